From an optimization exercise on the open Yosys and OpenROAD flow, aimed at small area, a short achievable clock period and few clock cycles per item; shortcuts taken in it are not production practice. Where RTL was checked, it was by simulation tests only, not by an equivalence proof against the original. The runs stand in the order in which they began. Some may have run side by side, so a run need not build on the results above it, and the first need not be the original design. The series may have gaps, and a smaller design here may also do less where the tests do not look. For runs 2 to 6 and 9, only the layout was checked, not whether the RTL still works. Power figures rest on the tool's default switching activity, not on a simulated workload.

--- design/flow/run.sh ---
#!/bin/bash
# synth_recipe.tcl (not shown) runs the flow's synth.tcl, then flattens the netlist and writes it again
# the make line also repeats each setting of config.mk as NAME=value (left out here)
make -C /OpenROAD-flow-scripts/flow DESIGN_CONFIG=/design/flow/config.mk WORK_HOME=/design/flow/orfs CLKGATE_MAP_FILE= SYNTH_SCRIPT=/design/flow/synth_recipe.tcl finish
--- design/flow/constraint.sdc ---
create_clock -name core_clock -period 7.0 [get_ports {clk}]
set_input_delay 1.4000 -clock core_clock [delete_from_list [all_inputs] [get_ports {clk}]]
set_output_delay 1.4000 -clock core_clock [all_outputs]
set_load 0.01 [all_outputs]
--- design/flow/config.mk ---
export PLATFORM = sky130hd
export DESIGN_NAME = ordered_list_engine_top
export DESIGN_NICKNAME = ordered_list_engine_top
export VERILOG_FILES = /design/flow/design.v
export SDC_FILE = /design/flow/constraint.sdc
export NUM_CORES = 4
export LEC_CHECK = 0
export CAP_MARGIN = 20
export CORE_MARGIN = 2
export CORE_UTILIZATION = 30
export SLEW_MARGIN = 20
--- design/flow/design.v ---
package ole_pkg;
    localparam int CAPACITY   = 16;
    localparam int DATA_WIDTH = 32;
    localparam int IDX_W      = (CAPACITY > 1) ? $clog2(CAPACITY) : 1;
    localparam int CNT_W      = $clog2(CAPACITY + 1);
    localparam int KIND_W     = 3;
    localparam int KEY_W      = 32;
    localparam int VALUE_W    = 32;
    localparam int INDEX_W    = 4;
    localparam int STATUS_W   = 2;
    localparam int POSITION_W = 4;
    localparam int RDATA_W    = 32;
    localparam int COUNT_W    = 5;
    localparam int CMP_W      = INDEX_W + CNT_W;
    typedef enum logic [KIND_W-1:0] {
        KIND_APPEND  = 3'd0,
        KIND_PREPEND = 3'd1,
        KIND_FIND    = 3'd2,
        KIND_DELETE  = 3'd3,
        KIND_INSERT  = 3'd4,
        KIND_READ    = 3'd5,
        KIND_WRITE   = 3'd6
    } kind_t;
    typedef enum logic [STATUS_W-1:0] {
        ST_OK    = 2'd0,
        ST_MISS  = 2'd1,
        ST_FULL  = 2'd2,
        ST_RANGE = 2'd3
    } status_t;
    typedef enum logic [1:0] {
        CELL_HOLD       = 2'd0,
        CELL_LOAD       = 2'd1,
        CELL_TAKE_LOWER = 2'd2,
        CELL_TAKE_UPPER = 2'd3
    } cell_op_t;
    typedef enum logic [1:0] {
        MODE_HOLD  = 2'd0,
        MODE_LOAD  = 2'd1,
        MODE_OPEN  = 2'd2,
        MODE_CLOSE = 2'd3
    } chain_mode_t;
    typedef struct packed {
        chain_mode_t            mode;
        logic [IDX_W-1:0]       pos;
    } chain_cmd_t;
    typedef struct packed {
        logic                   hit;
        logic [IDX_W-1:0]       hit_pos;
    } match_info_t;
endpackage
import ole_pkg::*;
module ole_cell (
    input  logic                            clk,
    input  ole_pkg::cell_op_t               op,
    input  logic                            live,
    input  logic [ole_pkg::DATA_WIDTH-1:0]  key,
    input  logic [ole_pkg::DATA_WIDTH-1:0]  value,
    input  logic [ole_pkg::DATA_WIDTH-1:0]  lower,
    input  logic [ole_pkg::DATA_WIDTH-1:0]  upper,
    output logic [ole_pkg::DATA_WIDTH-1:0]  entry,
    output logic                            match
);
    logic [DATA_WIDTH-1:0] entry_reg;
    logic [DATA_WIDTH-1:0] entry_next;
    always_comb
    begin
        case (op)
            CELL_HOLD:       entry_next = entry_reg;
            CELL_LOAD:       entry_next = value;
            CELL_TAKE_LOWER: entry_next = lower;
            CELL_TAKE_UPPER: entry_next = upper;
            default:         entry_next = entry_reg;
        endcase
    end
    always_ff @(posedge clk)
    begin
        entry_reg <= entry_next;
    end
    assign match = live && (entry_reg == key);
    assign entry = entry_reg;
endmodule
import ole_pkg::*;
module ole_chain (
    input  logic                            clk,
    input  ole_pkg::chain_cmd_t             cmd,
    input  logic [ole_pkg::CNT_W-1:0]       cnt,
    input  logic [ole_pkg::DATA_WIDTH-1:0]  key,
    input  logic [ole_pkg::DATA_WIDTH-1:0]  value,
    input  logic [ole_pkg::IDX_W-1:0]       rd_idx,
    output ole_pkg::match_info_t            info,
    output logic [ole_pkg::DATA_WIDTH-1:0]  rd_entry
);
    logic [DATA_WIDTH-1:0] entry_q [CAPACITY];
    logic [CAPACITY-1:0]   match;
    genvar i;
    generate
        for (i = 0; i < CAPACITY; i++)
        begin : g_cell
            ole_pkg::cell_op_t     op;
            logic                  live;
            logic [DATA_WIDTH-1:0] lower;
            logic [DATA_WIDTH-1:0] upper;
            assign live = CNT_W'(i) < cnt;
            if (i == 0)
            begin : g_bottom
                assign lower = '0;
            end
            else
            begin : g_lower
                assign lower = entry_q[i-1];
            end
            if (i == CAPACITY - 1)
            begin : g_top
                assign upper = entry_q[i];
            end
            else
            begin : g_upper
                assign upper = entry_q[i+1];
            end
            always_comb
            begin
                case (cmd.mode)
                    MODE_HOLD:
                        op = CELL_HOLD;
                    MODE_LOAD:
                        op = (IDX_W'(i) == cmd.pos) ? CELL_LOAD : CELL_HOLD;
                    MODE_OPEN:
                        if (IDX_W'(i) == cmd.pos)
                            op = CELL_LOAD;
                        else if (IDX_W'(i) > cmd.pos)
                            op = CELL_TAKE_LOWER;
                        else
                            op = CELL_HOLD;
                    MODE_CLOSE:
                        op = (IDX_W'(i) >= cmd.pos) ? CELL_TAKE_UPPER : CELL_HOLD;
                    default:
                        op = CELL_HOLD;
                endcase
            end
            ole_cell u_cell (
                .clk   (clk),
                .op    (op),
                .live  (live),
                .key   (key),
                .value (value),
                .lower (lower),
                .upper (upper),
                .entry (entry_q[i]),
                .match (match[i])
            );
        end
    endgenerate
    always_comb
    begin
        info.hit     = |match;
        info.hit_pos = '0;
        for (int j = CAPACITY - 1; j >= 0; j--)
        begin
            if (match[j])
                info.hit_pos = IDX_W'(j);
        end
    end
    assign rd_entry = entry_q[rd_idx];
endmodule
import ole_pkg::*;
module ordered_list_engine_top (
    input  logic                            clk,
    input  logic                            rst_n,
    input  logic                            start,
    output logic                            busy,
    input  logic [ole_pkg::KIND_W-1:0]      kind,
    input  logic [ole_pkg::KEY_W-1:0]       key,
    input  logic [ole_pkg::VALUE_W-1:0]     value,
    input  logic [ole_pkg::INDEX_W-1:0]     index,
    output logic                            done,
    output logic [ole_pkg::STATUS_W-1:0]    status,
    output logic [ole_pkg::POSITION_W-1:0]  position,
    output logic [ole_pkg::RDATA_W-1:0]     read_data,
    output logic [ole_pkg::COUNT_W-1:0]     count
);
    logic                   accept;
    logic                   full;
    logic                   idx_ok;
    logic [DATA_WIDTH-1:0]  key_d;
    logic [DATA_WIDTH-1:0]  value_d;
    logic [IDX_W-1:0]       idx_sel;
    logic [DATA_WIDTH-1:0]  rd_entry;
    ole_pkg::match_info_t info;
    ole_pkg::chain_cmd_t cmd;
    logic [CNT_W-1:0]       cnt_reg;
    logic [CNT_W-1:0]       cnt_next;
    logic                   done_reg;
    ole_pkg::status_t status_reg;
    ole_pkg::status_t status_next;
    logic [IDX_W-1:0]       pos_reg;
    logic [IDX_W-1:0]       pos_next;
    logic [RDATA_W-1:0]     rdata_reg;
    logic [RDATA_W-1:0]     rdata_next;
    assign busy   = 1'b0;
    assign accept = start && !busy;
    assign key_d   = DATA_WIDTH'(key);
    assign value_d = DATA_WIDTH'(value);
    assign idx_sel = IDX_W'(index);
    assign full    = (cnt_reg == CNT_W'(CAPACITY));
    assign idx_ok  = CMP_W'(index) < CMP_W'(cnt_reg);
    ole_chain u_chain (
        .clk      (clk),
        .cmd      (cmd),
        .cnt      (cnt_reg),
        .key      (key_d),
        .value    (value_d),
        .rd_idx   (idx_sel),
        .info     (info),
        .rd_entry (rd_entry)
    );
    always_comb
    begin
        cmd.mode    = MODE_HOLD;
        cmd.pos     = '0;
        cnt_next    = cnt_reg;
        status_next = ST_OK;
        pos_next    = '0;
        rdata_next  = '0;
        if (accept)
        begin
            case (kind)
                KIND_APPEND:
                    if (full)
                        status_next = ST_FULL;
                    else
                    begin
                        cmd.mode = MODE_LOAD;
                        cmd.pos  = IDX_W'(cnt_reg);
                        pos_next = IDX_W'(cnt_reg);
                        cnt_next = cnt_reg + CNT_W'(1);
                    end
                KIND_PREPEND:
                    if (full)
                        status_next = ST_FULL;
                    else
                    begin
                        cmd.mode = MODE_OPEN;
                        cmd.pos  = '0;
                        cnt_next = cnt_reg + CNT_W'(1);
                    end
                KIND_FIND:
                    if (!info.hit)
                        status_next = ST_MISS;
                    else
                    begin
                        pos_next   = info.hit_pos;
                        rdata_next = RDATA_W'(key_d);
                    end
                KIND_DELETE:
                    if (!info.hit)
                        status_next = ST_MISS;
                    else
                    begin
                        cmd.mode = MODE_CLOSE;
                        cmd.pos  = info.hit_pos;
                        pos_next = info.hit_pos;
                        cnt_next = cnt_reg - CNT_W'(1);
                    end
                KIND_INSERT:
                    if (!info.hit)
                        status_next = ST_MISS;
                    else if (full)
                        status_next = ST_FULL;
                    else
                    begin
                        cmd.mode = MODE_OPEN;
                        cmd.pos  = info.hit_pos;
                        pos_next = info.hit_pos;
                        cnt_next = cnt_reg + CNT_W'(1);
                    end
                KIND_READ:
                    if (!idx_ok)
                        status_next = ST_RANGE;
                    else
                    begin
                        pos_next   = idx_sel;
                        rdata_next = RDATA_W'(rd_entry);
                    end
                KIND_WRITE:
                    if (!idx_ok)
                        status_next = ST_RANGE;
                    else
                    begin
                        cmd.mode = MODE_LOAD;
                        cmd.pos  = idx_sel;
                        pos_next = idx_sel;
                    end
                default:
                    status_next = ST_OK;
            endcase
        end
    end
    always_ff @(posedge clk or negedge rst_n)
    begin
        if (!rst_n)
        begin
            cnt_reg  <= '0;
            done_reg <= 1'b0;
        end
        else
        begin
            cnt_reg  <= cnt_next;
            done_reg <= accept;
        end
    end
    always_ff @(posedge clk)
    begin
        if (accept)
        begin
            status_reg <= status_next;
            pos_reg    <= pos_next;
            rdata_reg  <= rdata_next;
        end
    end
    assign done      = done_reg;
    assign status    = status_reg;
    assign position  = POSITION_W'(pos_reg);
    assign read_data = rdata_reg;
    assign count     = COUNT_W'(cnt_reg);
endmodule
==> metrics.csv, run 1 <==
metric,value,unit
nets,4013,
Worst Tran Pin Value,1.210,ns
core box area,0.1241,mm2
full die area,0.1283,mm2
vias per inst,7.131,
max incr delay on CP,0.68,ns
slew margin rel.,0.1858,
clock slew at reported path FFs,0.06,ns
crit path DAT,6.86,ns
final hold vios,0,
post-synthesis cell count,3593,
maximum vdd drop,0.1741,mV
Post-CTS Setup Bufs,0,
CTS H-tree lvls,3,
Crit Path Class,in -> reg,
nature of the critical path endpoint,flip-flop,
Ports,119,
IO buf count,117,
utilization after layout,0.3872,
fillers,12060,
Cell Pwr Density,211.8,mW/mm2
root buffer cell,clkbuf_16,
syn_area_per_cell,10.48,um2
area post-placement,0.04558,mm2
CP Launch Type,input pin,
"critical path, cell by cell",clkdlybuf4s50_1 -> buf_12 -> xnor2_1 -> nand4_1 -> nor4_1 -> buf_4 -> and4_1 -> buf_4 -> nor3b_1 -> a2111oi_1 -> buf_4 -> a2111oi_2 -> o21ai_1 -> or4_2 -> a221oi_4 -> buf_12,
register area,0.01667,mm2
DP Cell Count,5494,
post-synthesis cell area,0.03764,mm2
worst path required time,7.38,ns
outcome,"complete, no violations",
GRT Residual Overflow,0,
Synth top cells by count,"550 x edfxtp_1, 383 x xor2_1, 256 x a221o_1",
Bufs and invs on worst path,6,
first-pass GRT wire length,360000,um
worst-path fanout max,24,
Critical-path top delay cell,or4_2,
RSZ-0062 raised after global routing,no,
final setup violating endpoints,0,
Slew Limit Fails,0,
vias in the first global route,36260,
CTS tree,done,
PostCTS Resize Cnt,0,
multi-input logic area,0.01951,mm2
Sink Count,556,
leading area contributor after synthesis,edfxtp_1,
row count,129,
Starting Density,0.3033,
"Cell Count, Final, Fillers Out",5633,
Top delay family on crit path,simple AND/OR/NAND/NOR gates,
via count,40170,
Syn Nets,3674,
"count leader, synth",edfxtp_1,
remaining antenna violation count,0,
f_max,154.5,MHz
Final Cell Area,0.04806,mm2
P&R area growth vs syn,27.68,%
fin worst setup slack,0.5264,ns
total track usage,0.4235,
post-DP HPWL,207000,um
total power,10180,uW
register area share after synthesis,0.4428,
top_reg_cell synth,edfxtp_1,
DRT iter0 DRCs,9160,
# hold bufs at CTS,0,
worst hold path type,reg -> reg,
"most used cell, CP",buf_4,
area share of the largest cell type after synthesis,0.4388,
Synth Register Bits,556,
Clock Path Buffers,3,
fraction of layout cells with a size suffix above 1,0.1839,
Area contributors post-synth,"edfxtp_1 44%, xor2_1 8.9%, a221o_1 6.8%",
Static Leak,0.01712,uW
Post-synth EDFFs,550,
WL/cell,49.52,um
Die Y,358.2,um
Synth async-reset ratio,0.01079,
MaxCap Viol Count,0,
total CTS buffers,73,
GP Congestion,1.108,
minimum clock period,6.474,ns
Largest register FFs,512,
Yosys cell types,75,
Final Skew,0.03658,ns
synthesis warning total,4,
largest net degree at the start of global routing,45,
DRT Pass-1 Iters,11,
die width,358.2,um
"Clk Latency, worst-skew pair",0.73,ns
final critical-path share of the clock period,0.9248,
final routed DRC violation total,0,
initial antenna violation count,31,
dpl ws,0.005199,ns
Post-Route WL,278900,um
placed cells by master (no fill, tap or decap), drive strengths merged, types with 88 or more instances in the layout:
cell type / count
edfxtp: 550
buf: 530
xor2: 383
a221o: 256
a22oi: 255
nand2: 176
xnor2: 135
and3: 134
nor2: 123
clkdlybuf4s50: 116
nor4: 108
o21ai: 91
clkbuf: 90
a21oi: 88
power breakdown:
part	switching (uW)	total, uW	leakage, uW	internal (uW)
Clock	1690	4070	0.00119	2380
Sequential	185	3990	0.00509	3810
Combinational	1390	2120	0.0108	729
worst register-to-register path, delay by kind of cell, from the launching register on:
family / cells / cell delay [ns]
DFF: 1 / 0.70
AOI/OAI and AO/OA: 5 / 1.43
buffers and inverters: 5 / 1.02
and+or+nand+nor: 5 / 2.11
kinds of logic (layout without fill, tap and decap cells):
logic type      count (synthesis)  in the layout  synth area share
other cells                     1             11        0.00009963
simple gates                  848            848            0.1200
flops                         556            556            0.4428
compound gates               1111           1111            0.2308
mux                            95             95           0.02736
xor+xnor                      518            518            0.1205
fa+ha+maj                       7              7          0.002327
buf+inv                       457            850           0.05608
routing by layer:
metal,global-route usage,part of all wire,up-vias
met3,0.1714,0.14,1074
met5,0.006296,0.0012,-
met2,0.6088,0.41,4147
met1,0.5234,0.37,20070
met4,0.2695,0.083,30
li1,-,-,14850
layout make-up:
cell class	count	area share
well taps	1637	0.04262
repair buffers	646	0.1473
multi-input cells	2580	0.4060
inverters	75	0.005858
flip-flops and latches	556	0.3468
diodes	10	0.0005207
clock inverters	39	0.009763
clock buffers	90	0.04111
per-stage QoR:
step                      hold slack [ns]  setup TNS (ns)
after floorplan                    0.5881               0
after global placement             0.6281         -160.08
after detailed placement           0.6461               0
after CTS                          0.6609               0
after global routing               0.6876               0
final                              0.6650               0
worst paths after layout:
check	startpoint	endpoint	slack (ns)	cells past startpoint
min in group asynchronous	rst_n	done_reg	0.96	1
min	u_chain.g_cell[2].u_cell.entry_reg[18]	u_chain.g_cell[1].u_cell.entry_reg[18]	0.67	1
max in group asynchronous	rst_n	cnt_reg[4]	5.76	1
max reg2reg	cnt_reg[2]	u_chain.g_cell[5].u_cell.entry_reg[4]	1.37	15
min reg2reg	u_chain.g_cell[2].u_cell.entry_reg[18]	u_chain.g_cell[1].u_cell.entry_reg[18]	0.67	1
max	key[8]	u_chain.g_cell[5].u_cell.entry_reg[4]	0.53	16
Testbench counts, summed over its fixed seeds: cycles 16,008, items 16,000.
==> run 2: changes to the inputs <==
==> design/flow/design.v (replaced) <==
package ole_pkg;
    localparam int CAPACITY   = 16;
    localparam int DATA_WIDTH = 32;
    localparam int IDX_W      = (CAPACITY > 1) ? $clog2(CAPACITY) : 1;
    localparam int CNT_W      = $clog2(CAPACITY + 1);
    localparam int KIND_W     = 3;
    localparam int KEY_W      = 32;
    localparam int VALUE_W    = 32;
    localparam int INDEX_W    = 4;
    localparam int STATUS_W   = 2;
    localparam int POSITION_W = 4;
    localparam int RDATA_W    = 32;
    localparam int COUNT_W    = 5;
    localparam int CMP_W      = INDEX_W + CNT_W;
    typedef enum logic [KIND_W-1:0] {
        KIND_APPEND  = 3'd0,
        KIND_PREPEND = 3'd1,
        KIND_FIND    = 3'd2,
        KIND_DELETE  = 3'd3,
        KIND_INSERT  = 3'd4,
        KIND_READ    = 3'd5,
        KIND_WRITE   = 3'd6
    } kind_t;
    typedef enum logic [STATUS_W-1:0] {
        ST_OK    = 2'd0,
        ST_MISS  = 2'd1,
        ST_FULL  = 2'd2,
        ST_RANGE = 2'd3
    } status_t;
    typedef enum logic [1:0] {
        CELL_HOLD       = 2'd0,
        CELL_LOAD       = 2'd1,
        CELL_TAKE_LOWER = 2'd2,
        CELL_TAKE_UPPER = 2'd3
    } cell_op_t;
    typedef enum logic [1:0] {
        MODE_HOLD  = 2'd0,
        MODE_LOAD  = 2'd1,
        MODE_OPEN  = 2'd2,
        MODE_CLOSE = 2'd3
    } chain_mode_t;
    typedef struct packed {
        chain_mode_t            mode;
        logic [IDX_W-1:0]       pos;
    } chain_cmd_t;
    typedef struct packed {
        logic                   hit;
        logic [IDX_W-1:0]       hit_pos;
    } match_info_t;
endpackage
import ole_pkg::*;
module ole_cell (
    input  logic                            clk,
    input  logic                            we,
    input  logic [ole_pkg::DATA_WIDTH-1:0]  value,
    input  logic [ole_pkg::DATA_WIDTH-1:0]  key,
    output logic [ole_pkg::DATA_WIDTH-1:0]  entry,
    output logic                            match
);
    logic [DATA_WIDTH-1:0] entry_reg;
    always_ff @(posedge clk)
    begin
        if (we)
            entry_reg <= value;
    end
    assign match = (entry_reg == key);
    assign entry = entry_reg;
endmodule
import ole_pkg::*;
module ole_chain (
    input  logic                            clk,
    input  logic                            rst_n,
    input  ole_pkg::chain_cmd_t             cmd,
    input  logic [CAPACITY-1:0]             sel,       
    output logic [CAPACITY*IDX_W-1:0]       slots
);
    logic [IDX_W-1:0] pos_slot [CAPACITY];
    logic [IDX_W-1:0] pos_next [CAPACITY];
    logic [IDX_W-1:0] sel_slot;
    logic [CAPACITY-1:0] ge;
    always_comb
    begin
        sel_slot = '0;
        for (int p = 0; p < CAPACITY; p++)
            sel_slot = sel_slot | (sel[p] ? pos_slot[p] : '0);
    end
    always_comb
    begin
        ge[0] = sel[0];
        for (int p = 1; p < CAPACITY; p++)
            ge[p] = ge[p-1] | sel[p];
    end
    always_comb
    begin
        for (int p = 0; p < CAPACITY; p++)
        begin
            pos_next[p] = pos_slot[p];
            case (cmd.mode)
                MODE_OPEN:
                    if (sel[p])
                        pos_next[p] = pos_slot[CAPACITY-1];
                    else if (ge[p] && p > 0)
                        pos_next[p] = pos_slot[(p > 0) ? p-1 : 0];
                MODE_CLOSE:
                    if (p == CAPACITY - 1)
                    begin
                        if (ge[p])
                            pos_next[p] = sel_slot;
                    end
                    else if (ge[p])
                        pos_next[p] = pos_slot[(p < CAPACITY-1) ? p+1 : p];
                default: ;
            endcase
        end
    end
    always_ff @(posedge clk or negedge rst_n)
    begin
        if (!rst_n)
        begin
            for (int p = 0; p < CAPACITY; p++)
                pos_slot[p] <= IDX_W'(p);
        end
        else
        begin
            for (int p = 0; p < CAPACITY; p++)
                pos_slot[p] <= pos_next[p];
        end
    end
    always_comb
    begin
        for (int p = 0; p < CAPACITY; p++)
            slots[p*IDX_W +: IDX_W] = pos_slot[p];
    end
endmodule
import ole_pkg::*;
module ordered_list_engine_top (
    input  logic                            clk,
    input  logic                            rst_n,
    input  logic                            start,
    output logic                            busy,
    input  logic [ole_pkg::KIND_W-1:0]      kind,
    input  logic [ole_pkg::KEY_W-1:0]       key,
    input  logic [ole_pkg::VALUE_W-1:0]     value,
    input  logic [ole_pkg::INDEX_W-1:0]     index,
    output logic                            done,
    output logic [ole_pkg::STATUS_W-1:0]    status,
    output logic [ole_pkg::POSITION_W-1:0]  position,
    output logic [ole_pkg::RDATA_W-1:0]     read_data,
    output logic [ole_pkg::COUNT_W-1:0]     count
);
    logic                   v1;
    logic [KIND_W-1:0]      kind1;
    logic [DATA_WIDTH-1:0]  key1;
    logic [DATA_WIDTH-1:0]  value1;
    logic [IDX_W-1:0]       idx1;
    logic [CAPACITY-1:0]    m1;         
    logic [CNT_W-1:0]       cnt_reg;
    logic [CNT_W-1:0]       cnt_next;
    logic [CAPACITY*IDX_W-1:0] slots;
    logic [DATA_WIDTH-1:0]  entry_q [CAPACITY];
    logic [CAPACITY-1:0]    match;
    logic [CAPACITY-1:0]    we;
    logic                   done_reg;
    ole_pkg::status_t       status_reg;
    ole_pkg::status_t       status_next;
    logic [IDX_W-1:0]       pos_reg;
    logic [IDX_W-1:0]       pos_next;
    logic [RDATA_W-1:0]     rdata_reg;
    logic [RDATA_W-1:0]     rdata_next;
    assign busy = 1'b0;
    logic                   full;
    logic                   idx_ok;
    logic [IDX_W-1:0]       top_slot;
    logic [IDX_W-1:0]       idx_slot;
    logic [CAPACITY-1:0]    live;
    logic [CAPACITY-1:0]    pm;
    logic [CAPACITY-1:0]    first;
    logic                   hit;
    logic [IDX_W-1:0]       hit_pos;
    logic [CAPACITY-1:0]    cnt_hot;
    logic [CAPACITY-1:0]    sel;
    logic                   do_add;
    logic                   do_write;
    logic                   wv_match;
    ole_pkg::chain_cmd_t    cmd;
    assign full     = cnt_reg[CNT_W-1];
    assign idx_ok   = CNT_W'(idx1) < cnt_reg;
    assign top_slot = slots[(CAPACITY-1)*IDX_W +: IDX_W];
    assign idx_slot = slots[idx1*IDX_W +: IDX_W];
    always_comb
    begin
        for (int p = 0; p < CAPACITY; p++)
        begin
            live[p]    = CNT_W'(p) < cnt_reg;
            cnt_hot[p] = CNT_W'(p) == cnt_reg;
            pm[p]      = live[p] && m1[slots[p*IDX_W +: IDX_W]];
        end
    end
    always_comb
    begin
        logic seen;
        seen    = 1'b0;
        hit_pos = '0;
        for (int p = 0; p < CAPACITY; p++)
        begin
            first[p] = pm[p] && !seen;
            seen     = seen || pm[p];
        end
        for (int p = CAPACITY - 1; p >= 0; p--)
            if (pm[p])
                hit_pos = IDX_W'(p);
        hit = seen;
    end
    assign do_add   = v1 && !full && (kind1 == KIND_APPEND || kind1 == KIND_PREPEND ||
                                      kind1 == KIND_INSERT);
    assign do_write = v1 && idx_ok && (kind1 == KIND_WRITE);
    always_comb
    begin
        for (int s = 0; s < CAPACITY; s++)
            we[s] = (do_add && top_slot == IDX_W'(s)) ||
                    (do_write && idx_slot == IDX_W'(s));
    end
    genvar gs;
    generate
        for (gs = 0; gs < CAPACITY; gs++)
        begin : g_slot
            ole_cell u_cell (
                .clk   (clk),
                .we    (we[gs]),
                .value (value1),
                .key   (key),
                .entry (entry_q[gs]),
                .match (match[gs])
            );
        end
    endgenerate
    always_comb
    begin
        cmd.mode    = MODE_HOLD;
        cmd.pos     = '0;
        sel         = '0;
        cnt_next    = cnt_reg;
        status_next = ST_OK;
        pos_next    = '0;
        rdata_next  = '0;
        case (kind1)
            KIND_APPEND:
                if (full)
                    status_next = ST_FULL;
                else
                begin
                    cmd.mode = MODE_OPEN;
                    sel      = cnt_hot;
                    pos_next = IDX_W'(cnt_reg);
                    cnt_next = cnt_reg + CNT_W'(1);
                end
            KIND_PREPEND:
                if (full)
                    status_next = ST_FULL;
                else
                begin
                    cmd.mode = MODE_OPEN;
                    sel      = CAPACITY'(1);
                    cnt_next = cnt_reg + CNT_W'(1);
                end
            KIND_FIND:
                if (!hit)
                    status_next = ST_MISS;
                else
                begin
                    pos_next   = hit_pos;
                    rdata_next = key1;
                end
            KIND_DELETE:
                if (!hit)
                    status_next = ST_MISS;
                else
                begin
                    cmd.mode = MODE_CLOSE;
                    sel      = first;
                    pos_next = hit_pos;
                    cnt_next = cnt_reg - CNT_W'(1);
                end
            KIND_INSERT:
                if (!hit)
                    status_next = ST_MISS;
                else if (full)
                    status_next = ST_FULL;
                else
                begin
                    cmd.mode = MODE_OPEN;
                    sel      = first;
                    pos_next = hit_pos;
                    cnt_next = cnt_reg + CNT_W'(1);
                end
            KIND_READ:
                if (!idx_ok)
                    status_next = ST_RANGE;
                else
                begin
                    pos_next   = idx1;
                    rdata_next = entry_q[idx_slot];
                end
            KIND_WRITE:
                if (!idx_ok)
                    status_next = ST_RANGE;
                else
                    pos_next = idx1;
            default:
                status_next = ST_OK;
        endcase
        if (!v1)
        begin
            cmd.mode = MODE_HOLD;
            cnt_next = cnt_reg;
        end
    end
    ole_chain u_chain (
        .clk   (clk),
        .rst_n (rst_n),
        .cmd   (cmd),
        .sel   (sel),
        .slots (slots)
    );
    assign wv_match = (value1 == key);
    always_ff @(posedge clk)
    begin
        kind1  <= kind;
        key1   <= key;
        value1 <= value;
        idx1   <= IDX_W'(index);
        for (int s = 0; s < CAPACITY; s++)
            m1[s] <= we[s] ? wv_match : match[s];
    end
    always_ff @(posedge clk or negedge rst_n)
    begin
        if (!rst_n)
        begin
            v1       <= 1'b0;
            cnt_reg  <= '0;
            done_reg <= 1'b0;
        end
        else
        begin
            v1       <= start;
            cnt_reg  <= cnt_next;
            done_reg <= v1;
        end
    end
    always_ff @(posedge clk)
    begin
        status_reg <= status_next;
        pos_reg    <= pos_next;
        rdata_reg  <= rdata_next;
    end
    assign done      = done_reg;
    assign status    = status_reg;
    assign position  = POSITION_W'(pos_reg);
    assign read_data = rdata_reg;
    assign count     = COUNT_W'(cnt_reg);
endmodule
==> run 2 against run 1 <==
Still clean on timing, DRC and antenna; total power is 7.3% higher; non-clock buffer count fell by 446; register-to-register slack better by 0.37 ns; flip-flop and latch count grew 152; synthesized cell count shrank 17%; sequential share of layout area rose by 12 points; core utilization decreased by 3.7 points; worst hold slack worse by 0.25 ns; sequential power up 23%; setup slack better by 1.2 ns; clock skew decreased by 0.0032 ns; clock power up 5.4%.
==> metrics.csv, run 2 <==
metric,value,unit
Die Y,353.2,um
Synth async-reset ratio,0.1003,
Largest register FFs,512,
Area contributors post-synth,"edfxtp_1 42%, xnor2_1 13%, dfxtp_1 6.8%",
via count,28120,
minimum clock period,5.264,ns
syn_area_per_cell,12.31,um2
Slew Limit Fails,0,
final critical-path share of the clock period,0.7519,
Synth top cells by count,"546 x xnor2_1, 512 x edfxtp_1, 211 x nand2_1",
post-synthesis cell area,0.03658,mm2
top_reg_cell synth,edfxtp_1,
CTS H-tree lvls,3,
first-pass GRT wire length,219800,um
root buffer cell,clkbuf_16,
Post-synth EDFFs,512,
leading area contributor after synthesis,edfxtp_1,
total track usage,0.2478,
nets,3092,
final routed DRC violation total,0,
Worst Tran Pin Value,1.275,ns
PostCTS Resize Cnt,0,
synthesis warning total,6,
clock slew at reported path FFs,0.06,ns
"commonest non-fill, non-tap cells in the layout","546 x xnor2_1, 512 x edfxtp_1, 211 x nand2_1",
utilization after layout,0.3499,
remaining antenna violation count,0,
vias per inst,5.977,
Clock Path Buffers,3,
register area share after synthesis,0.5383,
full die area,0.1248,mm2
nature of the critical path endpoint,flip-flop,
Bufs and invs on worst path,3,
outcome,"complete, no violations",
crit path DAT,5.60,ns
die width,353.2,um
vias in the first global route,26480,
DRT iter0 DRCs,4657,
row count,128,
slew margin rel.,0.1439,
initial antenna violation count,5,
CTS tree,done,
Synth Register Bits,708,
Ports,119,
final setup violating endpoints,0,
Sink Count,708,
fraction of layout cells with a size suffix above 1,0.1398,
multi-input logic area,0.01615,mm2
"count leader, synth",xnor2_1,
Static Leak,0.01308,uW
Cell Pwr Density,257.3,mW/mm2
worst path required time,7.34,ns
f_max,190.0,MHz
Crit Path Class,reg -> reg,
GRT Residual Overflow,0,
"critical path, cell by cell",mux4_2 -> mux4_2 -> nand2b_1 -> nor3_2 -> buf_4 -> inv_1 -> o22ai_4 -> buf_4,
maximum vdd drop,0.2012,mV
total CTS buffers,79,
WL/cell,33.86,um
worst hold path type,reg -> reg,
"commonest non-fill, non-tap cell in the layout",xnor2_1,
# hold bufs at CTS,0,
max incr delay on CP,1.03,ns
Syn Nets,3055,
DRT Pass-1 Iters,7,
Top delay family on crit path,multiplexers,
core box area,0.1214,mm2
largest net degree at the start of global routing,72,
RSZ-0062 raised after global routing,no,
MaxCap Viol Count,0,
post-synthesis cell count,2973,
Yosys cell types,99,
fillers,11940,
Post-Route WL,159300,um
area share of the largest cell type after synthesis,0.4203,
Post-CTS Setup Bufs,0,
Starting Density,0.3014,
worst-path fanout max,33,
Setup TNS Final,0,ns
final hold vios,0,
GP Congestion,1.033,
register area,0.01969,mm2
IO buf count,117,
P&R area growth vs syn,16.10,%
"Clk Latency, worst-skew pair",0.71,ns
post-DP HPWL,110300,um
CP Launch Type,flip-flop,
Final Skew,0.03337,ns
Critical-path top delay cell,dfxtp_1,
[run 2: changes by cell type in the layout (fill, tap and decap cells not counted), moves of 64 or more]
cell,before,now
nand4_1,82,178
buf_4,375,81
mux2i_1,32,102
mux4_2,0,64
a22oi_1,255,110
xnor2_1,135,546
a221o_1,256,12
and3_1,132,7
dfxtp_1,0,125
buf_12,155,3
xor2_1,383,1
[run 2: worst min-delay path: cells and delay by family (launching register included)]
| family | cells | cell delay, ns |
|---|---|---|
| DFF | 1 | 0.30 |
| and+or+nand+nor | 2 | 0.08 |
[run 2: stage by stage]
| step | power (uW) | cell area [um2] | hold slack (ns) | std cells | setup WS, ns |
|---|---|---|---|---|---|
| after CTS | 10900 | 42460 | 0.4075 | 4701 | 1.862 |
| after global placement | 6667 | 39820 | 0.3956 | 4554 | 2.025 |
| after floorplan | 5848 | 36580 | 0.3918 | 2973 | 1.609 |
| final | 10930 | 42470 | 0.4135 | 4704 | 1.736 |
| after global routing | 11190 | 42470 | 0.4252 | 4702 | 1.597 |
| after detailed placement | 6664 | 39820 | 0.3987 | 4554 | 1.894 |
[run 2: area by class of cell]
cell class,count,area share
Sequential cell,708,0.4637
Clock buffer,126,0.05597
Clock inverter,21,0.006157
Inverter,35,0.003093
Timing Repair Buffer,200,0.04295
Multi-Input combinational cell,1986,0.3801
Tap cell,1625,0.04787
Antenna cell,3,0.0001767
[run 2: cell families (layout without fill, tap and decap cells)]
| logic type | count (synthesis) | after routing | share of synthesized area |
|---|---|---|---|
| AND/OR/NAND/NOR | 674 | 674 | 0.09771 |
| XOR/XNOR | 547 | 547 | 0.1310 |
| adder cells (fa/ha/maj) | 8 | 8 | 0.002736 |
| AO/OA/AOI/OAI | 516 | 516 | 0.1077 |
| multiplexers | 240 | 240 | 0.09132 |
| flip-flops | 708 | 708 | 0.5383 |
| buffers and inverters | 279 | 382 | 0.03112 |
| other | 1 | 4 | 0.0001025 |
[run 2: path summary, 6_finish.rpt]
path	slack [ns]	cells past startpoint	startpoint	end
worst max-delay path	1.74	8	idx1[0]	g_slot[2].u_cell.entry_reg[7]
worst min-delay path	0.41	2	key1[24]	rdata_reg[24]
worst max register to register	1.74	8	idx1[0]	g_slot[2].u_cell.entry_reg[7]
worst min register to register	0.41	2	key1[24]	rdata_reg[24]
max in group asynchronous	5.49	1	rst_n	u_chain.pos_slot[8][0]
min in group asynchronous	0.84	1	rst_n	cnt_reg[3]
[run 2: layer usage]
metal,vias up,part of all wire,track usage
li1,11400,-,-
met1,14110,0.38,0.3265
met2,2160,0.43,0.3717
met3,436,0.12,0.05943
met4,4,0.070,0.1415
met5,-,0.00012,0
[run 2: power by group]
part	switching (uW)	internal, uW	leakage (uW)
Sequential	258	4660	0.00651
Combinational	1140	577	0.00530
Clock	1830	2450	0.00128
Total	3230	7690	0.0131
==> run 3: changes to the inputs <==
--- a/design/flow/config.mk
+++ b/design/flow/config.mk
@@ -10,2 +10,3 @@
 export CORE_UTILIZATION = 30
+export SETUP_SLACK_MARGIN = 3.5
 export SLEW_MARGIN = 20
==> run 3 against run 2 <==
Final area grew 9.9%; combinational power grew 37%; total power is 7.0% higher; clock skew rose by 0.010 ns; worst hold slack improved by 0.0039 ns; area after synthesis stayed put; first-iteration DRC count rose by 12%; critical path type unchanged; largest cell class unchanged.
==> metrics.csv, run 3 <==
metric,value,unit
outcome,"complete, no violations",
die width,353.2,um
remaining antenna violation count,0,
Static Leak,0.01494,uW
DRT iter0 DRCs,5229,
Die Y,353.2,um
Syn Nets,3055,
WL/cell,35.81,um
r2r setup slk,3.19,ns
Critical-path top delay cell,dfstp_4,
GP Congestion,1.056,
total CTS buffers,79,
Reg-to-Reg Start,u_chain.pos_slot[5][0],
final critical-path share of the clock period,0.5440,
"Clk Latency, worst-skew pair",0.67,ns
RSZ-0062 raised after global routing,yes,
core box area,0.1214,mm2
Yosys cell types,99,
CP Launch Type,flip-flop,
vias in the first global route,28450,
via count,30570,
"Cell Count, Final, Fillers Out",4941,
P&R area growth vs syn,27.55,%
final setup violating endpoints,0,
worst path required time,7.57,ns
synthesis warning total,6,
crit path DAT,4.38,ns
slew margin rel.,0.09154,
root buffer cell,clkbuf_16,
first-pass GRT wire length,234500,um
Slew Limit Fails,0,
Cell Pwr Density,250.5,mW/mm2
row count,128,
register area share after synthesis,0.5383,
clock slew at reported path FFs,0.06,ns
fraction of layout cells with a size suffix above 1,0.2639,
Sink Count,708,
Crit Path Class,reg -> reg,
DRT Pass-1 Iters,6,
IO buf count,117,
Starting Density,0.3014,
"count leader, synth",xnor2_1,
initial antenna violation count,13,
full die area,0.1248,mm2
nets,3325,
CTS H-tree lvls,3,
minimum clock period,3.808,ns
worst-path fanout max,5,
Area contributors post-synth,"edfxtp_1 42%, xnor2_1 13%, dfxtp_1 6.8%",
post-DP HPWL,111000,um
DP Cell Count,4568,
maximum vdd drop,0.2148,mV
syn_area_per_cell,12.31,um2
leading area contributor after synthesis,edfxtp_1,
MaxCap Viol Count,0,
post-synthesis cell area,0.03658,mm2
worst hold path type,reg -> reg,
Synth top cells by count,"546 x xnor2_1, 512 x edfxtp_1, 211 x nand2_1",
Worst Tran Pin Value,1.361,ns
final routed DRC violation total,0,
"commonest non-fill, non-tap cells in the layout","535 x xnor2_1, 512 x edfxtp_1, 211 x buf_4",
Largest register FFs,512,
Hold EP,rdata_reg[11],
GRT Residual Overflow,0,
"commonest non-fill, non-tap cell in the layout",xnor2_1,
Ports,119,
Synth Register Bits,708,
"critical path, cell by cell",mux4_2 -> nand2b_1 -> and4b_1 -> a41o_4 -> or3_4 -> o41ai_4 -> a21oi_2 -> o21ai_4 -> buf_12 -> buf_12 -> a31o_2 -> mux2_2,
# hold bufs at CTS,0,
HP Start,key1[11],
vias per inst,6.187,
Final Skew,0.04342,ns
top_reg_cell synth,edfxtp_1,
Post-Route WL,176900,um
nature of the critical path endpoint,flip-flop,
Synth async-reset ratio,0.1003,
largest net degree at the start of global routing,83,
CTS tree,done,
Post-synth EDFFs,512,
WHS Path Cells,2,
worst reg2reg endpoint,u_chain.pos_slot[7][2],
Setup TNS Final,0,ns
final hold vios,0,
"most used cell, CP",buf_12,
post-synthesis cell count,2973,
total track usage,0.2665,
worst reg2reg path depth,12,
Clock Path Buffers,3,
area share of the largest cell type after synthesis,0.4203,
max incr delay on CP,0.64,ns
f_max,262.6,MHz
## run 3: metrics by stage
step	hold WS, ns	utilization	worst slack (ns)	instance area (um2)	power, uW
2_1_floorplan	0.3918	-	3.327	37250	5928
3_3_place_gp	0.3959	0.3306	1.885	40130	6670
3_5_place_dp	0.3968	0.3314	1.929	40230	6685
4_1_cts	0.4050	0.3743	3.254	45430	11380
5_1_grt	0.4398	0.3842	3.110	46640	11910
6_report	0.4174	0.3844	3.192	46660	11690
## run 3: critical path, delay by kind of cell (launching register included)
kind                   cells  cell delay [ns]
AO/OA/AOI/OAI              5             1.17
AND/OR/NAND/NOR            3             0.79
multiplexers               2             0.83
flip-flops                 1             0.64
buffers and inverters      2             0.28
## run 3: cell type report
type / instances / area [um2]
fill: 11530 / 74730
tap: 1625 / 2033
antenna: 8 / 20.02
sequential: 708 / 19790
inverter: 35 / 140.1
clock buffer: 108 / 2188
multi-input combinational: 1995 / 17470
clock inverter: 38 / 524.3
timing repair buffer: 424 / 4494
## run 3: timing repair
action,CTS,global route
pin swaps,64,69
cloned,14,16
endpoints found under the setup margin,634,557
setup buffers,151,37
resized for setup,246,142
## run 3: routing by layer
| metal | track usage | vias up | share of wire |
|---|---|---|---|
| met2 | 0.3929 | 2865 | 0.41 |
| met5 | 0 | - | 0.0012 |
| li1 | - | 11900 | - |
| met3 | 0.09194 | 768 | 0.15 |
| met1 | 0.3317 | 15020 | 0.35 |
| met4 | 0.1715 | 18 | 0.090 |
## run 3: cell families after synthesis
| family | synth area share |
|---|---|
| buffers and inverters | 0.03112 |
| AOI/OAI and AO/OA | 0.1077 |
| xor gates and xnor gates | 0.1310 |
| muxes | 0.09132 |
| adders and majority gates | 0.002736 |
| DFF | 0.5383 |
| other | 0.0001025 |
| and+or+nand+nor | 0.09771 |
## run 3: power breakdown
part           leakage [uW]  switching (uW)  total, uW  internal, uW
Combinational       0.00714            1450       2360           913
Clock               0.00131            1820       4400          2580
Sequential          0.00649             256       4920          4670
## run 3: worst max-delay path by stage
stage | end | slack, ns | startpoint
finish | u_chain.pos_slot[7][2] | 3.19 | u_chain.pos_slot[5][0]
global route | u_chain.pos_slot[13][1] | 3.11 | cnt_reg[0]
CTS | u_chain.pos_slot[13][1] | 3.25 | u_chain.pos_slot[3][0]
detailed placement | m1[1] | 1.93 | key[8]
global placement | g_slot[0].u_cell.entry_reg[20] | 1.89 | idx1[0]
floorplan | u_chain.pos_slot[13][1] | 3.33 | u_chain.pos_slot[3][0]
==> run 4: changes to the inputs <==
--- a/design/flow/design.v
+++ b/design/flow/design.v
@@ -72,4 +72,7 @@
     input  logic                            rst_n,
-    input  ole_pkg::chain_cmd_t             cmd,
-    input  logic [CAPACITY-1:0]             sel,       
+    input  logic                            open,
+    input  logic                            close,
+    input  logic [CAPACITY-1:0]             ge,
+    input  logic [CAPACITY-1:0]             sel,
+    input  logic [IDX_W-1:0]                sel_slot,  
     output logic [CAPACITY*IDX_W-1:0]       slots
@@ -78,16 +81,2 @@
     logic [IDX_W-1:0] pos_next [CAPACITY];
-    logic [IDX_W-1:0] sel_slot;
-    logic [CAPACITY-1:0] ge;
-    always_comb
-    begin
-        sel_slot = '0;
-        for (int p = 0; p < CAPACITY; p++)
-            sel_slot = sel_slot | (sel[p] ? pos_slot[p] : '0);
-    end
-    always_comb
-    begin
-        ge[0] = sel[0];
-        for (int p = 1; p < CAPACITY; p++)
-            ge[p] = ge[p-1] | sel[p];
-    end
     always_comb
@@ -97,18 +86,10 @@
             pos_next[p] = pos_slot[p];
-            case (cmd.mode)
-                MODE_OPEN:
-                    if (sel[p])
-                        pos_next[p] = pos_slot[CAPACITY-1];
-                    else if (ge[p] && p > 0)
-                        pos_next[p] = pos_slot[(p > 0) ? p-1 : 0];
-                MODE_CLOSE:
-                    if (p == CAPACITY - 1)
-                    begin
-                        if (ge[p])
-                            pos_next[p] = sel_slot;
-                    end
-                    else if (ge[p])
-                        pos_next[p] = pos_slot[(p < CAPACITY-1) ? p+1 : p];
-                default: ;
-            endcase
+            if (open && sel[p])
+                pos_next[p] = pos_slot[CAPACITY-1];
+            else if (open && ge[p] && p > 0)
+                pos_next[p] = pos_slot[(p > 0) ? p-1 : 0];
+            else if (close && ge[p] && p < CAPACITY - 1)
+                pos_next[p] = pos_slot[(p < CAPACITY-1) ? p+1 : p];
+            else if (close && ge[p])
+                pos_next[p] = sel_slot;
         end
@@ -150,8 +131,23 @@
 );
+    logic                   v0;
+    logic [KIND_W-1:0]      kind0;
+    logic [DATA_WIDTH-1:0]  value0;
+    logic [IDX_W-1:0]       idx0;
+    logic [CAPACITY-1:0]    m0;         
+    logic                   eqv0;       
     logic                   v1;
     logic [KIND_W-1:0]      kind1;
-    logic [DATA_WIDTH-1:0]  key1;
     logic [DATA_WIDTH-1:0]  value1;
     logic [IDX_W-1:0]       idx1;
-    logic [CAPACITY-1:0]    m1;         
+    logic [CAPACITY-1:0]    pm1;        
+    logic                   v2;
+    ole_pkg::status_t       status2;
+    logic [IDX_W-1:0]       pos2;
+    logic                   rd2;
+    logic [IDX_W-1:0]       rslot2;
+    logic                   done3;
+    ole_pkg::status_t       status3;
+    logic [IDX_W-1:0]       pos3;
+    logic [RDATA_W-1:0]     rdata3;
+    logic [CNT_W-1:0]       count3;
     logic [CNT_W-1:0]       cnt_reg;
@@ -162,9 +158,2 @@
     logic [CAPACITY-1:0]    we;
-    logic                   done_reg;
-    ole_pkg::status_t       status_reg;
-    ole_pkg::status_t       status_next;
-    logic [IDX_W-1:0]       pos_reg;
-    logic [IDX_W-1:0]       pos_next;
-    logic [RDATA_W-1:0]     rdata_reg;
-    logic [RDATA_W-1:0]     rdata_next;
     assign busy = 1'b0;
@@ -174,4 +163,6 @@
     logic [IDX_W-1:0]       idx_slot;
+    logic [IDX_W-1:0]       hit_slot;
     logic [CAPACITY-1:0]    live;
-    logic [CAPACITY-1:0]    pm;
+    logic [CAPACITY-1:0]    hp;
+    logic [CAPACITY-1:0]    hge;
     logic [CAPACITY-1:0]    first;
@@ -179,8 +170,21 @@
     logic [IDX_W-1:0]       hit_pos;
-    logic [CAPACITY-1:0]    cnt_hot;
-    logic [CAPACITY-1:0]    sel;
+    logic [CAPACITY-1:0]    idx_hot;
+    logic                   k_app, k_pre, k_find, k_del, k_ins, k_read, k_write;
     logic                   do_add;
     logic                   do_write;
-    logic                   wv_match;
-    ole_pkg::chain_cmd_t    cmd;
+    logic                   open;
+    logic                   close;
+    logic [CAPACITY-1:0]    ge;
+    logic [CAPACITY-1:0]    sel;
+    logic [CAPACITY-1:0]    wpos;
+    ole_pkg::status_t       status_next;
+    logic [IDX_W-1:0]       pos_next;
+    logic                   rd_next;
+    assign k_app   = v1 && kind1 == KIND_APPEND;
+    assign k_pre   = v1 && kind1 == KIND_PREPEND;
+    assign k_find  = v1 && kind1 == KIND_FIND;
+    assign k_del   = v1 && kind1 == KIND_DELETE;
+    assign k_ins   = v1 && kind1 == KIND_INSERT;
+    assign k_read  = v1 && kind1 == KIND_READ;
+    assign k_write = v1 && kind1 == KIND_WRITE;
     assign full     = cnt_reg[CNT_W-1];
@@ -194,4 +198,4 @@
             live[p]    = CNT_W'(p) < cnt_reg;
-            cnt_hot[p] = CNT_W'(p) == cnt_reg;
-            pm[p]      = live[p] && m1[slots[p*IDX_W +: IDX_W]];
+            idx_hot[p] = idx1 == IDX_W'(p);
+            hp[p]      = live[p] && pm1[p];
         end
@@ -200,18 +204,36 @@
     begin
-        logic seen;
-        seen    = 1'b0;
-        hit_pos = '0;
+        for (int p = 0; p < CAPACITY; p++)
+            hge[p] = |(hp & CAPACITY'((32'd2 << p) - 32'd1));
+        first[0] = hge[0];
+        for (int p = 1; p < CAPACITY; p++)
+            first[p] = hge[p] && !hge[p-1];
+        hit = hge[CAPACITY-1];
+    end
+    always_comb
+    begin
+        hit_pos  = '0;
+        hit_slot = '0;
         for (int p = 0; p < CAPACITY; p++)
         begin
-            first[p] = pm[p] && !seen;
-            seen     = seen || pm[p];
+            hit_pos  = hit_pos  | (first[p] ? IDX_W'(p) : '0);
+            hit_slot = hit_slot | (first[p] ? slots[p*IDX_W +: IDX_W] : '0);
         end
-        for (int p = CAPACITY - 1; p >= 0; p--)
-            if (pm[p])
-                hit_pos = IDX_W'(p);
-        hit = seen;
-    end
-    assign do_add   = v1 && !full && (kind1 == KIND_APPEND || kind1 == KIND_PREPEND ||
-                                      kind1 == KIND_INSERT);
-    assign do_write = v1 && idx_ok && (kind1 == KIND_WRITE);
+    end
+    assign do_add   = !full && (k_app || k_pre || (k_ins && hit));
+    assign do_write = k_write && idx_ok;
+    assign open     = do_add;
+    assign close    = k_del && hit;
+    always_comb
+    begin
+        if (k_app)
+            ge = ~live;
+        else if (k_pre)
+            ge = '1;
+        else
+            ge = hge;
+        sel[0] = ge[0];
+        for (int p = 1; p < CAPACITY; p++)
+            sel[p] = ge[p] && !ge[p-1];
+        wpos = open ? sel : (do_write ? idx_hot : '0);
+    end
     always_comb
@@ -219,5 +241,15 @@
         for (int s = 0; s < CAPACITY; s++)
-            we[s] = (do_add && top_slot == IDX_W'(s)) ||
+            we[s] = (!full && (k_app || k_pre || k_ins) && top_slot == IDX_W'(s)) ||
                     (do_write && idx_slot == IDX_W'(s));
     end
+    ole_chain u_chain (
+        .clk      (clk),
+        .rst_n    (rst_n),
+        .open     (open),
+        .close    (close),
+        .ge       (ge),
+        .sel      (sel),
+        .sel_slot (hit_slot),
+        .slots    (slots)
+    );
     genvar gs;
@@ -238,5 +270,2 @@
     begin
-        cmd.mode    = MODE_HOLD;
-        cmd.pos     = '0;
-        sel         = '0;
         cnt_next    = cnt_reg;
@@ -244,3 +273,3 @@
         pos_next    = '0;
-        rdata_next  = '0;
+        rd_next     = 1'b0;
         case (kind1)
@@ -251,4 +280,2 @@
                 begin
-                    cmd.mode = MODE_OPEN;
-                    sel      = cnt_hot;
                     pos_next = IDX_W'(cnt_reg);
@@ -260,7 +287,3 @@
                 else
-                begin
-                    cmd.mode = MODE_OPEN;
-                    sel      = CAPACITY'(1);
                     cnt_next = cnt_reg + CNT_W'(1);
-                end
             KIND_FIND:
@@ -270,4 +293,4 @@
                 begin
-                    pos_next   = hit_pos;
-                    rdata_next = key1;
+                    pos_next = hit_pos;
+                    rd_next  = 1'b1;
                 end
@@ -278,4 +301,2 @@
                 begin
-                    cmd.mode = MODE_CLOSE;
-                    sel      = first;
                     pos_next = hit_pos;
@@ -290,4 +311,2 @@
                 begin
-                    cmd.mode = MODE_OPEN;
-                    sel      = first;
                     pos_next = hit_pos;
@@ -300,4 +319,4 @@
                 begin
-                    pos_next   = idx1;
-                    rdata_next = entry_q[idx_slot];
+                    pos_next = idx1;
+                    rd_next  = 1'b1;
                 end
@@ -312,23 +331,43 @@
         if (!v1)
-        begin
-            cmd.mode = MODE_HOLD;
             cnt_next = cnt_reg;
+    end
+    logic [CAPACITY-1:0]    pma;
+    logic [CAPACITY-1:0]    pm_next;
+    always_comb
+    begin
+        for (int p = 0; p < CAPACITY; p++)
+            pma[p] = m0[slots[p*IDX_W +: IDX_W]];
+        for (int p = 0; p < CAPACITY; p++)
+        begin
+            pm_next[p] = pma[p];
+            if (wpos[p])
+                pm_next[p] = eqv0;
+            else if (open && ge[p] && p > 0)
+                pm_next[p] = pma[(p > 0) ? p-1 : 0];
+            else if (close && ge[p] && p < CAPACITY - 1)
+                pm_next[p] = pma[(p < CAPACITY-1) ? p+1 : p];
+            else if (close && ge[p])
+                pm_next[p] = 1'b0;
         end
     end
-    ole_chain u_chain (
-        .clk   (clk),
-        .rst_n (rst_n),
-        .cmd   (cmd),
-        .sel   (sel),
-        .slots (slots)
-    );
-    assign wv_match = (value1 == key);
     always_ff @(posedge clk)
     begin
-        kind1  <= kind;
-        key1   <= key;
-        value1 <= value;
-        idx1   <= IDX_W'(index);
+        kind0  <= kind;
+        value0 <= value;
+        idx0   <= IDX_W'(index);
+        eqv0   <= (value0 == key);
         for (int s = 0; s < CAPACITY; s++)
-            m1[s] <= we[s] ? wv_match : match[s];
+            m0[s] <= we[s] ? (value1 == key) : match[s];
+        kind1  <= kind0;
+        value1 <= value0;
+        idx1   <= idx0;
+        pm1    <= pm_next;
+        status2 <= status_next;
+        pos2    <= pos_next;
+        rd2     <= rd_next;
+        rslot2  <= k_find ? hit_slot : idx_slot;
+        status3 <= status2;
+        pos3    <= pos2;
+        count3  <= cnt_reg;
+        rdata3  <= rd2 ? entry_q[rslot2] : '0;
     end
@@ -338,5 +377,7 @@
         begin
-            v1       <= 1'b0;
-            cnt_reg  <= '0;
-            done_reg <= 1'b0;
+            v0      <= 1'b0;
+            v1      <= 1'b0;
+            v2      <= 1'b0;
+            done3   <= 1'b0;
+            cnt_reg <= '0;
         end
@@ -344,18 +385,14 @@
         begin
-            v1       <= start;
-            cnt_reg  <= cnt_next;
-            done_reg <= v1;
+            v0      <= start;
+            v1      <= v0;
+            v2      <= v1;
+            done3   <= v2;
+            cnt_reg <= cnt_next;
         end
     end
-    always_ff @(posedge clk)
-    begin
-        status_reg <= status_next;
-        pos_reg    <= pos_next;
-        rdata_reg  <= rdata_next;
-    end
-    assign done      = done_reg;
-    assign status    = status_reg;
-    assign position  = POSITION_W'(pos_reg);
-    assign read_data = rdata_reg;
-    assign count     = COUNT_W'(cnt_reg);
+    assign done      = done3;
+    assign status    = status3;
+    assign position  = POSITION_W'(pos3);
+    assign read_data = rdata3;
+    assign count     = COUNT_W'(count3);
 endmodule
--- a/design/flow/config.mk
+++ b/design/flow/config.mk
@@ -10,3 +10,2 @@
 export CORE_UTILIZATION = 30
-export SETUP_SLACK_MARGIN = 3.5
 export SLEW_MARGIN = 20
==> run 4 against run 3 <==
Maximum frequency is 8.4% lower; flip-flop and latch count increased by 42; cell count down 3.3%; still clean on timing, DRC and antenna; area after synthesis increased by 3.6%; global-route usage down 1.6 points; non-clock buffer count shrank 228; highest routed layer unchanged; worst hold slack lost 0.093 ns; sequential power is 12% higher; setup slack got worse by 0.35 ns; clock power grew 3%; via count fell by 3.3%.
==> metrics.csv, run 4 <==
metric,value,unit
outcome,"complete, no violations",
f_max,240.4,MHz
crit path DAT,4.73,ns
MaxCap Viol Count,0,
total CTS buffers,81,
GRT busiest layer,met2,
post-DP HPWL,114800,um
vias in the first global route,27880,
CTS H-tree lvls,3,
GRT Residual Overflow,0,
leading area contributor after synthesis,edfxtp_1,
Synth Register Bits,750,
clock slew at reported path FFs,0.06,ns
"commonest non-fill, non-tap cells in the layout","549 x xnor2_1, 512 x edfxtp_1, 185 x nand4_1",
Post-Route WL,166900,um
"commonest non-fill, non-tap cell in the layout",xnor2_1,
Synth top cells by count,"549 x xnor2_1, 512 x edfxtp_1, 185 x nand4_1",
Synth async-reset ratio,0.09733,
final routed DRC violation total,0,
Starting Density,0.3022,
RSZ-0062 raised after global routing,no,
Yosys cell types,94,
M1 GR Usage,0.3377,
minimum clock period,4.159,ns
total power,12190,uW
Cell Pwr Density,278.4,mW/mm2
Crit Path Class,reg -> reg,
slew margin rel.,0.2434,
Critical-path top delay cell,dfrtp_1,
Post-synth EDFFs,512,
area share of the largest cell type after synthesis,0.4057,
Top delay family on crit path,compound AO/OA/AOI/OAI gates,
met3 Usage GRT,0.05662,
max incr delay on CP,0.90,ns
Worst Tran Pin Value,1.125,ns
CTS tree,done,
"count leader, synth",xnor2_1,
final setup violating endpoints,0,
post-synthesis cell area,0.03790,mm2
Final Skew,0.05413,ns
via count,29560,
top_reg_cell synth,edfxtp_1,
WL/cell,34.92,um
Clock Path Buffers,3,
GP Congestion,1.048,
post-synthesis cell count,3024,
PostCTS Resize Cnt,0,
maximum vdd drop,0.2214,mV
worst path required time,7.57,ns
Syn Nets,3104,
full die area,0.1292,mm2
"critical path, cell by cell",o21ai_1 -> a211oi_2 -> nor2_1 -> and4_1 -> o21ai_2 -> o21ai_0 -> o31ai_1,
fraction of layout cells with a size suffix above 1,0.1478,
nets,3140,
DRT Pass-1 Iters,6,
core box area,0.1254,mm2
Ports,119,
synthesis warning total,6,
Sink Count,750,
worst hold slack,0.3247,ns
initial antenna violation count,7,
largest net degree at the start of global routing,74,
Largest register FFs,512,
"Clk Latency, worst-skew pair",0.69,ns
Die Y,359.4,um
nature of the critical path endpoint,flip-flop,
vias per inst,6.184,
# hold bufs at CTS,0,
Static Leak,0.01340,uW
root buffer cell,clkbuf_16,
Bufs and invs on worst path,0,
remaining antenna violation count,0,
M2 GR Usage,0.3712,
row count,130,
total track usage,0.2504,
first-pass GRT wire length,229400,um
P&R area growth vs syn,15.50,%
die width,359.4,um
register area share after synthesis,0.5421,
Area contributors post-synth,"edfxtp_1 41%, xnor2_1 13%, dfxtp_1 8.7%",
Slew Limit Fails,0,
Setup TNS Final,0,ns
final critical-path share of the clock period,0.5942,
worst-path fanout max,25,
Post-CTS Setup Bufs,0,
final hold vios,0,
IO buf count,117,
worst hold path type,reg -> reg,
syn_area_per_cell,12.53,um2
utilization after layout,0.3490,
CP Launch Type,flip-flop,
DRT iter0 DRCs,5728,
run 4: changes by cell type in the layout (fill, tap and decap cells not counted), moves of 35 or more:
cell,before,now
mux2i_1,102,51
nor2_1,50,90
buf_4,211,78
dfxtp_1,108,164
nand2_1,162,93
a22o_1,69,34
mux2_4,43,0
a22oi_1,110,173
a21oi_1,31,82
run 4: power by group:
part | switching [uW] | internal (uW) | leakage, uW | total (uW)
Combinational | 1360 | 801 | 0.00519 | 2160
Clock | 1940 | 2590 | 0.00136 | 4530
Sequential | 516 | 4980 | 0.00685 | 5500
Total | 3820 | 8370 | 0.0134 | 12200
run 4: final cells by class:
type	instances	area, um2
Fill cell	12260	81640
Antenna cell	4	10.01
Timing Repair Buffer	196	1763
Tap cell	1650	2064
Clock inverter	35	384.1
Inverter	30	112.6
Multi-Input combinational cell	2001	16510
Sequential cell	750	20550
Clock buffer	114	2380
run 4: path summary, 6_finish.rpt:
kind                       startpoint                 endpoint  slack (ns)  cells past startpoint
setup / recovery           cnt_reg[2]  u_chain.pos_slot[15][0]        2.84                      7
hold / removal             status2[1]               status3[1]        0.32                      0
setup reg to reg           cnt_reg[2]  u_chain.pos_slot[15][0]        2.84                      7
hold reg to reg            status2[1]               status3[1]        0.32                      0
max in group asynchronous       rst_n  u_chain.pos_slot[12][0]        5.70                      1
min in group asynchronous       rst_n               cnt_reg[4]        0.77                      1
run 4: per-layer routing:
layer | share of wire | routed length (um)
met5 | 0.00014 | 23
met4 | 0.070 | 11620
met2 | 0.43 | 71140
met3 | 0.12 | 20480
met1 | 0.38 | 63640
run 4: cell families after synthesis:
family          synth area share
flops                     0.5421
compound gates            0.1314
xor+xnor                  0.1343
simple gates             0.08198
buf+inv                  0.02902
mux                      0.07914
fa+ha+maj               0.001981
other cells           0.00009895
run 4: per-stage QoR:
step                instances  instance area [um2]  setup WS, ns
finish                   4780                43770         2.841
global route             4776                43760         2.566
floorplan                3024                37900         2.016
detailed placement       4627                41000         2.535
global placement         4626                40980         2.445
CTS                      4776                43760         2.978
==> run 5: changes to the inputs <==
--- a/design/flow/config.mk
+++ b/design/flow/config.mk
@@ -7,2 +7,3 @@
 export LEC_CHECK = 0
+export ABC_CLOCK_PERIOD_IN_PS = 3000
 export CAP_MARGIN = 20
@@ -10,2 +11,3 @@
 export CORE_UTILIZATION = 30
+export SETUP_SLACK_MARGIN = 4.0
 export SLEW_MARGIN = 20
==> run 5 against run 4 <==
Flip-flop and latch count unchanged; critical path type unchanged; worst hold slack worse by 0.022 ns; combinational power up 21%; first-iteration DRC count down 1.4%; critical path depth up 2; area after synthesis unchanged; still clean on timing, DRC and antenna; die area unchanged; highest routed layer unchanged.
==> metrics.csv, run 5 <==
metric,value,unit
total power,12580,uW
CTS H-tree lvls,3,
Setup TNS Final,0,ns
Clock Path Buffers,3,
clock slew at reported path FFs,0.06,ns
core box area,0.1254,mm2
largest net degree at the start of global routing,74,
Critical-path top delay cell,mux4_2,
"count leader, synth",xnor2_1,
post-synthesis cell area,0.03790,mm2
leading area contributor after synthesis,edfxtp_1,
Final Skew,0.04085,ns
"most used cell, CP",buf_12,
Die Y,359.4,um
Post-Route WL,183700,um
worst-path fanout max,5,
full die area,0.1292,mm2
Syn Nets,3104,
area share of the largest cell type after synthesis,0.4057,
f_max,305.2,MHz
Largest register FFs,512,
post-DP HPWL,115000,um
final critical-path share of the clock period,0.4681,
WL/cell,37.25,um
MaxCap Viol Count,0,
RSZ-0062 raised after global routing,yes,
fillers,11890,
total track usage,0.2616,
P&R area growth vs syn,23.91,%
root buffer cell,clkbuf_16,
die width,359.4,um
post-synthesis cell count,3024,
Crit Path Class,reg -> reg,
remaining antenna violation count,0,
row count,130,
"commonest non-fill, non-tap cells in the layout","531 x xnor2_1, 512 x edfxtp_1, 185 x nand4_1",
crit path DAT,3.60,ns
"commonest non-fill, non-tap cell in the layout",xnor2_1,
outcome,"complete, no violations",
IO buf count,117,
register area,0.02058,mm2
worst path required time,7.32,ns
Synth async-reset ratio,0.09733,
"critical path, cell by cell",buf_12 -> clkbuf_16 -> buf_6 -> mux4_2 -> mux4_2 -> buf_12 -> nor2_4 -> buf_12 -> a32o_2,
via count,31530,
final routed DRC violation total,0,
GP Congestion,1.068,
Cell Pwr Density,267.9,mW/mm2
slew margin rel.,0.1439,
top_reg_cell synth,edfxtp_1,
Sink Count,750,
Worst Tran Pin Value,1.275,ns
final hold vios,0,
GRT Residual Overflow,0,
"Clk Latency, worst-skew pair",0.70,ns
final setup violating endpoints,0,
minimum clock period,3.277,ns
nets,3291,
Post-synth EDFFs,512,
vias in the first global route,28190,
Slew Limit Fails,0,
CTS tree,done,
Yosys cell types,94,
CP Launch Type,flip-flop,
vias per inst,6.393,
first-pass GRT wire length,237700,um
maximum vdd drop,0.1952,mV
initial antenna violation count,7,
Area contributors post-synth,"edfxtp_1 41%, xnor2_1 13%, dfxtp_1 8.7%",
Ports,119,
# hold bufs at CTS,0,
total CTS buffers,81,
Static Leak,0.01486,uW
syn_area_per_cell,12.53,um2
worst hold path type,reg -> reg,
fraction of layout cells with a size suffix above 1,0.2167,
Starting Density,0.3022,
multi-input logic area,0.01731,mm2
DRT Pass-1 Iters,8,
nature of the critical path endpoint,flip-flop,
synthesis warning total,6,
Synth Register Bits,750,
Synth top cells by count,"549 x xnor2_1, 512 x edfxtp_1, 185 x nand4_1",
DRT iter0 DRCs,5649,
max incr delay on CP,0.62,ns
register area share after synthesis,0.5421,
run 5: area by class of cell:
| type | instances | share of cell area |
|---|---|---|
| Antenna cell | 5 | 0.0002664 |
| Clock inverter | 23 | 0.006581 |
| Sequential cell | 750 | 0.4383 |
| Timing Repair Buffer | 343 | 0.08739 |
| Clock buffer | 126 | 0.05249 |
| Tap cell | 1650 | 0.04396 |
| Inverter | 30 | 0.002398 |
| Multi-Input combinational cell | 2005 | 0.3686 |
run 5: timing repair:
item	4_1_cts	5_1_grt
endpoints found under the setup margin	633	505
resized for setup	141	157
pin swaps	20	27
setup buffers	66	53
gates cloned	5	29
run 5: logic make-up (layout without fill, tap and decap cells):
logic type,after synthesis,after routing,share of synthesized area
other,1,6,0.00009895
AOI/OAI and AO/OA,662,666,0.1314
muxes,176,176,0.07914
xor gates and xnor gates,581,581,0.1343
DFF,750,750,0.5421
and+or+nand+nor,575,575,0.08198
buffers and inverters,273,522,0.02902
adders and majority gates,6,6,0.001981
run 5: final timing paths:
check / startpoint / end / slack, ns / cells past startpoint
hold reg to reg: idx0[3] / idx1[3] / 0.30 / 0
max in group asynchronous: rst_n / cnt_reg[1] / 5.65 / 1
hold / removal: idx0[3] / idx1[3] / 0.30 / 0
setup reg to reg: idx1[0] / g_slot[3].u_cell.entry_reg[26] / 3.72 / 9
setup / recovery: idx1[0] / g_slot[3].u_cell.entry_reg[26] / 3.72 / 9
min in group asynchronous: rst_n / cnt_reg[4] / 0.78 / 1
run 5: per-stage QoR:
stage	std cells	setup WS [ns]	instance area, um2	hold slack, ns	utilization
2_1_floorplan	3024	3.966	38120	0.3089	-
3_3_place_gp	4625	2.458	41020	0.3121	0.3271
3_5_place_dp	4625	2.478	41000	0.3121	0.3269
4_1_cts	4845	3.860	45150	0.2970	0.3600
5_1_grt	4928	3.816	46950	0.3154	0.3744
6_report	4932	3.723	46960	0.3031	0.3744
run 5: report_power, final:
group / switching, uW / leakage, uW / internal [uW]
Sequential: 452 / 0.00684 / 4990
Combinational: 1610 / 0.00668 / 1010
Clock: 1900 / 0.00134 / 2620
Total: 3960 / 0.0149 / 8620
run 5: critical path: cells and delay by family (launching register included):
family | cells | cell delay (ns)
compound gates | 1 | 0.54
buf+inv | 5 | 0.69
flops | 1 | 0.39
mux | 2 | 1.14
simple gates | 1 | 0.13
run 5: metal layers:
metal  wire [um]  part of all wire  global-route usage
met1       63550              0.35              0.3330
met2       76530              0.42              0.3864
met3       27960              0.15             0.09052
met4       15640             0.085              0.1471
met5          65           0.00035                   0
==> run 6: changes to the inputs <==
--- a/design/flow/config.mk
+++ b/design/flow/config.mk
@@ -7,3 +7,2 @@
 export LEC_CHECK = 0
-export ABC_CLOCK_PERIOD_IN_PS = 3000
 export CAP_MARGIN = 20
==> run 6 against run 5 <==
Critical endpoint unchanged; count of clock-buffer cells in the layout is the same; global-route usage stayed put; area after synthesis did not move; clock skew is the same; sequential share of layout area unchanged; critical path type unchanged; maximum frequency stayed put; flip-flop and latch count is the same; routed wire length is the same; cell count unchanged; highest routed layer unchanged.
==> metrics.csv, run 6 <==
metric,value,unit
CTS H-tree lvls,3,
Crit Path Class,reg -> reg,
Setup TNS Final,0,ns
"Cell Count, Final, Fillers Out",4932,
minimum clock period,3.277,ns
DP Cell Count,4625,
post-DP HPWL,115000,um
row count,130,
syn_area_per_cell,12.53,um2
WHS Path Cells,0,
worst-path fanout max,5,
core box area,0.1254,mm2
register area share after synthesis,0.5421,
Static Leak,0.01486,uW
clock slew at reported path FFs,0.06,ns
post-synthesis cell count,3024,
first-pass GRT wire length,237700,um
RSZ-0062 raised after global routing,yes,
final hold vios,0,
IO buf count,117,
vias per inst,6.393,
initial antenna violation count,7,
fin worst setup slack,3.723,ns
"most used cell, CP",buf_12,
Area contributors post-synth,"edfxtp_1 41%, xnor2_1 13%, dfxtp_1 8.7%",
met3 Usage GRT,0.09052,
total CTS buffers,81,
P&R area growth vs syn,23.91,%
HP Start,idx0[3],
GRT busiest layer,met2,
slew margin rel.,0.1439,
Synth top cells by count,"549 x xnor2_1, 512 x edfxtp_1, 185 x nand4_1",
final setup violating endpoints,0,
"commonest non-fill, non-tap cells in the layout","531 x xnor2_1, 512 x edfxtp_1, 185 x nand4_1",
worst reg2reg path depth,9,
Cell Pwr Density,267.9,mW/mm2
"Clk Latency, worst-skew pair",0.70,ns
fillers,11890,
full die area,0.1292,mm2
Post-Route WL,183700,um
register area,0.02058,mm2
Die Y,359.4,um
post-synthesis cell area,0.03790,mm2
total track usage,0.2616,
max incr delay on CP,0.62,ns
crit path DAT,3.60,ns
area share of the largest cell type after synthesis,0.4057,
Syn Nets,3104,
Largest register FFs,512,
final critical-path share of the clock period,0.4681,
Sink Count,750,
CTS tree,done,
remaining antenna violation count,0,
vias in the first global route,28190,
Ports,119,
DRT Pass-1 Iters,8,
synthesis warning total,6,
GP Congestion,1.068,
Clock Path Buffers,3,
f_max,305.2,MHz
CP Launch Type,flip-flop,
worst path required time,7.32,ns
dpl ws,2.478,ns
Worst Tran Pin Value,1.275,ns
# hold bufs at CTS,0,
"commonest non-fill, non-tap cell in the layout",xnor2_1,
Hold EP,idx1[3],
M1 GR Usage,0.3330,
leading area contributor after synthesis,edfxtp_1,
Synth Register Bits,750,
maximum vdd drop,0.1952,mV
final routed DRC violation total,0,
nature of the critical path endpoint,flip-flop,
Synth async-reset ratio,0.09733,
Reg-to-Reg Start,idx1[0],
Yosys cell types,94,
GRT Residual Overflow,0,
Starting Density,0.3022,
worst hold path type,reg -> reg,
outcome,"complete, no violations",
fraction of layout cells with a size suffix above 1,0.2167,
Final Skew,0.04085,ns
root buffer cell,clkbuf_16,
multi-input logic area,0.01731,mm2
r2r setup slk,3.72,ns
via count,31530,
nets,3291,
die width,359.4,um
Critical-path top delay cell,mux4_2,
M2 GR Usage,0.3864,
"critical path, cell by cell",buf_12 -> clkbuf_16 -> buf_6 -> mux4_2 -> mux4_2 -> buf_12 -> nor2_4 -> buf_12 -> a32o_2,
WL/cell,37.25,um
MaxCap Viol Count,0,
top_reg_cell synth,edfxtp_1,
"count leader, synth",xnor2_1,
DRT iter0 DRCs,5649,
Slew Limit Fails,0,
largest net degree at the start of global routing,74,
worst reg2reg endpoint,g_slot[3].u_cell.entry_reg[26],
Post-synth EDFFs,512,
run 6: cell counts after synthesis:
No cell type changed its count.
run 6: worst max path at each step:
stage | cells past startpoint | from | end
5_1_grt | 9 | idx1[0] | g_slot[3].u_cell.entry_reg[26]
2_1_floorplan | 9 | cnt_reg[2] | g_slot[7].u_cell.entry_reg[0]
6_report | 9 | idx1[0] | g_slot[3].u_cell.entry_reg[26]
3_5_place_dp | 6 | key[30] | eqv0
3_3_place_gp | 6 | key[30] | eqv0
4_1_cts | 8 | idx1[0] | g_slot[3].u_cell.entry_reg[22]
run 6: power by group:
part	internal, uW	switching [uW]	total, uW	leakage (uW)
clock	2620	1900	4520	0.00134
combinational	1010	1610	2620	0.00668
sequential	4990	452	5440	0.00684
run 6: critical path: cells and delay by family, from the launching register on:
family | cells | cell delay [ns]
flops | 1 | 0.39
simple gates | 1 | 0.13
compound gates | 1 | 0.54
buf+inv | 5 | 0.69
mux | 2 | 1.14
run 6: kinds of logic after synthesis:
family / count (synthesis) / synth area share
buffers and inverters: 273 / 0.02902
AND/OR/NAND/NOR: 575 / 0.08198
XOR/XNOR: 581 / 0.1343
multiplexers: 176 / 0.07914
flip-flops: 750 / 0.5421
adder cells (fa/ha/maj): 6 / 0.001981
AO/OA/AOI/OAI: 662 / 0.1314
other: 1 / 0.00009895
run 6: area by class of cell:
class	count	area share
Clock inverter	23	0.006581
Clock buffer	126	0.05249
Timing Repair Buffer	343	0.08739
Inverter	30	0.002398
Multi-Input combinational cell	2005	0.3686
Antenna cell	5	0.0002664
Tap cell	1650	0.04396
Sequential cell	750	0.4383
run 6: repair_timing:
| action | CTS | global route |
|---|---|---|
| resized for setup | 141 | 157 |
| gates cloned | 5 | 29 |
| setup buffers | 66 | 53 |
| endpoints found under the hold margin | 0 | 0 |
| pin swaps | 20 | 27 |
| endpoints found under the setup margin | 633 | 505 |
run 6: per-layer routing:
layer	routed length [um]	vias to the layer above	part of all wire
met5	65	-	0.00035
met4	15640	8	0.085
met3	27960	793	0.15
met2	76530	3005	0.42
met1	63550	15600	0.35
li1	-	12120	-
run 6: metrics by stage:
step | total power [uW] | instance area, um2 | utilization | hold WS (ns)
final | 12580 | 46960 | 0.3744 | 0.3031
after floorplan | 6676 | 38120 | - | 0.3089
after CTS | 12250 | 45150 | 0.3600 | 0.2970
after detailed placement | 7640 | 41000 | 0.3269 | 0.3121
after global routing | 12840 | 46950 | 0.3744 | 0.3154
after global placement | 7649 | 41020 | 0.3271 | 0.3121
==> run 7: changes to the inputs <==
--- a/design/flow/design.v
+++ b/design/flow/design.v
@@ -152,4 +152,5 @@
     logic [CNT_W-1:0]       count3;
-    logic [CNT_W-1:0]       cnt_reg;
-    logic [CNT_W-1:0]       cnt_next;
+    logic [CAPACITY-1:0]    live;       
+    logic [CAPACITY-1:0]    live_next;
+    logic [CNT_W-1:0]       cnt;
     logic [CAPACITY*IDX_W-1:0] slots;
@@ -164,3 +165,5 @@
     logic [IDX_W-1:0]       hit_slot;
-    logic [CAPACITY-1:0]    live;
+    logic [CAPACITY-1:0]    cnt_hot;
+    logic                   inc;
+    logic                   dec;
     logic [CAPACITY-1:0]    hp;
@@ -189,4 +192,4 @@
     assign k_write = v1 && kind1 == KIND_WRITE;
-    assign full     = cnt_reg[CNT_W-1];
-    assign idx_ok   = CNT_W'(idx1) < cnt_reg;
+    assign full     = live[CAPACITY-1];
+    assign idx_ok   = live[idx1];
     assign top_slot = slots[(CAPACITY-1)*IDX_W +: IDX_W];
@@ -197,3 +200,3 @@
         begin
-            live[p]    = CNT_W'(p) < cnt_reg;
+            cnt_hot[p] = !live[p] && (p == 0 || live[(p > 0) ? p-1 : 0]);
             idx_hot[p] = idx1 == IDX_W'(p);
@@ -270,3 +273,12 @@
     begin
-        cnt_next    = cnt_reg;
+        cnt = '0;
+        for (int p = 0; p < CAPACITY; p++)
+            cnt = cnt | (cnt_hot[p] ? CNT_W'(p) : '0);
+        if (full)
+            cnt = CNT_W'(CAPACITY);
+    end
+    always_comb
+    begin
+        inc         = 1'b0;
+        dec         = 1'b0;
         status_next = ST_OK;
@@ -280,4 +292,4 @@
                 begin
-                    pos_next = IDX_W'(cnt_reg);
-                    cnt_next = cnt_reg + CNT_W'(1);
+                    pos_next = IDX_W'(cnt);
+                    inc      = 1'b1;
                 end
@@ -287,3 +299,3 @@
                 else
-                    cnt_next = cnt_reg + CNT_W'(1);
+                    inc      = 1'b1;
             KIND_FIND:
@@ -302,3 +314,3 @@
                     pos_next = hit_pos;
-                    cnt_next = cnt_reg - CNT_W'(1);
+                    dec      = 1'b1;
                 end
@@ -312,3 +324,3 @@
                     pos_next = hit_pos;
-                    cnt_next = cnt_reg + CNT_W'(1);
+                    inc      = 1'b1;
                 end
@@ -331,3 +343,11 @@
         if (!v1)
-            cnt_next = cnt_reg;
+        begin
+            inc = 1'b0;
+            dec = 1'b0;
+        end
+        live_next = live;
+        if (inc)
+            live_next = {live[CAPACITY-2:0], 1'b1};
+        else if (dec)
+            live_next = {1'b0, live[CAPACITY-1:1]};
     end
@@ -370,3 +390,3 @@
         pos3    <= pos2;
-        count3  <= cnt_reg;
+        count3  <= cnt;
         rdata3  <= rd2 ? entry_q[rslot2] : '0;
@@ -381,3 +401,3 @@
             done3   <= 1'b0;
-            cnt_reg <= '0;
+            live    <= '0;
         end
@@ -389,3 +409,3 @@
             done3   <= v2;
-            cnt_reg <= cnt_next;
+            live    <= live_next;
         end
--- a/design/flow/config.mk
+++ b/design/flow/config.mk
@@ -9,4 +9,4 @@
 export CORE_MARGIN = 2
-export CORE_UTILIZATION = 30
-export SETUP_SLACK_MARGIN = 4.0
+export CORE_UTILIZATION = 55
+export SETUP_SLACK_MARGIN = 4.5
 export SLEW_MARGIN = 20
==> run 7 against run 6 <==
The flow now stops in 5_1_grt; synthesized cell count is 0.50% higher; area after synthesis is 0.50% higher.
==> metrics.csv, run 7 <==
metric,value,unit
outcome,stopped before the end,
Exit stage,5_1_grt,
First Err,[ERROR GRT-0232] Routing congestion too high. Check the congestion heatmap in the GUI.,
die width,267.1,um
GP Congestion,1.070,
total track usage,0.6777,
worst ep type,register input,
Clock Path Buffers,3,
Area contributors post-synth,"edfxtp_1 40%, xnor2_1 13%, dfxtp_1 8.7%",
Syn Nets,3113,
Sink Count,761,
syn_area_per_cell,12.53,um2
Synth Register Bits,761,
leading area contributor after synthesis,edfxtp_1,
area share of the largest cell type after synthesis,0.4037,
Yosys cell types,75,
DP Cell Count,3919,
CTS H-tree lvls,3,
post-synthesis cell count,3039,
Starting Density,0.5553,
Post-synth EDFFs,512,
post-DP HPWL,118800,um
"count leader, synth",xnor2_1,
root buffer cell,clkbuf_16,
Ports,119,
row count,96,
IO buf count,117,
largest net degree at the start of global routing,56,
top_reg_cell synth,edfxtp_1,
post-synthesis cell area,0.03809,mm2
Synth async-reset ratio,0.1104,
Synth top cells by count,"544 x xnor2_1, 512 x edfxtp_1, 213 x clkbuf_1",
register area share after synthesis,0.5467,
GRT Residual Overflow,17,
GRT worst endpoint,m0[1]$_DFF_P_/D,
total CTS buffers,82,
# hold bufs at CTS,0,
synthesis warning total,6,
Die Y,267.1,um
-- run 7: cell types whose count changed after synthesis, sizes merged, moves of 24 or more --
cell    change
a221oi     +29
a22o       +33
a22oi      -37
clkbuf     +30
mux2i      -25
nand2      +32
o221a      -24
-- run 7: cells by family after synthesis --
kind of cell,count (synthesis),share of synthesized area
mux,167,0.07720
compound gates,661,0.1301
buf+inv,279,0.02963
other cells,1,0.00009846
simple gates,593,0.08364
xor+xnor,577,0.1327
flops,761,0.5467
-- run 7: power by group through the flow --
stage / clock [uW] / sequential (uW) / combinational [uW]
after detailed placement: 0 / 6060 / 2780
after floorplan: 0 / 5520 / 1960
after CTS: 4690 / 5970 / 3570
after global placement: 0 / 6040 / 2750
-- run 7: metrics by stage --
stage               setup slack (ns)  cell area [um2]  power (uW)    util  hold slack (ns)
CTS                            4.251            50400       14230  0.7349           0.3253
detailed placement             2.060            40420        8835  0.5893           0.3121
global placement               2.224            40390        8784  0.5889           0.3137
floorplan                      4.215            38590        7487       -           0.3095
-- run 7: worst min-delay path by stage --
stage / slack, ns / endpoint
global placement: 0.31 / pos3[0]
CTS: 0.33 / kind1[2]
detailed placement: 0.31 / idx1[3]
floorplan: 0.31 / idx1[0]
-- run 7: routing by layer --
| metal | GRT overflow | GRT usage |
|---|---|---|
| met3 | 0 | 0.4951 |
| met1 | 0 | 0.7012 |
| met5 | 0 | 0.1691 |
| met2 | 11 | 0.8580 |
| met4 | 6 | 0.6433 |
-- run 7: what timing repair did --
action / 4_1_cts
gates cloned: 56
pin swaps: 169
setup endpoints to repair: 701
setup buffers: 261
resized for setup: 896
Testbench counts for the RTL of run 7, summed over its fixed seeds: cycles 16,032, items 16,000.
==> run 8: changes to the inputs <==
--- a/design/flow/config.mk
+++ b/design/flow/config.mk
@@ -10,3 +10,3 @@
 export CORE_UTILIZATION = 55
-export SETUP_SLACK_MARGIN = 4.5
+export SETUP_SLACK_MARGIN = 4.0
 export SLEW_MARGIN = 20
==> run 8 against run 7 <==
The run now finishes clean; area after synthesis unchanged; synthesized cell count unchanged.
==> metrics.csv, run 8 <==
metric,value,unit
WL/cell,41.67,um
Hold EP,kind1[1],
top_reg_cell synth,edfxtp_1,
P&R area growth vs syn,17.25,%
worst reg2reg path depth,10,
Synth async-reset ratio,0.1104,
Ports,119,
worst hold slack,0.3181,ns
Synth Register Bits,761,
nets,3192,
WHS Path Cells,0,
nature of the critical path endpoint,flip-flop,
worst reg2reg endpoint,rslot2[0],
DRT Pass-1 Iters,13,
slew margin rel.,0.2229,
Clock Path Buffers,3,
Worst Tran Pin Value,1.157,ns
root buffer cell,clkbuf_16,
Reg-to-Reg Start,live[4],
switching share of total power,0.3363,
Pint,9053,uW
clock share of power,0.337,
worst-path fanout max,18,
total track usage,0.4784,
RSZ-0062 raised after global routing,yes,
multi-input logic area,0.01719,mm2
minimum clock period,3.333,ns
register area share after synthesis,0.5467,
post-synthesis cell count,3039,
Post-synth EDFFs,512,
leading area contributor after synthesis,edfxtp_1,
GRT Residual Overflow,0,
"count leader, synth",xnor2_1,
outcome,"complete, no violations",
die width,267.1,um
Starting Density,0.5553,
GP Congestion,1.090,
Yosys cell types,75,
via count,30960,
crit path DAT,3.93,ns
synthesis warning total,6,
HP Start,kind0[1],
CP Launch Type,input pin,
largest net degree at the start of global routing,57,
Area contributors post-synth,"edfxtp_1 40%, xnor2_1 13%, dfxtp_1 8.7%",
"Clk Latency, worst-skew pair",0.67,ns
Setup TNS Final,0,ns
full die area,0.07137,mm2
post-synthesis cell area,0.03809,mm2
fillers,5002,
f_max,300.0,MHz
total CTS buffers,82,
IO buf count,117,
Post-Route WL,171800,um
"commonest non-fill, non-tap cells in the layout","512 x edfxtp_1, 501 x xnor2_1, 167 x nand4_1",
maximum vdd drop,0.3054,mV
Cell Pwr Density,305.5,mW/mm2
row count,96,
MaxCap Viol Count,0,
Crit Path Class,in -> reg,
first-pass GRT wire length,235300,um
r2r setup slk,3.91,ns
Sink Count,761,
register area,0.02085,mm2
final routed DRC violation total,0,
# hold bufs at CTS,0,
Largest register FFs,512,
Final Skew,0.02402,ns
final hold vios,0,
DRT iter0 DRCs,5438,
P_sw,4587,uW
Static Leak,0.01424,uW
CTS H-tree lvls,3,
initial antenna violation count,12,
core box area,0.06859,mm2
fraction of layout cells with a size suffix above 1,0.1848,
"commonest non-fill, non-tap cell in the layout",edfxtp_1,
Die Y,267.1,um
vias in the first global route,29120,
clock slew at reported path FFs,0.06,ns
worst hold path type,reg -> reg,
Syn Nets,3113,
remaining antenna violation count,0,
CTS tree,done,
final critical-path share of the clock period,0.4762,
worst path required time,7.59,ns
area share of the largest cell type after synthesis,0.4037,
Synth top cells by count,"544 x xnor2_1, 512 x edfxtp_1, 213 x clkbuf_1",
syn_area_per_cell,12.53,um2
Slew Limit Fails,0,
post-DP HPWL,114900,um
vias per inst,7.511,
Sequential Power Share,0.444,
Comb power frac,0.219,
final setup violating endpoints,0,
==> run 8: cell counts after synthesis <==
Identical to the previous run, type by type.
==> run 8: how the worst max path moves through the flow <==
stage                                    endpoint     from
floorplan           g_slot[0].u_cell.entry_reg[0]  idx1[1]
global placement                           m0[11]  key[27]
detailed placement         u_chain.pos_slot[2][2]  live[8]
CTS                                         m0[4]  key[15]
global route                                m0[4]  key[18]
finish                                      m0[4]  key[18]
==> run 8: metal layers <==
layer,global-route usage,part of all wire
met5,0,0.00027
met4,0.3886,0.11
met3,0.1294,0.13
met2,0.7264,0.44
met1,0.5741,0.32
==> run 8: through the flow <==
step / utilization / area, um2 / std cells / power (uW) / setup slack [ns]
5_1_grt: 0.6510 / 44650 / 4119 / 13840 / 3.670
4_1_cts: 0.6419 / 44020 / 4103 / 13400 / 3.996
3_5_place_dp: 0.5886 / 40370 / 3919 / 8821 / 2.696
3_3_place_gp: 0.5881 / 40330 / 3916 / 8769 / 2.497
2_1_floorplan: - / 38220 / 3039 / 7438 / 3.754
6_report: 0.6511 / 44660 / 4122 / 13640 / 3.667
==> run 8: what timing repair did <==
item / in CTS / in global routing
setup buffers: 28 / 12
pin swaps: 15 / 16
resized for setup: 100 / 80
setup endpoints to repair: 634 / 511
endpoints found under the hold margin: 0 / 0
gates cloned: 2 / 2
==> run 8: layout make-up <==
type,instances,area share
well taps,931,0.02609
repair buffers,252,0.05665
clock buffers,117,0.05276
flip-flops and latches,761,0.4668
clock inverters,37,0.01082
multi-input cells,2001,0.3850
diodes,3,0.0001681
inverters,20,0.001681
==> run 8: worst max-delay path, stage by stage <==
cell and delay (ns):
clkdlybuf4s50_1 0.44, buf_12 0.19, xnor2_1 0.91, nand4_1 0.40, nor4_1 0.37, nand2_1 0.08, mux2i_1 0.12
==> run 8: power by group through the flow <==
stage          registers (uW)  logic, uW  clock network, uW
2_1_floorplan            5520       1910                  0
3_3_place_gp             6070       2700                  0
3_5_place_dp             6090       2730                  0
4_1_cts                  6010       2800               4590
5_1_grt                  6080       3020               4750
6_report                 6060       2980               4600
==> run 8: cells by family (layout without fill, tap and decap cells) <==
family | Yosys count | in the layout | share of synthesized area
DFF | 761 | 761 | 0.5467
AOI/OAI and AO/OA | 661 | 662 | 0.1301
and+or+nand+nor | 593 | 594 | 0.08364
xor gates and xnor gates | 577 | 577 | 0.1327
buffers and inverters | 279 | 426 | 0.02963
muxes | 167 | 167 | 0.07720
other | 1 | 4 | 0.00009846
==> run 9: changes to the inputs <==
--- a/design/flow/design.v
+++ b/design/flow/design.v
@@ -146,3 +146,5 @@
     logic                   rd2;
-    logic [IDX_W-1:0]       rslot2;
+    logic                   wr2;
+    logic [IDX_W-1:0]       slot2;
+    logic [DATA_WIDTH-1:0]  value2;
     logic                   done3;
@@ -158,2 +160,3 @@
     logic [CAPACITY-1:0]    match;
+    logic [CAPACITY-1:0]    pend;       
     logic [CAPACITY-1:0]    we;
@@ -244,4 +247,7 @@
         for (int s = 0; s < CAPACITY; s++)
-            we[s] = (!full && (k_app || k_pre || k_ins) && top_slot == IDX_W'(s)) ||
-                    (do_write && idx_slot == IDX_W'(s));
+        begin
+            pend[s] = (!full && (k_app || k_pre || k_ins) && top_slot == IDX_W'(s)) ||
+                      (do_write && idx_slot == IDX_W'(s));
+            we[s]   = wr2 && slot2 == IDX_W'(s);
+        end
     end
@@ -264,3 +270,3 @@
                 .we    (we[gs]),
-                .value (value1),
+                .value (value2),
                 .key   (key),
@@ -379,3 +385,4 @@
         for (int s = 0; s < CAPACITY; s++)
-            m0[s] <= we[s] ? (value1 == key) : match[s];
+            m0[s] <= pend[s] ? (value1 == key) :
+                     we[s]   ? (value2 == key) : match[s];
         kind1  <= kind0;
@@ -387,3 +394,5 @@
         rd2     <= rd_next;
-        rslot2  <= k_find ? hit_slot : idx_slot;
+        wr2     <= do_add || do_write;
+        slot2   <= k_find ? hit_slot : ((k_app || k_pre || k_ins) ? top_slot : idx_slot);
+        value2  <= value1;
         status3 <= status2;
@@ -391,3 +400,3 @@
         count3  <= cnt;
-        rdata3  <= rd2 ? entry_q[rslot2] : '0;
+        rdata3  <= rd2 ? entry_q[slot2] : '0;
     end
==> run 9 against run 8 <==
Total power fell by 0.34%; count of clock-buffer cells in the layout is the same; sequential power about the same; via count increased by 8.3%; register-to-register slack worse by 0.03 ns; routed wire length increased by 9.8%; final area grew 5.1%; global-route usage increased by 2.1 points; critical path type unchanged; critical endpoint is now m0[1]; largest cell class unchanged; largest power group unchanged.
==> metrics.csv, run 9 <==
metric,value,unit
Syn Nets,3243,
worst path required time,7.61,ns
post-synthesis cell count,3169,
via count,33540,
worst reg2reg path depth,7,
outcome,"complete, no violations",
total power,13590,uW
core box area,0.07027,mm2
Reg-to-Reg Start,slot2[0],
fraction of layout cells with a size suffix above 1,0.2067,
Top delay family on crit path,simple AND/OR/NAND/NOR gates,
total track usage,0.4989,
final routed DRC violation total,0,
CTS tree,done,
final setup violating endpoints,0,
CP Launch Point,key[11],
nets,3427,
worst hold path type,reg -> reg,
Yosys cell types,77,
"critical path, cell by cell",buf_2 -> xor2_1 -> nor4_4 -> nand4_1 -> nor3_2 -> a21oi_1 -> mux2i_1,
largest net degree at the start of global routing,70,
area share of the largest cell type after synthesis,0.3924,
MaxCap Viol Count,0,
worst reg2reg endpoint,rdata3[31],
Ports,119,
Critical-path top delay cell,nor4_4,
r2r setup slk,3.88,ns
GP Congestion,1.216,
clock slew at reported path FFs,0.07,ns
Setup TNS Final,0,ns
Slew Limit Fails,0,
Area contributors post-synth,"edfxtp_1 39%, xor2_1 13%, dfxtp_1 10%",
Static Leak,0.01631,uW
WL/cell,43.12,um
crit path DAT,3.80,ns
maximum vdd drop,0.2658,mV
Starting Density,0.5576,
Worst Tran Pin Value,1.335,ns
slew margin rel.,0.1068,
GRT Residual Overflow,0,
Levels on crit path,7,
utilization after layout,0.6682,
Crit Path Class,in -> reg,
post-synthesis cell area,0.03918,mm2
DP Cell Count,4050,
Hold EP,kind1[1],
Die Y,270.9,um
"commonest non-fill, non-tap cell in the layout",xor2_1,
Cell Pwr Density,289.5,mW/mm2
IO buf count,117,
syn_area_per_cell,12.36,um2
nature of the critical path endpoint,flip-flop,
root buffer cell,clkbuf_16,
"Clk Latency, worst-skew pair",0.69,ns
die width,270.9,um
initial antenna violation count,15,
total CTS buffers,85,
CTS H-tree lvls,3,
Metal-1 WL,57610,um
"count leader, synth",xor2_1,
Post-synth EDFFs,512,
leading area contributor after synthesis,edfxtp_1,
Final Skew,0.05742,ns
HP Start,kind0[1],
worst-path fanout max,13,
CP Launch Type,input pin,
final hold vios,0,
RSZ-0062 raised after global routing,yes,
P&R area growth vs syn,19.83,%
Sink Count,794,
Largest register FFs,512,
top_reg_cell synth,edfxtp_1,
Post-Route WL,188600,um
max incr delay on CP,0.96,ns
register area share after synthesis,0.5482,
DRT iter0 DRCs,7513,
first-pass GRT wire length,251600,um
remaining antenna violation count,0,
final critical-path share of the clock period,0.4551,
top sig layer,met5,
row count,97,
Synth Register Bits,794,
full die area,0.07339,mm2
minimum clock period,3.186,ns
Synth top cells by count,"577 x xor2_1, 512 x edfxtp_1, 211 x clkbuf_1",
Clock Path Buffers,3,
met2 routed WL,77120,um
Bufs and invs on worst path,1,
worst hold slack,0.3244,ns
post-DP HPWL,122900,um
vias per inst,7.668,
WHS Path Cells,0,
synthesis warning total,6,
DRT Pass-1 Iters,12,
"Cell Count, Final, Fillers Out",4374,
f_max,313.9,MHz
vias in the first global route,29960,
"commonest non-fill, non-tap cells in the layout","558 x xor2_1, 512 x edfxtp_1, 195 x dfxtp_1",
Synth async-reset ratio,0.1058,
met3 wire length,30370,um
==> run 9: changes by cell type after synthesis, moves of 15 or more <==
cell / previous run / this run
xor2_1: 33 / 577
a21oi_1: 68 / 117
xnor2_1: 544 / 32
nand4_1: 167 / 57
a22oi_1: 136 / 121
mux2i_1: 26 / 68
nor4_1: 50 / 154
dfxtp_1: 165 / 198
==> run 9: worst max path at each step <==
stage	endpoint
detailed placement	m0[13]
global route	m0[1]
floorplan	m0[4]
CTS	m0[13]
global placement	m0[2]
finish	m0[1]
==> run 9: timing repair <==
action                                  in CTS  in global routing
cloned                                       1                 10
endpoints found under the setup margin     213                168
resized for setup                          117                174
pin swaps                                   10                 37
setup buffers                                8                133
hold buffers                                 0                  0
endpoints found under the hold margin        0                  0
==> run 9: where the power goes <==
group	switching [uW]	internal, uW	total, uW
clock	2040	2640	4680
combinational	1800	1070	2870
sequential	726	5320	6050
total	4570	9020	13600
==> run 9: logic make-up after synthesis <==
family / Yosys count / share of synthesized area
AO/OA/AOI/OAI: 703 / 0.1276
XOR/XNOR: 609 / 0.1361
buffers and inverters: 280 / 0.02778
flip-flops: 794 / 0.5482
multiplexers: 189 / 0.07772
other: 1 / 0.00009570
AND/OR/NAND/NOR: 593 / 0.08248
==> run 9: layout make-up <==
type,instances,area (um2)
diodes,9,22.52
clock buffers,117,2338
clock inverters,42,519.2
fillers,5077,23320
inverters,17,63.81
multi-input cells,2098,17810
flip-flops and latches,794,21490
well taps,940,1176
repair buffers,357,3538
==> run 9: metal layers <==
metal,vias to the layer above,global-route usage
li1,12550,-
met2,3705,0.7167
met1,16110,0.5741
met4,14,0.4085
met5,-,0.01316
met3,1166,0.2203
==> run 9: per-stage QoR <==
step                setup WS (ns)  instance area (um2)
floorplan                   4.004                39250
global placement            1.929                41300
detailed placement          2.141                41310
CTS                         3.837                44790
global route                3.921                46930
finish                      3.814                46950
==> run 9: worst register-to-register path, cell delays in order (launching register included) <==
cell     delay, ns
dfxtp_1       0.55
nand2_2       0.36
nor2_4        0.18
buf_4         0.37
buf_4         0.50
a22oi_1       0.21
and4_1        0.27
a31oi_1       0.52
==> run 10: changes to the inputs <==
--- a/design/flow/design.v
+++ b/design/flow/design.v
@@ -146,5 +146,3 @@
     logic                   rd2;
-    logic                   wr2;
-    logic [IDX_W-1:0]       slot2;
-    logic [DATA_WIDTH-1:0]  value2;
+    logic [IDX_W-1:0]       rslot2;
     logic                   done3;
@@ -160,3 +158,2 @@
     logic [CAPACITY-1:0]    match;
-    logic [CAPACITY-1:0]    pend;       
     logic [CAPACITY-1:0]    we;
@@ -247,7 +244,4 @@
         for (int s = 0; s < CAPACITY; s++)
-        begin
-            pend[s] = (!full && (k_app || k_pre || k_ins) && top_slot == IDX_W'(s)) ||
-                      (do_write && idx_slot == IDX_W'(s));
-            we[s]   = wr2 && slot2 == IDX_W'(s);
-        end
+            we[s] = (!full && (k_app || k_pre || k_ins) && top_slot == IDX_W'(s)) ||
+                    (do_write && idx_slot == IDX_W'(s));
     end
@@ -270,3 +264,3 @@
                 .we    (we[gs]),
-                .value (value2),
+                .value (value1),
                 .key   (key),
@@ -385,4 +379,3 @@
         for (int s = 0; s < CAPACITY; s++)
-            m0[s] <= pend[s] ? (value1 == key) :
-                     we[s]   ? (value2 == key) : match[s];
+            m0[s] <= we[s] ? (value1 == key) : match[s];
         kind1  <= kind0;
@@ -394,5 +387,3 @@
         rd2     <= rd_next;
-        wr2     <= do_add || do_write;
-        slot2   <= k_find ? hit_slot : ((k_app || k_pre || k_ins) ? top_slot : idx_slot);
-        value2  <= value1;
+        rslot2  <= k_find ? hit_slot : idx_slot;
         status3 <= status2;
@@ -400,3 +391,3 @@
         count3  <= cnt;
-        rdata3  <= rd2 ? entry_q[slot2] : '0;
+        rdata3  <= rd2 ? entry_q[rslot2] : '0;
     end
==> design/flow/flow/run.sh (new file) <==
#!/bin/bash
# The standard layout, with the port buffers that buffer_ports inserts made
# plain buffers (buf_4) instead of the delay cell it picks by default.
set -euo pipefail
export BUFFER_PORTS_ARGS="-buffer_cell sky130_fd_sc_hd__buf_4"
bash standard.sh > standard.log 2>&1
==> design/flow/standard.sh (new file) <==
#!/bin/bash
# synth_recipe.tcl (not shown) runs the flow's synth.tcl, then flattens the netlist and writes it again
# the make line also repeats each setting of config.mk as NAME=value (left out here)
make -C /OpenROAD-flow-scripts/flow DESIGN_CONFIG=/design/flow/config.mk WORK_HOME=/design/flow/orfs CLKGATE_MAP_FILE= SYNTH_SCRIPT=/design/flow/synth_recipe.tcl "${@:-finish}"
removed: design/flow/run.sh
==> run 10 against run 9 <==
Still clean on timing, DRC and antenna; global-route usage fell by 3.1 points; sequential share of layout area rose by 2.4 points; sequential power rose by 0.8%; clock power fell by 4.5%; critical path type unchanged.
==> metrics.csv, run 10 <==
metric,value,unit
outcome,"complete, no violations",
Largest register FFs,512,
Worst Tran Pin Value,1.199,ns
Cell Pwr Density,309.5,mW/mm2
worst-path fanout max,18,
final hold vios,0,
core box area,0.06859,mm2
CTS H-tree lvls,3,
utilization after layout,0.6308,
switching share of total power,0.3366,
worst path required time,7.58,ns
DRT iter0 DRCs,5669,
met3 wire length,22350,um
Starting Density,0.5553,
row count,96,
area post-placement,0.03982,mm2
Area contributors post-synth,"edfxtp_1 40%, xnor2_1 13%, dfxtp_1 8.7%",
# hold bufs at CTS,0,
Final Skew,0.04875,ns
"Clk Latency, worst-skew pair",0.68,ns
"count leader, synth",xnor2_1,
Crit Path Class,in -> reg,
total CTS buffers,82,
total power,13390,uW
CTS tree,done,
Post-synth EDFFs,512,
area share of the largest cell type after synthesis,0.4037,
GP Congestion,1.071,
Slew Limit Fails,0,
post-DP HPWL,110900,um
initial antenna violation count,4,
"critical path, cell by cell",buf_4 -> xnor2_1 -> nand4_1 -> nor4_1 -> nand2_1 -> mux2i_1,
"Cell Count, Final, Fillers Out",4071,
top sig layer,met5,
syn_area_per_cell,12.53,um2
full die area,0.07137,mm2
die width,267.1,um
fraction of layout cells with a size suffix above 1,0.1910,
Metal-1 WL,52960,um
largest net degree at the start of global routing,68,
DP Cell Count,3884,
GRT Residual Overflow,0,
met2 routed WL,72890,um
Final Cell Area,0.04327,mm2
vias per inst,7.479,
f_max,320.3,MHz
HP Start,kind0[1],
register area share after synthesis,0.5467,
Ports,119,
total track usage,0.4676,
RSZ-0062 raised after global routing,yes,
register area,0.02085,mm2
Post-Route WL,166700,um
fillers,5237,
final setup violating endpoints,0,
nets,3141,
Syn Nets,3113,
Die Y,267.1,um
Critical-path top delay cell,nor4_1,
post-synthesis cell count,3039,
worst hold path type,reg -> reg,
synthesis warning total,6,
Bufs and invs on worst path,1,
root buffer cell,clkbuf_16,
maximum vdd drop,0.2747,mV
P_sw,4507,uW
Synth Register Bits,761,
Clock Path Buffers,3,
leading area contributor after synthesis,edfxtp_1,
via count,30450,
final routed DRC violation total,0,
Pint,8884,uW
WL/cell,40.96,um
vias in the first global route,28820,
Synth async-reset ratio,0.1104,
DRT Pass-1 Iters,9,
Synth top cells by count,"544 x xnor2_1, 512 x edfxtp_1, 213 x clkbuf_1",
Yosys cell types,75,
"commonest non-fill, non-tap cell in the layout",xnor2_1,
remaining antenna violation count,0,
nature of the critical path endpoint,flip-flop,
"commonest non-fill, non-tap cells in the layout","536 x xnor2_1, 512 x edfxtp_1, 179 x buf_4",
worst reg2reg path depth,6,
slew margin rel.,0.1948,
MaxCap Viol Count,0,
CP Launch Point,key[27],
clock slew at reported path FFs,0.06,ns
final critical-path share of the clock period,0.4461,
Comb power frac,0.210,
Static Leak,0.01374,uW
top_reg_cell synth,edfxtp_1,
minimum clock period,3.122,ns
first-pass GRT wire length,230000,um
post-synthesis cell area,0.03809,mm2
Levels on crit path,6,
Setup TNS Final,0,ns
multi-input logic area,0.01667,mm2
max incr delay on CP,0.93,ns
P&R area growth vs syn,13.60,%
Reg-to-Reg Start,u_chain.pos_slot[3][2],
Top delay family on crit path,simple AND/OR/NAND/NOR gates,
clock share of power,0.334,
CP Launch Type,input pin,
IO buf count,117,
crit path DAT,3.70,ns
Sequential Power Share,0.456,
Sink Count,761,
WHS Path Cells,0,
[run 10: metrics by stage]
stage          worst slack (ns)  hold slack (ns)
6_report                  3.878           0.3128
5_1_grt                   3.960           0.3144
4_1_cts                   3.989           0.3120
3_5_place_dp              2.959           0.3136
3_3_place_gp              3.034           0.3110
2_1_floorplan             3.754           0.3096
[run 10: cell families (layout without fill, tap and decap cells)]
logic type,Yosys count,after routing,share of synthesized area
compound gates,661,662,0.1301
xor+xnor,577,577,0.1327
buf+inv,279,375,0.02963
flops,761,761,0.5467
mux,167,167,0.07720
other cells,1,5,0.00009846
simple gates,593,593,0.08364
[run 10: layout make-up]
cell class	count	share of cell area
Inverter	20	0.001735
Antenna cell	4	0.0002313
Multi-Input combinational cell	2000	0.3852
Clock inverter	32	0.007634
Sequential cell	761	0.4818
Tap cell	931	0.02692
Timing Repair Buffer	202	0.03947
Clock buffer	121	0.05700
[run 10: path summary, 6_finish.rpt]
kind	endpoint	slack, ns
worst min register to register	kind1[1]	0.31
max in group asynchronous	live[5]	5.05
worst max-delay path	m0[14]	3.88
worst min-delay path	kind1[1]	0.31
worst max register to register	g_slot[2].u_cell.entry_reg[1]	3.96
min in group asynchronous	live[2]	0.63
[run 10: layer usage]
| layer | up-vias | global-route usage |
|---|---|---|
| met4 | 8 | 0.3854 |
| met3 | 814 | 0.1400 |
| met2 | 2961 | 0.7033 |
| met5 | - | 0.003465 |
| li1 | 11830 | - |
| met1 | 14840 | 0.5556 |
[run 10: power groups by stage]
stage / Clock (uW) / Combinational, uW / Sequential, uW
floorplan: 0 / 1910 / 5520
global placement: 0 / 2620 / 6120
detailed placement: 0 / 2640 / 6130
CTS: 4470 / 2680 / 6050
global route: 4630 / 2870 / 6120
finish: 4470 / 2820 / 6100
[run 10: what timing repair did]
item                                    in CTS  in global routing
cloned                                       0                  2
hold endpoints to repair                     0                  0
setup buffers                               13                 14
gates resized for setup                     58                 29
pin swaps                                   10                  7
endpoints found under the setup margin     634                550
Testbench counts for the RTL of run 10, summed over its fixed seeds: cycles 16,032, items 16,000.
==> run 11: changes to the inputs <==
--- a/design/flow/config.mk
+++ b/design/flow/config.mk
@@ -9,4 +9,4 @@
 export CORE_MARGIN = 2
-export CORE_UTILIZATION = 55
-export SETUP_SLACK_MARGIN = 4.0
+export CORE_UTILIZATION = 45
+export SETUP_SLACK_MARGIN = 4.3
 export SLEW_MARGIN = 20
==> run 11 against run 10 <==
Setup slack improved by 0.25 ns; maximum frequency increased by 8.5%; highest routed layer unchanged; worst hold slack better by 0.0091 ns; first-iteration DRC count grew 5.7%; non-clock buffer count grew 93.
==> metrics.csv, run 11 <==
metric,value,unit
outcome,"complete, no violations",
Crit Path Class,in -> reg,
area share of the largest cell type after synthesis,0.4037,
post-synthesis cell area,0.03809,mm2
Syn Nets,3113,
DRT iter0 DRCs,5990,
post-DP HPWL,116800,um
Static Leak,0.01478,uW
syn_area_per_cell,12.53,um2
crit path DAT,3.47,ns
multi-input logic area,0.01721,mm2
Slew Limit Fails,0,
f_max,347.6,MHz
total CTS buffers,86,
worst-path fanout max,18,
remaining antenna violation count,0,
Setup TNS Final,0,ns
final hold vios,0,
Synth top cells by count,"544 x xnor2_1, 512 x edfxtp_1, 213 x clkbuf_1",
CP Launch Point,key[10],
row count,106,
worst reg2reg path depth,9,
IO buf count,117,
Largest register FFs,512,
Worst Tran Pin Value,1.029,ns
GP Congestion,1.049,
HP Start,pos2[1],
total track usage,0.3987,
maximum vdd drop,0.2283,mV
"commonest non-fill, non-tap cell in the layout",xnor2_1,
register area share after synthesis,0.5467,
Ports,119,
fraction of layout cells with a size suffix above 1,0.2421,
Cell Pwr Density,309.9,mW/mm2
Post-synth EDFFs,512,
WL/cell,41.31,um
clock slew at reported path FFs,0.06,ns
WHS Path Cells,0,
# hold bufs at CTS,0,
nature of the critical path endpoint,flip-flop,
Area contributors post-synth,"edfxtp_1 40%, xnor2_1 13%, dfxtp_1 8.7%",
final critical-path share of the clock period,0.4109,
Sink Count,761,
GRT Residual Overflow,0,
Starting Density,0.4551,
initial antenna violation count,12,
worst path required time,7.59,ns
post-synthesis cell count,3039,
first-pass GRT wire length,239100,um
full die area,0.08698,mm2
slew margin rel.,0.3092,
Die Y,294.9,um
MaxCap Viol Count,0,
leading area contributor after synthesis,edfxtp_1,
final routed DRC violation total,0,
Synth Register Bits,761,
CP Launch Type,input pin,
final setup violating endpoints,0,
Reg-to-Reg Start,u_chain.pos_slot[10][0],
top_reg_cell synth,edfxtp_1,
fillers,6925,
via count,31360,
largest net degree at the start of global routing,85,
vias per inst,7.160,
CTS H-tree lvls,3,
root buffer cell,clkbuf_16,
nets,3241,
minimum clock period,2.877,ns
DRT Pass-1 Iters,6,
CTS tree,done,
vias in the first global route,28560,
worst hold path type,reg -> reg,
worst hold slack,0.3219,ns
core box area,0.08369,mm2
utilization after layout,0.5481,
synthesis warning total,6,
Clock Path Buffers,3,
die width,294.9,um
register area,0.02089,mm2
Final Skew,0.03457,ns
RSZ-0062 raised after global routing,yes,
"count leader, synth",xnor2_1,
"Clk Latency, worst-skew pair",0.68,ns
Post-Route WL,180900,um
"commonest non-fill, non-tap cells in the layout","518 x xnor2_1, 512 x edfxtp_1, 213 x buf_4",
P&R area growth vs syn,20.43,%
Yosys cell types,75,
Synth async-reset ratio,0.1104,
run 11: cell types whose count changed in the layout (fill, tap and decap cells not counted), sizes merged, moves of 2 or more:
cell    change
a2bb2o      +2
buf        +80
bufinv      +5
clkbuf     +18
clkinv      -4
diode       +2
run 11: kinds of logic (layout without fill, tap and decap cells):
group,Yosys count,count (layout),share of synthesized area
other,1,7,0.00009846
buffers and inverters,279,475,0.02963
flip-flops,761,761,0.5467
XOR/XNOR,577,577,0.1327
multiplexers,167,167,0.07720
AND/OR/NAND/NOR,593,593,0.08364
AO/OA/AOI/OAI,661,665,0.1301
run 11: layout make-up:
class,instances,area share
multi-input cells,2003,0.3752
diodes,6,0.0003274
inverters,20,0.001637
flip-flops and latches,761,0.4554
well taps,1134,0.03094
clock inverters,33,0.008702
repair buffers,295,0.07033
clock buffers,127,0.05748
run 11: per-stage QoR:
step	cell area [um2]	setup WS, ns	power (uW)	std cells
floorplan	38400	4.208	7470	3039
global placement	40120	2.876	8797	4090
detailed placement	40130	2.764	8818	4090
CTS	44590	4.220	13830	4316
global route	45850	4.167	14450	4373
finish	45870	4.123	14210	4379
run 11: per-layer routing:
layer  vias to the layer above  track usage  wire length (um)
met2                      3086       0.5604             73130
met4                         8       0.2020             12430
met5                         -            0                50
li1                      12060            -                 -
met1                     15630       0.5552             65970
met3                       569       0.1219             29300
run 11: power breakdown:
group          switching [uW]  internal, uW  total, uW
clock network            1950          2910       4860
registers                 792          5240       6040
logic                    2030          1290       3320
total                    4770          9440      14200
run 11: worst paths after layout:
| path | endpoint | slack (ns) |
|---|---|---|
| setup / recovery | m0[10] | 4.12 |
| hold / removal | pos3[1] | 0.32 |
| setup reg to reg | g_slot[6].u_cell.entry_reg[20] | 4.22 |
| hold reg to reg | pos3[1] | 0.32 |
| max in group asynchronous | live[3] | 5.54 |
| min in group asynchronous | u_chain.pos_slot[5][3] | 0.80 |
run 11: what timing repair did:
item	in CTS	in global routing
setup buffers	56	37
setup endpoints to repair	646	578
cloned	10	19
pin swaps	28	23
gates resized for setup	150	92
run 11: worst max-delay path, cell delays in order:
cell     delay (ns)
buf_4          0.23
xnor2_1        0.65
nand4_1        0.37
nor4_1         0.53
nand2_1        0.10
mux2i_1        0.15
==> run 12: changes to the inputs <==
--- a/design/flow/config.mk
+++ b/design/flow/config.mk
@@ -9,4 +9,5 @@
 export CORE_MARGIN = 2
-export CORE_UTILIZATION = 45
-export SETUP_SLACK_MARGIN = 4.3
+export CORE_UTILIZATION = 55
+export CTS_BUF_LIST = sky130_fd_sc_hd__clkbuf_4 sky130_fd_sc_hd__clkbuf_8
+export SETUP_SLACK_MARGIN = 4.0
 export SLEW_MARGIN = 20
==> run 12 against run 11 <==
Still clean; register-to-register slack worse by 0.28 ns; synthesized cell count unchanged; total power down 6.7%; global-route usage up 6.7 points; maximum frequency down 11%; combinational power down 15%; flip-flop and latch count unchanged; first-iteration DRC count down 7.8%; final area down 5.8%; die area down 18%; largest cell class unchanged; highest routed layer unchanged.
==> metrics.csv, run 12 <==
metric,value,unit
register area share after synthesis,0.5467,
max incr delay on CP,1.10,ns
remaining antenna violation count,0,
largest net degree at the start of global routing,68,
Die Y,267.1,um
Final Skew,0.05043,ns
die width,267.1,um
Synth top cells by count,"544 x xnor2_1, 512 x edfxtp_1, 213 x clkbuf_1",
final routed DRC violation total,0,
Bufs and invs on worst path,1,
# hold bufs at CTS,0,
worst hold path type,reg -> reg,
Ports,119,
P&R area growth vs syn,13.41,%
multi-input logic area,0.01660,mm2
first-pass GRT wire length,229800,um
CTS tree,done,
vias in the first global route,29350,
"commonest non-fill, non-tap cell in the layout",xnor2_1,
vias per inst,7.414,
leading area contributor after synthesis,edfxtp_1,
IO buf count,117,
WL/cell,40.19,um
final setup violating endpoints,0,
f_max,309.5,MHz
worst path required time,7.67,ns
syn_area_per_cell,12.53,um2
slew margin rel.,0.07299,
WHS Path Cells,0,
Worst Tran Pin Value,1.381,ns
initial antenna violation count,6,
"commonest non-fill, non-tap cells in the layout","542 x xnor2_1, 512 x edfxtp_1, 177 x buf_4",
DRT iter0 DRCs,5524,
area post-placement,0.03982,mm2
GRT Residual Overflow,0,
GP Congestion,1.071,
Post-synth EDFFs,512,
Cell Pwr Density,307.1,mW/mm2
area share of the largest cell type after synthesis,0.4037,
via count,30750,
Area contributors post-synth,"edfxtp_1 40%, xnor2_1 13%, dfxtp_1 8.7%",
CTS H-tree lvls,3,
core box area,0.06859,mm2
Starting Density,0.5553,
nets,3179,
full die area,0.07137,mm2
post-DP HPWL,110900,um
worst-path fanout max,18,
CP Launch Type,input pin,
final critical-path share of the clock period,0.4616,
DRT Pass-1 Iters,8,
synthesis warning total,6,
worst hold slack,0.3266,ns
fraction of layout cells with a size suffix above 1,0.2120,
Setup TNS Final,0,ns
clock slew at reported path FFs,0.06,ns
register area,0.02085,mm2
nature of the critical path endpoint,flip-flop,
Final Cell Area,0.04319,mm2
total track usage,0.4657,
fillers,5310,
Largest register FFs,512,
final hold vios,0,
RSZ-0062 raised after global routing,yes,
post-synthesis cell count,3039,
post-synthesis cell area,0.03809,mm2
top_reg_cell synth,edfxtp_1,
total power,13260,uW
Critical-path top delay cell,xnor2_1,
Post-Route WL,166700,um
root buffer cell,clkbuf_8,
Synth async-reset ratio,0.1104,
Yosys cell types,75,
Synth Register Bits,761,
Static Leak,0.01381,uW
Slew Limit Fails,0,
outcome,"complete, no violations",
total CTS buffers,121,
row count,96,
minimum clock period,3.231,ns
MaxCap Viol Count,0,
crit path DAT,3.90,ns
worst reg2reg path depth,8,
Sink Count,761,
Top delay family on crit path,XOR/XNOR gates,
"Clk Latency, worst-skew pair",0.78,ns
"critical path, cell by cell",buf_4 -> xnor2_1 -> nand4_1 -> nor4_1 -> nand2_1 -> mux2i_1,
"count leader, synth",xnor2_1,
maximum vdd drop,0.2303,mV
Syn Nets,3113,
Clock Path Buffers,3,
Crit Path Class,in -> reg,
Levels on crit path,6,
-- run 12: cell counts after synthesis --
Identical to the previous run, type by type.
-- run 12: logic make-up (layout without fill, tap and decap cells) --
family / after synthesis / after routing / share of synthesized area
flops: 761 / 761 / 0.5467
mux: 167 / 167 / 0.07720
compound gates: 661 / 662 / 0.1301
simple gates: 593 / 593 / 0.08364
xor+xnor: 577 / 577 / 0.1327
other cells: 1 / 5 / 0.00009846
buf+inv: 279 / 451 / 0.02963
-- run 12: report_power, final --
group,internal (uW),total (uW),switching [uW]
combinational,1070,2820,1750
sequential,5230,6100,865
clock,2430,4340,1910
total,8730,13300,4530
-- run 12: final timing paths --
check	from	endpoint	slack, ns
hold / removal	kind0[1]	kind1[1]	0.33
setup reg to reg	live[5]	rslot2[0]	3.94
max in group asynchronous	rst_n	live[4]	5.16
min in group asynchronous	rst_n	live[1]	0.48
hold reg to reg	kind0[1]	kind1[1]	0.33
setup / recovery	key[29]	m0[15]	3.77
-- run 12: metrics by stage --
step	worst slack, ns	util	cells
final	3.769	0.6298	4147
after global routing	3.934	0.6297	4144
after CTS	3.981	0.6270	4136
after detailed placement	2.959	0.5805	3884
after floorplan	3.754	-	3039
after global placement	3.034	0.5804	3883
-- run 12: cell type report --
type	instances	area share
antenna	4	0.0002317
inverter	20	0.001738
timing repair buffer	201	0.03963
sequential	761	0.4827
clock inverter	41	0.009327
tap	931	0.02697
clock buffer	189	0.05515
multi-input combinational	2000	0.3843
-- run 12: timing repair --
action                                  4_1_cts  5_1_grt
cloned                                        1        1
setup buffers                                21        4
pin swaps                                    11        4
gates resized for setup                      56       27
endpoints found under the setup margin      633      468
-- run 12: metal layers --
layer  part of all wire  vias up  GRT usage  wire (um)
li1                   -    11930          -          -
met1               0.32    15000     0.5526      52660
met2               0.43     3026     0.7002      72270
met3               0.14      787     0.1277      22850
met4               0.11        4     0.4034      18790
met5            0.00049        -   0.009009         81
==> run 13: changes to the inputs <==
==> design/flow/flow/run.sh (replaced) <==
#!/bin/bash
# The standard layout, with the port buffers that buffer_ports inserts made
# plain buffers (buf_2) instead of the delay cell it picks by default.
set -euo pipefail
export BUFFER_PORTS_ARGS="-buffer_cell sky130_fd_sc_hd__buf_2"
bash standard.sh > standard.log 2>&1
==> run 13 against run 12 <==
Core utilization barely moved; first-iteration DRC count grew 7.5%; highest routed layer unchanged; critical path depth stayed put; worst hold slack worse by 0.010 ns; clock power rose by 4%; non-clock buffer count is 14 higher; clock skew rose by 0.0056 ns; combinational power about the same; critical path type unchanged.
==> metrics.csv, run 13 <==
metric,value,unit
outcome,"complete, no violations",
clock slew at reported path FFs,0.06,ns
remaining antenna violation count,0,
Largest register FFs,512,
worst reg2reg endpoint,g_slot[14].u_cell.entry_reg[22],
"commonest non-fill, non-tap cells in the layout","536 x xnor2_1, 512 x edfxtp_1, 167 x nand4_1",
IO buf count,117,
worst hold path type,reg -> reg,
f_max,313.3,MHz
WL/cell,39.67,um
CP Launch Type,input pin,
Post-synth EDFFs,512,
RSZ-0062 raised after global routing,yes,
Worst Tran Pin Value,1.266,ns
area post-placement,0.03961,mm2
worst reg2reg path depth,6,
Levels on crit path,6,
largest net degree at the start of global routing,69,
Bufs and invs on worst path,1,
Setup crit end,m0[13],
Crit Path Class,in -> reg,
Slew Limit Fails,0,
synthesis warning total,6,
worst path required time,7.74,ns
vias in the first global route,29070,
DRT Pass-1 Iters,6,
post-DP HPWL,110300,um
GP Congestion,1.085,
Critical-path top delay cell,nor4_1,
via count,30640,
full die area,0.07137,mm2
CTS tree,done,
row count,96,
Ports,119,
Yosys cell types,75,
top_reg_cell synth,edfxtp_1,
root buffer cell,clkbuf_8,
nature of the critical path endpoint,flip-flop,
Final Skew,0.05608,ns
Starting Density,0.5553,
r2r setup slk,3.88,ns
max incr delay on CP,0.90,ns
total track usage,0.4660,
Syn Nets,3113,
minimum clock period,3.192,ns
die width,267.1,um
Static Leak,0.01393,uW
leading area contributor after synthesis,edfxtp_1,
final critical-path share of the clock period,0.4560,
first-pass GRT wire length,229600,um
DRT iter0 DRCs,5938,
CP Launch Point,key[7],
vias per inst,7.336,
register area share after synthesis,0.5467,
Synth Register Bits,761,
fillers,5286,
worst-path fanout max,18,
"critical path, cell by cell",buf_2 -> xnor2_1 -> nand4_1 -> nor4_1 -> nand2_1 -> mux2i_1,
GRT Residual Overflow,0,
Sink Count,761,
Area contributors post-synth,"edfxtp_1 40%, xnor2_1 13%, dfxtp_1 8.7%",
core box area,0.06859,mm2
crit path DAT,3.93,ns
area share of the largest cell type after synthesis,0.4037,
fraction of layout cells with a size suffix above 1,0.2218,
Die Y,267.1,um
post-synthesis cell count,3039,
final hold vios,0,
Final Cell Area,0.04323,mm2
post-synthesis cell area,0.03809,mm2
Post-Route WL,165700,um
Synth top cells by count,"544 x xnor2_1, 512 x edfxtp_1, 213 x clkbuf_1",
P&R area growth vs syn,13.50,%
Setup TNS Final,0,ns
Cell Pwr Density,309.4,mW/mm2
"Clk Latency, worst-skew pair",0.85,ns
Synth async-reset ratio,0.1104,
nets,3204,
initial antenna violation count,7,
final routed DRC violation total,0,
MaxCap Viol Count,0,
HP Start,kind0[1],
"commonest non-fill, non-tap cell in the layout",xnor2_1,
Clock Path Buffers,3,
"count leader, synth",xnor2_1,
slew margin rel.,0.1498,
final setup violating endpoints,0,
total CTS buffers,132,
Top delay family on crit path,simple AND/OR/NAND/NOR gates,
syn_area_per_cell,12.53,um2
Reg-to-Reg Start,u_chain.pos_slot[15][3],
CTS H-tree lvls,4,
maximum vdd drop,0.2776,mV
run 13: cell counts after synthesis:
No cell type changed its count.
run 13: timing repair:
action                                  4_1_cts  5_1_grt
hold buffers                                  0        0
gates cloned                                  1        0
endpoints found under the setup margin      633      476
setup buffers                                24        6
pin swaps                                    12        2
resized for setup                            58       31
run 13: worst min path at each step:
stage | to | depth (start not counted)
after global placement | pos3[0] | 0
after floorplan | idx1[0] | 0
after CTS | kind1[1] | 0
after detailed placement | kind1[1] | 0
after global routing | kind1[1] | 0
final | kind1[1] | 0
run 13: area by class of cell:
class	count	area, um2	area share
multi-input combinational	2000	16650	0.3852
timing repair buffer	215	1539	0.03560
inverter	20	75.07	0.001737
tap	931	1165	0.02695
clock inverter	38	400.4	0.009262
clock buffer	208	2537	0.05870
antenna	4	10.01	0.0002316
sequential	761	20850	0.4823
run 13: kinds of logic after synthesis:
kind of cell | count (synthesis) | synth area share
flops | 761 | 0.5467
xor+xnor | 577 | 0.1327
other cells | 1 | 0.00009846
mux | 167 | 0.07720
simple gates | 593 | 0.08364
compound gates | 661 | 0.1301
buf+inv | 279 | 0.02963
run 13: power by group:
group / total [uW] / switching [uW] / internal, uW / leakage [uW]
registers: 6050 / 820 / 5230 / 0.00697
logic: 2800 / 1760 / 1050 / 0.00539
clock network: 4520 / 2040 / 2470 / 0.00157
run 13: per-layer routing:
metal / vias up / global-route usage / wire length (um)
met3: 749 / 0.1439 / 22050
met4: 6 / 0.3600 / 16810
li1: 12000 / - / -
met2: 2811 / 0.7130 / 73440
met5: - / 0 / 34
met1: 15080 / 0.5500 / 53350
run 13: metrics by stage:
step | setup slack (ns) | instances | utilization | power, uW | hold WS [ns]
after CTS | 3.999 | 4166 | 0.6269 | 13190 | 0.3078
after global placement | 3.015 | 3894 | 0.5772 | 8678 | 0.3114
after global routing | 3.909 | 4174 | 0.6301 | 13650 | 0.3181
final | 3.808 | 4177 | 0.6303 | 13370 | 0.3163
after floorplan | 3.754 | 3039 | - | 7438 | 0.3096
after detailed placement | 2.911 | 3895 | 0.5775 | 8705 | 0.3121
run 13: worst register-to-register path, stage by stage (launching register included):
cell      delay [ns]
dfstp_4         0.86
mux4_2          0.31
nand3_1         0.10
nand3_1         0.34
nand2_1         0.42
a2bb2o_2        0.37
buf_12          0.27
==> run 14: changes to the inputs <==
==> design/flow/flow/run.sh (replaced) <==
#!/bin/bash
# The standard layout, with the port buffers that buffer_ports inserts made
# plain buffers (buf_4) instead of the delay cell it picks by default.
set -euo pipefail
export BUFFER_PORTS_ARGS="-buffer_cell sky130_fd_sc_hd__buf_4"
bash standard.sh > standard.log 2>&1
--- a/design/flow/config.mk
+++ b/design/flow/config.mk
@@ -9,5 +9,7 @@
 export CORE_MARGIN = 2
-export CORE_UTILIZATION = 55
+export CORE_UTILIZATION = 50
 export CTS_BUF_LIST = sky130_fd_sc_hd__clkbuf_4 sky130_fd_sc_hd__clkbuf_8
-export SETUP_SLACK_MARGIN = 4.0
+export CTS_CLUSTER_SIZE = 20
+export SETUP_SLACK_MARGIN = 4.3
 export SLEW_MARGIN = 20
+export TNS_END_PERCENT = 20
==> run 14 against run 13 <==
Count of clock-buffer cells in the layout is 2 higher; flip-flop and latch count did not move; area after synthesis unchanged; cell count increased by 3.7%; synthesized cell count is the same; total power grew 2.9%; core utilization down 2.6 points; largest power group unchanged; sequential power about the same; still clean on timing, DRC and antenna; final area grew 5.8%; clock skew shrank 0.00098 ns; routed wire length up 11%.
==> metrics.csv, run 14 <==
metric,value,unit
outcome,"complete, no violations",
"Clk Latency, worst-skew pair",0.86,ns
"commonest non-fill, non-tap cell in the layout",xnor2_1,
worst path required time,7.75,ns
clock slew at reported path FFs,0.07,ns
final setup violating endpoints,0,
Static Leak,0.01493,uW
post-synthesis mux area share,0.07720,
Synth top cells by count,"544 x xnor2_1, 512 x edfxtp_1, 213 x clkbuf_1",
Setup TNS Final,0,ns
crit path DAT,3.93,ns
Starting Density,0.5031,
Sink Count,761,
Clock Path Buffers,3,
worst-path fanout max,32,
final critical-path share of the clock period,0.4538,
largest family of logic cells by synthesized area,XOR/XNOR gates,
Final Skew,0.05509,ns
vias in the first global route,29400,
IO buf count,117,
die width,280.0,um
# hold bufs at CTS,0,
Post-Route WL,183600,um
"count leader, synth",xnor2_1,
M2 GR Usage,0.6780,
RSZ-0062 raised after global routing,yes,
Crit Path Class,reg -> reg,
f_max,314.8,MHz
GRT busiest layer,met2,
GRT Residual Overflow,0,
Worst Tran Pin Value,1.207,ns
slew margin rel.,0.1881,
synthesis warning total,6,
"commonest non-fill, non-tap cells in the layout","536 x xnor2_1, 512 x edfxtp_1, 213 x buf_4",
fraction of layout cells with a size suffix above 1,0.2643,
Synth Register Bits,761,
complex-gate fraction of the synthesized area,0.1301,
Ports,119,
adder-cell area share of the yosys netlist,0,
fin worst setup slack,3.824,ns
Area contributors post-synth,"edfxtp_1 40%, xnor2_1 13%, dfxtp_1 8.7%",
total track usage,0.4404,
GP Congestion,1.065,
top_reg_cell synth,edfxtp_1,
M1 GR Usage,0.5279,
Largest register FFs,512,
first-pass GRT wire length,237600,um
WL/cell,42.38,um
DRT iter0 DRCs,5387,
area share of the largest cell type after synthesis,0.4037,
syn_area_per_cell,12.53,um2
Yosys cell types,75,
CTS H-tree lvls,4,
dpl ws,2.908,ns
post-synthesis cell area,0.03809,mm2
maximum vdd drop,0.2606,mV
MaxCap Viol Count,0,
XOR/XNOR Fraction of Synth Area,0.1327,
DRT Pass-1 Iters,8,
area post-placement,0.03996,mm2
P&R area growth vs syn,20.05,%
utilization after layout,0.6040,
core box area,0.07570,mm2
Cell Pwr Density,301.1,mW/mm2
post-synthesis cell count,3039,
minimum clock period,3.176,ns
worst hold path type,reg -> reg,
row count,101,
register area share after synthesis,0.5467,
Slew Limit Fails,0,
largest net degree at the start of global routing,53,
initial antenna violation count,9,
leading area contributor after synthesis,edfxtp_1,
remaining antenna violation count,0,
fillers,6016,
via count,31820,
nature of the critical path endpoint,flip-flop,
root buffer cell,clkbuf_8,
Syn Nets,3113,
Synth async-reset ratio,0.1104,
Die Y,280.0,um
met3 Usage GRT,0.1078,
CTS tree,done,
full die area,0.07839,mm2
Simple-Gate Fraction of Synth Area,0.08364,
vias per inst,7.348,
Post-synth EDFFs,512,
total CTS buffers,134,
post-DP HPWL,114500,um
CP Launch Type,flip-flop,
Final Cell Area,0.04572,mm2
final hold vios,0,
nets,3310,
final routed DRC violation total,0,
==> run 14: per-layer routing <==
metal  up-vias  part of all wire
met5         -           0.00064
met4         8              0.11
met3       918              0.13
met2      3041              0.43
met1     15640              0.32
li1      12220                 -
==> run 14: final timing paths <==
| check | slack [ns] | cells past startpoint | end | startpoint |
|---|---|---|---|---|
| worst max register to register | 3.82 | 6 | rdata3[9] | rslot2[1] |
| min in group asynchronous | 0.53 | 1 | live[1] | rst_n |
| worst min-delay path | 0.31 | 0 | kind1[2] | kind0[2] |
| worst max-delay path | 3.82 | 6 | rdata3[9] | rslot2[1] |
| worst min register to register | 0.31 | 0 | kind1[2] | kind0[2] |
| max in group asynchronous | 5.27 | 2 | live[8] | rst_n |
==> run 14: power breakdown <==
part | switching (uW) | leakage, uW | total [uW] | internal (uW)
registers | 806 | 0.00696 | 6050 | 5240
clock network | 2080 | 0.00155 | 4490 | 2410
logic | 1960 | 0.00643 | 3230 | 1270
==> run 14: layout make-up <==
| type | count | area (um2) | area share |
|---|---|---|---|
| timing repair buffer | 319 | 3695 | 0.08081 |
| sequential | 761 | 20880 | 0.4566 |
| clock buffer | 210 | 2552 | 0.05583 |
| antenna | 5 | 12.51 | 0.0002737 |
| tap | 978 | 1224 | 0.02676 |
| multi-input combinational | 2000 | 16940 | 0.3705 |
| inverter | 20 | 75.07 | 0.001642 |
| clock inverter | 38 | 344.1 | 0.007526 |
==> run 14: worst max-delay path, cell delays in order (launching register included) <==
cell and delay [ns]:
dfxtp_1 0.52, nand2b_1 0.41, nor2_4 0.03, buf_4 0.33, a22oi_1 0.54, nand4_1 0.68, o221a_2 0.49
==> run 14: cell families (layout without fill, tap and decap cells) <==
kind of cell / Yosys count / count (layout)
compound gates: 661 / 662
xor+xnor: 577 / 577
mux: 167 / 167
flops: 761 / 761
simple gates: 593 / 593
buf+inv: 279 / 587
other cells: 1 / 6
==> run 14: timing repair <==
item / in CTS / in global routing
setup endpoints to repair: 667 / 595
setup buffers: 47 / 48
hold endpoints to repair: 0 / 0
pin swaps: 16 / 32
gates cloned: 5 / 37
gates resized for setup: 115 / 109
==> run 14: metrics by stage <==
step                hold WS [ns]  std cells  power (uW)
global route              0.3304       4327       14000
floorplan                 0.3095       3039        7461
finish                    0.3149       4331       13760
detailed placement        0.3128       3941        8812
global placement          0.3107       3939        8795
CTS                       0.3197       4241       13350
==> run 15: changes to the inputs <==
--- a/design/flow/config.mk
+++ b/design/flow/config.mk
@@ -9,6 +9,4 @@
 export CORE_MARGIN = 2
-export CORE_UTILIZATION = 50
-export CTS_BUF_LIST = sky130_fd_sc_hd__clkbuf_4 sky130_fd_sc_hd__clkbuf_8
-export CTS_CLUSTER_SIZE = 20
-export SETUP_SLACK_MARGIN = 4.3
+export CORE_UTILIZATION = 52
+export SETUP_SLACK_MARGIN = 4.2
 export SLEW_MARGIN = 20
==> run 15 against run 14 <==
Still clean on timing, DRC and antenna; register-to-register slack better by 0.29 ns; sequential power about the same; count of clock-buffer cells in the layout down 99; clock power up 0.9%; routed wire length down 5.2%; combinational power down 5%; clock skew down 0.016 ns; critical path depth unchanged; synthesized cell count unchanged; via count down 2.6%; setup slack better by 0.081 ns; global-route usage up 1.1 points; critical endpoint is now m0[14]; largest cell class unchanged; largest power group unchanged.
==> metrics.csv, run 15 <==
metric,value,unit
Starting Density,0.5238,
core box area,0.07271,mm2
"commonest non-fill, non-tap cells in the layout","531 x xnor2_1, 512 x edfxtp_1, 212 x buf_4",
area share of the largest cell type after synthesis,0.4037,
Area contributors post-synth,"edfxtp_1 40%, xnor2_1 13%, dfxtp_1 8.7%",
P&R area growth vs syn,16.01,%
Synth async-reset ratio,0.1104,
largest net degree at the start of global routing,73,
slew margin rel.,0.2101,
CTS tree,done,
register area,0.02087,mm2
Largest register FFs,512,
final setup violating endpoints,0,
final critical-path share of the clock period,0.4423,
dpl ws,2.921,ns
minimum clock period,3.096,ns
clock slew at reported path FFs,0.06,ns
DRT iter0 DRCs,5632,
Synth Register Bits,761,
CTS H-tree lvls,3,
CP Launch Type,input pin,
leading area contributor after synthesis,edfxtp_1,
Reg-to-Reg Start,live[4],
root buffer cell,clkbuf_16,
HP Start,pos2[3],
top_reg_cell synth,edfxtp_1,
GRT Residual Overflow,0,
initial antenna violation count,7,
fillers,5769,
Worst Tran Pin Value,1.181,ns
Final Skew,0.03954,ns
first-pass GRT wire length,235000,um
worst-path fanout max,18,
WL/cell,41.86,um
"count leader, synth",xnor2_1,
Synth top cells by count,"544 x xnor2_1, 512 x edfxtp_1, 213 x clkbuf_1",
GP Congestion,1.035,
syn_area_per_cell,12.53,um2
post-synthesis cell area,0.03809,mm2
Cell Pwr Density,308.9,mW/mm2
row count,99,
worst path required time,7.57,ns
f_max,323.0,MHz
Ports,119,
remaining antenna violation count,0,
total CTS buffers,83,
Post-Route WL,174000,um
nets,3198,
"Clk Latency, worst-skew pair",0.67,ns
Clock Path Buffers,3,
Slew Limit Fails,0,
Sink Count,761,
Yosys cell types,75,
worst hold path type,reg -> reg,
"Cell Count, Final, Fillers Out",4157,
post-synthesis cell count,3039,
fraction of layout cells with a size suffix above 1,0.2189,
total track usage,0.4514,
register area share after synthesis,0.5467,
nature of the critical path endpoint,flip-flop,
Syn Nets,3113,
Post-synth EDFFs,512,
full die area,0.07542,mm2
Static Leak,0.01414,uW
RSZ-0062 raised after global routing,yes,
final routed DRC violation total,0,
DRT Pass-1 Iters,6,
vias in the first global route,28600,
DP Cell Count,3920,
MaxCap Viol Count,0,
# hold bufs at CTS,0,
Die Y,274.6,um
crit path DAT,3.67,ns
CP Launch Point,key[27],
maximum vdd drop,0.3058,mV
via count,30980,
outcome,"complete, no violations",
IO buf count,117,
"commonest non-fill, non-tap cell in the layout",xnor2_1,
fin worst setup slack,3.904,ns
vias per inst,7.453,
final hold vios,0,
die width,274.6,um
post-DP HPWL,114100,um
Setup TNS Final,0,ns
Crit Path Class,in -> reg,
multi-input logic area,0.01685,mm2
synthesis warning total,6,
[run 15: changes by cell type in the layout (fill, tap and decap cells not counted), sizes merged]
cell           previous run  this run
clkbuf                  243       117
buf                     285       250
bufinv                    1         6
inv                      29        24
clkinvlp                  1         4
clkinv                   27        29
a21o                      8         9
bufbuf                    0         1
clkdlybuf4s15             1         0
[run 15: metrics by stage]
stage	hold WS (ns)	area, um2	power [uW]	utilization
floorplan	0.3095	38360	7460	-
global placement	0.3130	39900	8784	0.5488
detailed placement	0.3128	39920	8804	0.5490
CTS	0.3269	43330	13320	0.5960
global route	0.3294	44170	13850	0.6075
finish	0.3265	44180	13650	0.6077
[run 15: timing repair]
item | CTS | global route
cloned | 3 | 6
setup endpoints to repair | 636 | 593
pin swaps | 17 | 14
setup buffers | 34 | 34
hold endpoints to repair | 0 | 0
gates resized for setup | 73 | 89
[run 15: final timing paths]
path,endpoint,slack [ns],depth (start not counted)
min in group asynchronous,u_chain.pos_slot[3][3],0.60,1
min reg2reg,pos3[3],0.33,0
max in group asynchronous,u_chain.pos_slot[11][1],5.43,3
min,pos3[3],0.33,0
max,m0[14],3.90,6
max reg2reg,u_chain.pos_slot[15][0],4.11,11
[run 15: metal layers]
| layer | global-route usage | vias to the layer above | share of wire |
|---|---|---|---|
| li1 | - | 11970 | - |
| met1 | 0.5482 | 15330 | 0.33 |
| met2 | 0.7014 | 2908 | 0.44 |
| met3 | 0.1136 | 777 | 0.12 |
| met4 | 0.3302 | 4 | 0.11 |
| met5 | 0 | - | 0.00016 |
[run 15: cells by family after synthesis]
kind of cell              count (synthesis)  synth area share
DFF                                     761            0.5467
AOI/OAI and AO/OA                       661            0.1301
and+or+nand+nor                         593           0.08364
xor gates and xnor gates                577            0.1327
buffers and inverters                   279           0.02963
muxes                                   167           0.07720
other                                     1        0.00009846
[run 15: power breakdown]
part	switching (uW)	internal [uW]
clock network	1980	2550
registers	822	5240
logic	1890	1160
total	4690	8950
[run 15: worst max-delay path, cell delays in order]
cell and delay (ns):
buf_4 0.22, xnor2_1 0.51, nand4_1 0.27, nor4_1 0.95
nand2_1 0.14, mux2i_1 0.17
[run 15: area by class of cell]
cell class | count | share of cell area
flip-flops and latches | 761 | 0.4724
diodes | 5 | 0.0002832
clock buffers | 111 | 0.05165
multi-input cells | 2001 | 0.3814
inverters | 20 | 0.001699
clock inverters | 43 | 0.01138
well taps | 959 | 0.02716
repair buffers | 257 | 0.05409

==> separate check: timing with driven ports <==
How much do the figures lean on ideal ports? The routed layouts below were timed once more, with nothing changed but the port constraints.
Step 1 (the two cells are an assumption about what drives the block):
set clk [get_ports {clk}]
set_driving_cell -lib_cell sky130_fd_sc_hd__clkbuf_16 $clk
set_driving_cell -lib_cell sky130_fd_sc_hd__buf_2 [delete_from_list [all_inputs] $clk]
Step 2, shift: input delay + t, output delay - t, t = (earliest + latest rising clock arrival at the registers) / 2. This alone moves slack from input paths to output paths.
a / b / c = ideal / step 1 / step 2; a / b = the first two.
run | shift t [ns] | setup WS [ns] | worst data-port slew with drivers (ns) | pins driven straight from the clock port
run 1 | 0.798 | 0.526 / 0.548 / -0.250 | 0.13 | 1
run 2 | 0.760 | 1.736 / 1.736 / 1.736 | 0.17 | 1
run 3 | 0.726 | 3.192 / 3.192 / 2.620 | 0.07 | 1
run 4 | 0.738 | 2.841 / 2.841 / 2.352 | 0.16 | 1
run 5 | 0.750 | 3.723 / 3.723 / 3.000 | 0.13 | 1
run 6 | 0.750 | 3.723 / 3.723 / 3.000 | 0.13 | 1
run 8 | 0.729 | 3.667 / 3.714 / 2.985 | 0.06 | 1
run 9 | 0.737 | 3.814 / 3.865 / 3.128 | 0.07 | 1
run 10 | 0.725 | 3.878 / 3.928 / 3.203 | 0.12 | 1
run 11 | 0.736 | 4.123 / 4.166 / 3.431 | 0.11 | 1
run 12 | 0.817 | 3.769 / 3.811 / 2.994 | 0.12 | 1
run 13 | 0.890 | 3.808 / 3.853 / 2.963 | 0.12 | 1
run 14 | 0.901 | 3.824 / 3.824 / 2.998 | 0.05 | 1
run 15 | 0.724 | 3.904 / 3.952 / 3.228 | 0.05 | 1
Met with ideal ports but missed after step 2: setup timing in run 1. The setup slack of run 13, which loses most, moves by +0.045 ns with the drivers and by -0.845 ns with both steps.
